Source: an optimization exercise on an open RTL-to-GDS flow (aim: small area, a short achievable clock period and few clock cycles). Production flows keep margins and buffers that such runs may drop. At most, simulation tests tie the RTL to the original design; equivalence was not proved. Order is by start time. A run may have started before the one above it ended, and the first run may already hold edits. The series may have gaps, and a smaller design here may also do less where the tests do not look. No functional check of the RTL was part of runs 3 and 5.

==> design/flow/design.v <==
package gfMulPkg;
    localparam int HALF_W = 256 / 2;           
    localparam int NUM_DIGITS = HALF_W / 8;  
    typedef logic [32-1:0] wbDataT;
    typedef logic [6-1:0] wbAdrT;
    typedef logic [256-1:0] operandT;
    typedef logic [HALF_W-1:0] halfT;
    typedef logic [2*HALF_W-1:0] halfProdT;          
    typedef logic [2*256-1:0] productT;      
    typedef enum logic [2:0] {
        SEQ_IDLE,
        SEQ_LOW,       
        SEQ_HIGH,      
        SEQ_MID,       
        SEQ_COMBINE
    } seqStateT;
    typedef enum logic {
        CORE_IDLE,
        CORE_RUN
    } coreStateT;
endpackage
`timescale 1ns/1ps
module clMulCore(
    input  logic clk,
    input  logic rst,
    input  logic start,                  
    input  gfMulPkg::halfT opA,
    input  gfMulPkg::halfT opB,
    output logic done,                   
    output gfMulPkg::halfProdT prod      
);
    localparam int CNT_W = $clog2(gfMulPkg::NUM_DIGITS);
    gfMulPkg::coreStateT state;
    logic [CNT_W-1:0] digitCnt;
    gfMulPkg::halfProdT aShift;    
    gfMulPkg::halfT bShift;        
    gfMulPkg::halfProdT acc;
    gfMulPkg::halfProdT firstPart;
    gfMulPkg::halfProdT nextPart;
    function automatic gfMulPkg::halfProdT digitMul(input gfMulPkg::halfProdT a,
                                          input logic [8-1:0] d);
        gfMulPkg::halfProdT r;
        r = '0;
        for (int j = 0; j < 8; j++) begin
            if (d[j]) begin
                r = r ^ (a << j);
            end
        end
        digitMul = r;
    endfunction
    assign firstPart = digitMul(gfMulPkg::halfProdT'(opA), opB[8-1:0]);
    assign nextPart = digitMul(aShift, bShift[8-1:0]);
    always_ff @(posedge clk) begin
        if (rst) begin
            state <= gfMulPkg::CORE_IDLE;
            digitCnt <= '0;
            done <= 1'b0;
        end else begin
            done <= 1'b0;
            case (state)
                gfMulPkg::CORE_IDLE: begin
                    if (start) begin
                        state <= gfMulPkg::CORE_RUN;
                        digitCnt <= CNT_W'(1);   
                    end
                end
                gfMulPkg::CORE_RUN: begin
                    digitCnt <= digitCnt + 1'b1;
                    if (digitCnt == CNT_W'(gfMulPkg::NUM_DIGITS - 1)) begin
                        state <= gfMulPkg::CORE_IDLE;
                        done <= 1'b1;            
                    end
                end
                default: state <= gfMulPkg::CORE_IDLE;
            endcase
        end
    end
    always_ff @(posedge clk) begin
        if (state == gfMulPkg::CORE_IDLE && start) begin
            acc <= firstPart;
            aShift <= gfMulPkg::halfProdT'(opA) << 8;
            bShift <= opB >> 8;
        end else if (state == gfMulPkg::CORE_RUN) begin
            acc <= acc ^ nextPart;
            aShift <= aShift << 8;
            bShift <= bShift >> 8;
        end
    end
    assign prod = acc;   
endmodule
`timescale 1ns/1ps
module karatsubaSeq(
    input  logic clk,
    input  logic rst,
    input  logic go,
    input  gfMulPkg::operandT opA,
    input  gfMulPkg::operandT opB,
    output logic busy,
    output logic finish,
    output gfMulPkg::productT result,
    output logic mulStart,
    output gfMulPkg::halfT mulOpA,
    output gfMulPkg::halfT mulOpB,
    input  logic mulDone,
    input  gfMulPkg::halfProdT mulProd
);
    gfMulPkg::seqStateT state;
    gfMulPkg::halfT a0;
    gfMulPkg::halfT a1;
    gfMulPkg::halfT b0;
    gfMulPkg::halfT b1;
    gfMulPkg::halfProdT lowProd;    
    gfMulPkg::halfProdT highProd;   
    gfMulPkg::halfProdT midTerm;
    assign a0 = opA[gfMulPkg::HALF_W-1:0];
    assign a1 = opA[2*gfMulPkg::HALF_W-1:gfMulPkg::HALF_W];
    assign b0 = opB[gfMulPkg::HALF_W-1:0];
    assign b1 = opB[2*gfMulPkg::HALF_W-1:gfMulPkg::HALF_W];
    assign midTerm = mulProd ^ lowProd ^ highProd;
    assign busy = (state != gfMulPkg::SEQ_IDLE);
    always_ff @(posedge clk) begin
        if (rst) begin
            state <= gfMulPkg::SEQ_IDLE;
            mulStart <= 1'b0;
            finish <= 1'b0;
        end else begin
            mulStart <= 1'b0;
            finish <= 1'b0;
            case (state)
                gfMulPkg::SEQ_IDLE: begin
                    if (go) begin
                        mulStart <= 1'b1;
                        state <= gfMulPkg::SEQ_LOW;
                    end
                end
                gfMulPkg::SEQ_LOW: begin
                    if (mulDone) begin
                        mulStart <= 1'b1;
                        state <= gfMulPkg::SEQ_HIGH;
                    end
                end
                gfMulPkg::SEQ_HIGH: begin
                    if (mulDone) begin
                        mulStart <= 1'b1;
                        state <= gfMulPkg::SEQ_MID;
                    end
                end
                gfMulPkg::SEQ_MID: begin
                    if (mulDone) begin
                        state <= gfMulPkg::SEQ_COMBINE;
                    end
                end
                gfMulPkg::SEQ_COMBINE: begin
                    finish <= 1'b1;   
                    state <= gfMulPkg::SEQ_IDLE;
                end
                default: state <= gfMulPkg::SEQ_IDLE;
            endcase
        end
    end
    always_ff @(posedge clk) begin
        if (state == gfMulPkg::SEQ_IDLE && go) begin
            mulOpA <= a0;
            mulOpB <= b0;
        end else if (state == gfMulPkg::SEQ_LOW && mulDone) begin
            lowProd <= mulProd;
            mulOpA <= a1;
            mulOpB <= b1;
        end else if (state == gfMulPkg::SEQ_HIGH && mulDone) begin
            highProd <= mulProd;
            mulOpA <= a0 ^ a1;   
            mulOpB <= b0 ^ b1;
        end
        if (state == gfMulPkg::SEQ_COMBINE) begin
            result <= gfMulPkg::productT'(lowProd)
                    ^ (gfMulPkg::productT'(highProd) << (2 * gfMulPkg::HALF_W))
                    ^ (gfMulPkg::productT'(midTerm) << gfMulPkg::HALF_W);
        end
    end
endmodule
`timescale 1ns/1ps
module wbRegBank(
    input  logic clk,
    input  logic rst,
    input  logic wbCyc,
    input  logic wbStb,
    input  logic wbWe,
    input  gfMulPkg::wbAdrT wbAdr,
    input  gfMulPkg::wbDataT wbDatW,
    input  logic busy,
    input  logic finish,
    input  gfMulPkg::productT result,
    output gfMulPkg::wbDataT wbDatR,
    output logic wbAck,
    output logic go,
    output gfMulPkg::operandT opA,
    output gfMulPkg::operandT opB,
    output logic irq
);
    localparam gfMulPkg::wbAdrT ADR_CTRL = gfMulPkg::wbAdrT'('h10);
    localparam gfMulPkg::wbAdrT ADR_STAT = gfMulPkg::wbAdrT'('h11);
    logic req;
    logic newReq;      
    logic wrStrobe;    
    logic startReq;
    logic isA;
    logic isB;
    logic isCtrl;
    logic isStat;
    logic isRes;
    logic active;      
    logic doneFlag;
    gfMulPkg::productT resultReg;
    assign req = wbCyc & wbStb;
    assign newReq = req & ~wbAck;
    assign wrStrobe = wbAck & wbWe;
    assign isA = (wbAdr[5:3] == 3'b000);     
    assign isB = (wbAdr[5:3] == 3'b001);     
    assign isCtrl = (wbAdr == ADR_CTRL);
    assign isStat = (wbAdr == ADR_STAT);
    assign isRes = (wbAdr[5:4] == 2'b10);    
    assign active = busy | finish;
    assign startReq = newReq & wbWe & isCtrl & wbDatW[0] & ~active;
    always_ff @(posedge clk) begin
        if (rst) begin
            wbAck <= 1'b0;
            go <= 1'b0;
            irq <= 1'b0;
            doneFlag <= 1'b0;
        end else begin
            wbAck <= newReq;     
            go <= startReq;      
            irq <= finish;
            if (finish) begin
                doneFlag <= 1'b1;
            end else if (startReq) begin
                doneFlag <= 1'b0;
            end
        end
    end
    always_ff @(posedge clk) begin
        if (rst) begin
            opA <= '0;
            opB <= '0;
            resultReg <= '0;
        end else begin
            if (wrStrobe && !active && isA) begin
                opA[wbAdr[2:0]*32 +: 32] <= wbDatW;
            end
            if (wrStrobe && !active && isB) begin
                opB[wbAdr[2:0]*32 +: 32] <= wbDatW;
            end
            if (finish) begin
                resultReg <= result;
            end
        end
    end
    always_comb begin
        wbDatR = '0;
        if (wbAck && !wbWe) begin
            if (isA) begin
                wbDatR = opA[wbAdr[2:0]*32 +: 32];
            end else if (isB) begin
                wbDatR = opB[wbAdr[2:0]*32 +: 32];
            end else if (isStat) begin
                wbDatR = gfMulPkg::wbDataT'({doneFlag, active});
            end else if (isRes) begin
                wbDatR = resultReg[wbAdr[3:0]*32 +: 32];
            end
        end
    end
endmodule
`timescale 1ns/1ps
module gfMulTop(
    input  logic clk,
    input  logic rst,
    input  logic wbCyc,
    input  logic wbStb,
    input  logic wbWe,
    input  gfMulPkg::wbAdrT wbAdr,
    input  gfMulPkg::wbDataT wbDatW,
    output gfMulPkg::wbDataT wbDatR,
    output logic wbAck,
    output logic irq
);
    logic go;
    logic busy;
    logic finish;
    gfMulPkg::operandT opA;
    gfMulPkg::operandT opB;
    gfMulPkg::productT result;
    logic mulStart;
    gfMulPkg::halfT mulOpA;
    gfMulPkg::halfT mulOpB;
    logic mulDone;
    gfMulPkg::halfProdT mulProd;
    wbRegBank regBank0 (
        .clk    (clk),
        .rst    (rst),
        .wbCyc  (wbCyc),
        .wbStb  (wbStb),
        .wbWe   (wbWe),
        .wbAdr  (wbAdr),
        .wbDatW (wbDatW),
        .busy   (busy),
        .finish (finish),
        .result (result),
        .wbDatR (wbDatR),
        .wbAck  (wbAck),
        .go     (go),
        .opA    (opA),
        .opB    (opB),
        .irq    (irq)
    );
    karatsubaSeq seq0 (
        .clk    (clk),
        .rst    (rst),
        .go     (go),
        .opA    (opA),
        .opB    (opB),
        .busy   (busy),
        .finish (finish),
        .result (result),
        .mulStart (mulStart),
        .mulOpA   (mulOpA),
        .mulOpB   (mulOpB),
        .mulDone  (mulDone),
        .mulProd  (mulProd)
    );
    clMulCore core0 (
        .clk (clk),
        .rst (rst),
        .start (mulStart),
        .opA   (mulOpA),
        .opB   (mulOpB),
        .done  (mulDone),
        .prod  (mulProd)
    );
endmodule
==> design/flow/run.sh <==
#!/bin/bash
# synth_recipe.tcl (not shown) runs the flow's synth.tcl, then flattens the netlist and writes it again
# the make line also repeats each setting of config.mk as NAME=value (left out here)
make -C /OpenROAD-flow-scripts/flow DESIGN_CONFIG=/design/flow/config.mk WORK_HOME=/design/flow/orfs CLKGATE_MAP_FILE= SYNTH_SCRIPT=/design/flow/synth_recipe.tcl finish
==> design/flow/config.mk <==
export PLATFORM = sky130hd
export DESIGN_NAME = gfMulTop
export DESIGN_NICKNAME = gfMulTop
export VERILOG_FILES = /design/flow/design.v
export SDC_FILE = /design/flow/constraint.sdc
export NUM_CORES = 4
export LEC_CHECK = 0
export CAP_MARGIN = 20
export CORE_MARGIN = 2
export CORE_UTILIZATION = 40
export SLEW_MARGIN = 20
==> design/flow/constraint.sdc <==
create_clock -name core_clock -period 6.5 [get_ports {clk}]
set_input_delay 1.3000 -clock core_clock [delete_from_list [all_inputs] [get_ports {clk}]]
set_output_delay 1.3000 -clock core_clock [all_outputs]
set_load 0.01 [all_outputs]
==> out/metrics.yaml, run 1 <==
run_status:
  status: "no timing/DRC/antenna violations"
critical_path:
  path_class: "primary input to output pin"
  cp-start-kind: "primary input"
  arrival_ps: 5100
  path_max_fanout: 16
  end_kind: "output pin"
  critPathRequiredTime_ps: 5200
floorplan:
  die_width_um: 630
  initial_core_util_pct: 40.2
  rows: 229
  io_pins: 77
  die_area_um2: 397000
  core-area_um2: 389000
  die_y_um: 630
grt:
  first_global_vias: 104000
  grt_first_pass_wirelength_mm: 740
  grt_overflow: 0
  antenna_found_initial: 26
  grt_max_degree: 169
  grt_usage_pct: 24.9
logic_synthesis:
  yosysWarnings: 3
  synth_top_area_share_pct: 34.2
  async_flop_share_pct: 0
  synth_edf_count: 1784
  ys_seq_area_share_pct: 49.0
  ys_top_cells_by_area: "edfxtp_1, dfxtp_1, xnor2_1"
  synth_area_per_cell_um2: 10.2
  syn_nets: 15300
  synth_seq_cells: 2943
  synthCells: 15300
  synthTopCellsByCount: "nand2_1, xnor2_1, edfxtp_1"
  post-synth-top-count-cell: "nand2_1"
  yosysTopAreaCell: "edfxtp_1"
  netlist_area_um2: 157000
  synth_cell_types: 52
  ys.flop_type: "edfxtp_1"
drt:
  totalWireLength_mm: 507
  ant_nets: 0
  dr.pass1.iters: 8
  drc: 0
  via_per_inst: 5.42
  via_count: 109000
  drt_first_iter_violations: 12800
  wl_per_cell_um: 25.2
timing:
  setup_tns_ps: 0
  period_minus_slack_ps: 6400
  grt_setup_unrepaired: "false"
  period_share_pct: 98.5
  slew_viol_final: 0
  slew_headroom_pct: 19.2
  timing.fmax_ghz: 0.156
  hold_viol_final: 0
  worst_slack_ps: 101
  worst_pin_slew_ps: 1210
  setup_viol: 0
  finClkSkew_ps: 78.5
clock_network:
  ctsHoldBuffers: 0
  postCtsSetupRepairBufs: 0
  ctsLongestPathBuffers: 4
  cts_root_buf: "clkbuf_16"
  clock_sinks: 2943
  htree_levels: 5
  clk_latency_ps: 950
  cts_tree: "built"
  cts_resized: 0
  cts_inserted_buffers: 326
  clk_pin_slew_ps: 60
placement:
  post-place-ws_ps: 270
  io_buffers: 76
  dp.cells: 19500
  gp_congestion: 0.936
  dpl.hpwl_mm: 330
layout:
  fill_cells: 36000
  syn_to_final_growth_pct: 10.4
  fin_nets: 14700
  final_cells: 20200
  layout-drive-gt1-share_pct: 7.70
worst_hold_path:
  hp-class: "register to register"
job:
  cap_violations: 0
-- cells in the final DEF, fill, tap and decap left out, drive strengths merged, types with 35 or more instances in the layout --
cell	n
clkinv	84
nand2	4329
buf	271
xnor3	242
a21oi	50
xor2	886
a22oi	258
a211oi	62
mux2i	673
clkdlybuf4s50	73
and3	35
nor2	925
mux2	180
edfxtp	1784
nand2b	129
nor2b	98
clkbuf	462
o21ai	130
xnor2	2373
o22ai	119
a22o	285
dfxtp	1159
nor3	40
mux4	132
-- metrics by stage --
step	utilization, %	cell area, um2	hold slack (ps)
floorplan	-	157000	449
global placement	41.6	162000	451
detailed placement	41.6	162000	456
CTS	44.4	173000	420
global route	44.4	173000	443
finish	44.4	173000	418
-- per-layer routing --
| metal | track usage (%) | wire length, um | up-vias |
|---|---|---|---|
| li1 | - | - | 49100 |
| met1 | 34.8 | 214000 | 54200 |
| met2 | 37.5 | 221000 | 4948 |
| met3 | 4.15 | 45100 | 954 |
| met4 | 12.1 | 27300 | 6 |
| met5 | 0 | 43 | - |
-- worst paths after layout --
check	start	endpoint	slack, ps	cells past startpoint
setup / recovery	wbAdr[1]	wbDatR[28]	100	10
setup reg to reg	seq0.state[0]$_SDFFE_PP0P_	seq0.lowProd[46]$_DFFE_PP_	3030	4
hold / removal	seq0.result[146]$_DFFE_PP_	regBank0.resultReg[146]$_SDFFE_PP0P_	420	2
hold reg to reg	seq0.result[146]$_DFFE_PP_	regBank0.resultReg[146]$_SDFFE_PP0P_	420	2
-- state kept, by name (all words and copies together), names as in the netlist, 3 cells and up --
| signal | cells |
|---|---|
| seq0.state | 3 |
| seq0.mulOpA | 128 |
| seq0.highProd | 256 |
| core0.digitCnt | 4 |
| seq0.mulOpB | 128 |
| regBank0.resultReg | 512 |
| core0.acc | 256 |
| regBank0.opB | 256 |
| regBank0.opA | 256 |
| core0.aShift | 248 |
| core0.bShift | 120 |
| seq0.result | 512 |
| seq0.lowProd | 256 |
-- worst max-delay path, stage by stage --
cell	delay [ps]
clkdlybuf4s50_1	720
nand2b_2	380
buf_12	220
buf_12	170
o22ai_1	100
a211oi_1	560
buf_4	220
a21oi_1	160
o22ai_1	560
clkdlybuf4s50_1	660
-- cell families after synthesis --
logic type | synth area share, %
DFF | 49.0
and+or+nand+nor | 14.1
AOI/OAI and AO/OA | 4.38
adders and majority gates | 0.0479
muxes | 7.49
xor gates and xnor gates | 21.7
buffers and inverters | 3.32
-- final cells by class --
cell class,instances,area (um2),area share (%)
flip-flops and latches,2943,76800,44.4
multi-input cells,11100,75000,43.4
clock buffers,461,9370,5.42
well taps,5197,6500,3.76
repair buffers,345,3560,2.06
clock inverters,144,1670,0.964
inverters,8,45.0,0.0260
diodes,10,25.0,0.0145
Testbench counts, summed over its fixed seeds: cycles 11,424.
Power of run 1 is not shown: the default activity estimate is doubtful for this run.
==> inputs of run 2 (changes only) <==
==> design/flow/design.v (replaced) <==
package gfMulPkg;
    localparam int OP_W = 256;
    localparam int PROD_W = 2 * OP_W - 1;              
    localparam int KARA = 1;
    localparam int DIG = 4;
    localparam int PARTS = 1 << KARA;                  
    localparam int PART_W = OP_W / PARTS;
    localparam int STEPS = PART_W / DIG;               
    localparam int CNT_W = $clog2(STEPS);
    localparam int TERM_W = OP_W + (PARTS - 1) * PART_W + DIG - 1;   
    typedef logic [32-1:0] wbDataT;
    typedef logic [6-1:0] wbAdrT;
    typedef logic [OP_W-1:0] operandT;
    typedef logic [PROD_W-1:0] productT;
    typedef logic [PARTS*DIG-1:0] digitsT;             
    typedef logic [TERM_W-1:0] termT;
endpackage
`timescale 1ns/1ps
module clMulDigit #(
    parameter int W = 64,
    parameter int DIG = 8
) (
    input  logic [W-1:0] a,
    input  logic [DIG-1:0] d,
    output logic [W+DIG-2:0] p
);
    always_comb begin
        p = '0;
        for (int j = 0; j < DIG; j++) begin
            p = p ^ ((W+DIG-1)'(a & {W{d[j]}}) << j);
        end
    end
endmodule
module clMulKara1 #(
    parameter int W = 128,           
    parameter int DIG = 8
) (
    input  logic [2*W-1:0] a,
    input  logic [DIG-1:0] d0,
    input  logic [DIG-1:0] d1,
    output logic [3*W+DIG-2:0] p
);
    logic [W+DIG-2:0] pLo;
    logic [W+DIG-2:0] pHi;
    logic [W+DIG-2:0] pMid;
    clMulDigit #(.W(W), .DIG(DIG)) mLo (.a(a[W-1:0]), .d(d0), .p(pLo));
    clMulDigit #(.W(W), .DIG(DIG)) mHi (.a(a[2*W-1:W]), .d(d1), .p(pHi));
    clMulDigit #(.W(W), .DIG(DIG)) mMid (.a(a[W-1:0] ^ a[2*W-1:W]), .d(d0 ^ d1), .p(pMid));
    assign p = (3*W+DIG-1)'(pLo)
             ^ ((3*W+DIG-1)'(pLo ^ pHi ^ pMid) << W)
             ^ ((3*W+DIG-1)'(pHi) << (2*W));
endmodule
module clMulCore(
    input  gfMulPkg::operandT a,
    input  gfMulPkg::digitsT d,        
    output gfMulPkg::termT t
);
    localparam int DIG = gfMulPkg::DIG;
    localparam int H = gfMulPkg::OP_W / 2;
    localparam int Q = gfMulPkg::OP_W / 4;
    generate
        if (gfMulPkg::KARA == 0) begin : g0
            clMulDigit #(.W(gfMulPkg::OP_W), .DIG(DIG)) m (.a(a), .d(d), .p(t));
        end else if (gfMulPkg::KARA == 1) begin : g1
            clMulKara1 #(.W(H), .DIG(DIG)) m (.a(a), .d0(d[0 +: DIG]), .d1(d[DIG +: DIG]), .p(t));
        end else begin : g2
            localparam int PW = 3*Q + DIG - 1;
            logic [PW-1:0] pLo;
            logic [PW-1:0] pHi;
            logic [PW-1:0] pMid;
            clMulKara1 #(.W(Q), .DIG(DIG)) mLo (.a(a[H-1:0]), .d0(d[0 +: DIG]), .d1(d[DIG +: DIG]), .p(pLo));
            clMulKara1 #(.W(Q), .DIG(DIG)) mHi (.a(a[2*H-1:H]), .d0(d[2*DIG +: DIG]), .d1(d[3*DIG +: DIG]), .p(pHi));
            clMulKara1 #(.W(Q), .DIG(DIG)) mMid (.a(a[H-1:0] ^ a[2*H-1:H]),
                                                 .d0(d[0 +: DIG] ^ d[2*DIG +: DIG]),
                                                 .d1(d[DIG +: DIG] ^ d[3*DIG +: DIG]), .p(pMid));
            assign t = gfMulPkg::TERM_W'(pLo)
                     ^ (gfMulPkg::TERM_W'(pLo ^ pHi ^ pMid) << H)
                     ^ (gfMulPkg::TERM_W'(pHi) << (2*H));
        end
    endgenerate
endmodule
`timescale 1ns/1ps
module karatsubaSeq(
    input  logic clk,
    input  logic rst,
    input  logic startReq,                    
    input  gfMulPkg::operandT opB,
    input  gfMulPkg::operandT opBNext,        
    output logic lastStep,                    
    output gfMulPkg::digitsT stepDigits,      
    input  gfMulPkg::termT stepTerm,          
    output gfMulPkg::productT stepOut
);
    localparam int DIG = gfMulPkg::DIG;
    localparam int STEPS = gfMulPkg::STEPS;
    localparam int CNT_W = gfMulPkg::CNT_W;
    logic run;                     
    logic [CNT_W-1:0] cnt;         
    gfMulPkg::digitsT digReg;      
    gfMulPkg::digitsT digNext;
    gfMulPkg::productT acc;
    function automatic gfMulPkg::digitsT digitsAt(input gfMulPkg::operandT b, input int i);
        gfMulPkg::digitsT r;
        for (int p = 0; p < gfMulPkg::PARTS; p++) begin
            r[p*DIG +: DIG] = b[p*gfMulPkg::PART_W + i*DIG +: DIG];
        end
        digitsAt = r;
    endfunction
    always_comb begin
        digNext = digitsAt(opBNext, STEPS - 1);
        if (run && !lastStep) begin
            for (int k = 1; k < STEPS - 1; k++) begin
                if (cnt == CNT_W'(k)) begin
                    digNext = digitsAt(opB, STEPS - 2 - k);
                end
            end
        end else if (startReq) begin
            digNext = digitsAt(opB, STEPS - 2);
        end
    end
    assign stepDigits = digReg;
    assign stepOut = ((acc & {gfMulPkg::PROD_W{run}}) << DIG) ^ gfMulPkg::productT'(stepTerm);
    always_ff @(posedge clk) begin
        if (rst) begin
            run <= 1'b0;
            lastStep <= 1'b0;
        end else begin
            if (!run) begin
                run <= startReq;
            end else if (lastStep) begin
                run <= 1'b0;
            end
            lastStep <= run && (cnt == CNT_W'(STEPS - 2));
        end
    end
    always_ff @(posedge clk) begin
        cnt <= run ? cnt + 1'b1 : CNT_W'(1);
        digReg <= digNext;
        acc <= stepOut;
    end
endmodule
`timescale 1ns/1ps
module wbRegBank(
    input  logic clk,
    input  logic rst,
    input  logic wbCyc,
    input  logic wbStb,
    input  logic wbWe,
    input  gfMulPkg::wbAdrT wbAdr,
    input  gfMulPkg::wbDataT wbDatW,
    output gfMulPkg::wbDataT wbDatR,
    output logic wbAck,
    output logic irq,
    output logic startReq,
    output gfMulPkg::operandT opA,
    output gfMulPkg::operandT opB,
    output gfMulPkg::operandT opBNext,
    input  logic lastStep,
    input  gfMulPkg::productT stepOut
);
    localparam int DW = 32;
    localparam logic [6-1:0] ADR_CTRL = 6'h10;
    localparam logic [6-1:0] ADR_STAT = 6'h11;
    logic newReq;
    logic wrStrobe;
    logic busyF;         
    logic doneF;
    logic fin1;          
    logic prodValid;     
    gfMulPkg::productT prodReg;
    gfMulPkg::wbDataT rdData;
    gfMulPkg::wbDataT rdNext;
    assign newReq = wbCyc & wbStb & ~wbAck;
    assign wrStrobe = wbAck & wbWe & ~busyF;
    assign startReq = newReq & wbWe & (wbAdr == ADR_CTRL) & wbDatW[0] & ~busyF;
    always_ff @(posedge clk) begin
        if (rst) begin
            wbAck <= 1'b0;
            irq <= 1'b0;
            busyF <= 1'b0;
            doneF <= 1'b0;
            fin1 <= 1'b0;
            prodValid <= 1'b0;
        end else begin
            wbAck <= newReq;
            fin1 <= lastStep;
            irq <= fin1;
            if (startReq) begin
                busyF <= 1'b1;
                doneF <= 1'b0;
            end else if (fin1) begin
                busyF <= 1'b0;
                doneF <= 1'b1;
            end
            if (lastStep) begin
                prodValid <= 1'b1;
            end
        end
    end
    always_ff @(posedge clk) begin
        if (rst) begin
            opA <= '0;
            opB <= '0;
        end else if (wrStrobe) begin
            for (int i = 0; i < 8; i++) begin
                if (wbAdr == gfMulPkg::wbAdrT'(i)) begin
                    opA[i*DW +: DW] <= wbDatW;
                end
                if (wbAdr == gfMulPkg::wbAdrT'(8 + i)) begin
                    opB[i*DW +: DW] <= wbDatW;
                end
            end
        end
    end
    always_comb begin
        opBNext = opB;
        if (rst) begin
            opBNext = '0;
        end else if (wrStrobe) begin
            for (int i = 0; i < 8; i++) begin
                if (wbAdr == gfMulPkg::wbAdrT'(8 + i)) begin
                    opBNext[i*DW +: DW] = wbDatW;
                end
            end
        end
    end
    always_ff @(posedge clk) begin
        if (lastStep) begin
            prodReg <= stepOut;
        end
    end
    always_comb begin
        rdNext = '0;
        case (wbAdr[5:3])
            3'b000: rdNext = opA[wbAdr[2:0]*DW +: DW];
            3'b001: rdNext = opB[wbAdr[2:0]*DW +: DW];
            3'b100, 3'b101: begin
                if (prodValid) begin
                    rdNext = gfMulPkg::wbDataT'({1'b0, prodReg} >> (wbAdr[3:0]*DW));
                end
            end
            default: begin
                if (wbAdr == ADR_STAT) begin
                    rdNext = gfMulPkg::wbDataT'({doneF | fin1, busyF & ~fin1});
                end
            end
        endcase
    end
    always_ff @(posedge clk) begin
        rdData <= rdNext;
    end
    assign wbDatR = rdData;
endmodule
`timescale 1ns/1ps
module gfMulTop(
    input  logic clk,
    input  logic rst,
    input  logic wbCyc,
    input  logic wbStb,
    input  logic wbWe,
    input  gfMulPkg::wbAdrT wbAdr,
    input  gfMulPkg::wbDataT wbDatW,
    output gfMulPkg::wbDataT wbDatR,
    output logic wbAck,
    output logic irq
);
    logic startReq;
    logic lastStep;
    gfMulPkg::operandT opA;
    gfMulPkg::operandT opB;
    gfMulPkg::operandT opBNext;
    gfMulPkg::digitsT stepDigits;
    gfMulPkg::termT stepTerm;
    gfMulPkg::productT stepOut;
    wbRegBank regBank0 (
        .clk      (clk),
        .rst      (rst),
        .wbCyc    (wbCyc),
        .wbStb    (wbStb),
        .wbWe     (wbWe),
        .wbAdr    (wbAdr),
        .wbDatW   (wbDatW),
        .wbDatR   (wbDatR),
        .wbAck    (wbAck),
        .irq      (irq),
        .startReq (startReq),
        .opA      (opA),
        .opB      (opB),
        .opBNext  (opBNext),
        .lastStep (lastStep),
        .stepOut  (stepOut)
    );
    karatsubaSeq seq0 (
        .clk        (clk),
        .rst        (rst),
        .startReq   (startReq),
        .opB        (opB),
        .opBNext    (opBNext),
        .lastStep   (lastStep),
        .stepDigits (stepDigits),
        .stepTerm   (stepTerm),
        .stepOut    (stepOut)
    );
    clMulCore core0 (
        .a (opA),
        .d (stepDigits),
        .t (stepTerm)
    );
endmodule
--- a/design/flow/config.mk
+++ b/design/flow/config.mk
@@ -7,2 +7,3 @@
 export LEC_CHECK = 0
+export ABC_CLOCK_PERIOD_IN_PS = 3000
 export CAP_MARGIN = 20
@@ -10,2 +11,3 @@
 export CORE_UTILIZATION = 40
+export SETUP_SLACK_MARGIN = 3.5
 export SLEW_MARGIN = 20
==> run 2 against run 1 <==
Compared with the run above:
- register-to-register slack better by 290 ps
- design area down 47%
- largest cell class is now multi-input combinational cells
- first-iteration DRC count shrank 22%
- sequential share of layout area fell by 4.4 points
- highest routed layer unchanged
- utilization increased by 0.70 points
- still clean
==> out/metrics.yaml, run 2 <==
placement:
  dpl.hpwl_mm: 270  # -18%
  io_buffers: 76  # unchanged
  gp_congestion: 1.02  # +9.5%
drt:
  wl_per_cell_um: 33.3  # +32%
  drt_first_iter_violations: 9989  # -22%
  via_count: 67500  # -38%
  totalWireLength_mm: 380  # -25%
  drc: 0  # unchanged
  via_per_inst: 5.92  # +9.3%
  dr.pass1.iters: 8  # unchanged
  ant_nets: 0  # unchanged
grt:
  grt_max_degree: 188  # +11%
  grt_usage_pct: 35.3  # +10 points
  grt_first_pass_wirelength_mm: 514  # -31%
  first_global_vias: 63900  # -38%
  grt_overflow: 0  # unchanged
  antenna_found_initial: 53  # +100%
clock_network:
  clk_pin_slew_ps: 70  # about the same
  ctsLongestPathBuffers: 3  # -1
  clk_latency_ps: 870  # -80 ps
  ctsHoldBuffers: 0  # unchanged
  cts_tree: "built"
  cts_inserted_buffers: 169  # -48%
  cts_root_buf: "clkbuf_16"
  clock_sinks: 1583  # -46%
  htree_levels: 4  # -1
timing:
  grt_setup_unrepaired: "true"
  setup_tns_ps: 0  # unchanged
  setup_viol: 0  # unchanged
  finClkSkew_ps: 41.6  # -36.9 ps
  timing.fmax_ghz: 0.314  # +100%
  hold_viol_final: 0  # unchanged
  slew_headroom_pct: 13.8  # -5.5 points
  period_share_pct: 48.9  # -50 points
  period_minus_slack_ps: 3180  # -3220 ps
  worst_pin_slew_ps: 1280  # +72.6 ps
  slew_viol_final: 0  # unchanged
layout:
  fin_nets: 8597  # -42%
  multi_input_area_um2: 43300  # -42%
  seq_area_um2: 36900  # -52%
  final_common_cell: "nand2_1"
  layout-drive-gt1-share_pct: 10.6  # +2.9 points
  fill_cells: 19400  # -46%
  syn_to_final_growth_pct: 12.3
  final_cell_mix: "nand2_1, xnor2_1, dfxtp_1"
worst_hold_path:
  hp-class: "register to register"
floorplan:
  die_area_um2: 209000  # -47%
  core-area_um2: 204000  # -48%
  die_width_um: 457  # -27%
  initial_core_util_pct: 40.2  # -0.058 points
  io_pins: 77  # unchanged
  rows: 166  # -28%
  die_y_um: 457  # -27%
job:
  cap_violations: 0  # unchanged
logic_synthesis:
  async_flop_share_pct: 0  # unchanged
  syn_nets: 8835  # -42%
  synth_seq_cells: 1583  # -46%
  synth_edf_count: 511  # -71%
  yosysWarnings: 3  # unchanged
  ys_top_cells_by_area: "dfxtp_1, edfxtp_1, xnor2_1"
  post-synth-top-count-cell: "nand2_1"
  synthTopCellsByCount: "nand2_1, xnor2_1, dfxtp_1"
  yosysTopAreaCell: "dfxtp_1"
  synth_top_area_share_pct: 26.1  # -8.1 points
  ys_seq_area_share_pct: 44.8  # -4.2 points
  synth_area_per_cell_um2: 9.34  # -8.8%
  synthCells: 8787  # -43%
  ys.flop_type: "dfxtp_1"
  synth_cell_types: 76  # +46%
  netlist_area_um2: 82100  # -48%
critical_path:
  end_kind: "register"
  arrival_ps: 3730  # -1370 ps
  critPathRequiredTime_ps: 7050  # +1850 ps
  cp-start-kind: "register"
  path_max_fanout: 43  # +27
  path_class: "register to register"
run_status:
  status: "no timing/DRC/antenna violations"
==> run 2: routing by layer <==
layer / share of wire [%] / global-route usage [%] / vias to the layer above / wire (um)
met5: 0.037 / 0 / - / 139
met4: 8.2 / 23.5 / 20 / 31000
met3: 11 / 8.96 / 1207 / 42100
met2: 45 / 55.2 / 4706 / 170000
met1: 36 / 43.1 / 33300 / 136000
li1: - / - / 28300 / -
==> run 2: what timing repair did <==
item	CTS	global route
setup buffers	28	9
endpoints found under the setup margin	751	388
gates cloned	8	2
resized for setup	170	46
pin swaps	7	3
==> run 2: worst max-delay path, stage by stage, from the launching register on <==
cell	delay, ps
dfxtp_4	570
nand2b_2	420
and2_4	260
buf_12	200
buf_12	280
nor2_1	100
xor2_1	220
xnor2_1	140
xnor2_1	600
==> run 2: worst paths after layout <==
kind,endpoint,depth (start not counted),slack [ps],from
worst max-delay path,regBank0.prodReg[133]$_DFFE_PP_,8,3320,seq0.digReg[3]$_DFF_P_
worst min-delay path,seq0.acc[402]$_DFF_P_,1,450,seq0.acc[398]$_DFF_P_
worst max register to register,regBank0.prodReg[133]$_DFFE_PP_,8,3320,seq0.digReg[3]$_DFF_P_
worst min register to register,seq0.acc[402]$_DFF_P_,1,450,seq0.acc[398]$_DFF_P_
==> run 2: metrics by stage <==
step	hold slack [ps]	utilization (%)	cells	worst slack, ps	area (um2)
3_3_place_gp	428	41.6	11000	1890	85100
3_5_place_dp	440	41.6	11000	1740	85100
5_1_grt	460	45.1	11400	3260	92200
2_1_floorplan	413	-	8787	1610	82600
4_1_cts	434	44.9	11400	3300	91800
6_report	449	45.1	11400	3320	92200
==> run 2: logic make-up (layout without fill, tap and decap cells) <==
group / after synthesis / count (layout) / share of synthesized area [%]
xor gates and xnor gates: 1921 / 1921 / 20.5
adders and majority gates: 5 / 5 / 0.0762
muxes: 333 / 333 / 8.93
buffers and inverters: 707 / 610 / 3.29
AOI/OAI and AO/OA: 788 / 788 / 5.36
other: 0 / 21 / 0
and+or+nand+nor: 3450 / 3455 / 17.0
DFF: 1583 / 1583 / 44.8
==> run 2: area by class of cell <==
class                   instances  area share (%)
multi-input cells            6502            46.9
flip-flops and latches       1583            40.0
clock buffers                 233            5.15
well taps                    2688            3.65
repair buffers                248            2.90
clock inverters                84            1.10
inverters                      45           0.191
diodes                         21          0.0570
Testbench counts for the RTL of run 2, summed over its fixed seeds: cycles 9,312.
Power of run 2 is not shown: the default activity estimate is doubtful for this run.
==> inputs of run 3 (changes only) <==
--- a/design/flow/design.v
+++ b/design/flow/design.v
@@ -82,2 +82,26 @@
 `timescale 1ns/1ps
+module digLate(
+    input  logic rst,
+    input  logic startReq,
+    input  gfMulPkg::digitsT second,       
+    input  gfMulPkg::digitsT early,        
+    input  logic [gfMulPkg::PARTS-1:0] wrTop,    
+    input  gfMulPkg::digitsT datTop,       
+    output gfMulPkg::digitsT digNext
+);
+    localparam int DIG = gfMulPkg::DIG;
+    always_comb begin
+        for (int p = 0; p < gfMulPkg::PARTS; p++) begin
+            if (rst) begin
+                digNext[p*DIG +: DIG] = '0;
+            end else if (startReq) begin
+                digNext[p*DIG +: DIG] = second[p*DIG +: DIG];
+            end else if (wrTop[p]) begin
+                digNext[p*DIG +: DIG] = datTop[p*DIG +: DIG];
+            end else begin
+                digNext[p*DIG +: DIG] = early[p*DIG +: DIG];
+            end
+        end
+    end
+endmodule
 module karatsubaSeq(
@@ -87,3 +111,4 @@
     input  gfMulPkg::operandT opB,
-    input  gfMulPkg::operandT opBNext,        
+    input  logic [7:0] wrB,                   
+    input  gfMulPkg::wbDataT wbDatW,
     output logic lastStep,                    
@@ -95,7 +120,11 @@
     localparam int STEPS = gfMulPkg::STEPS;
-    localparam int CNT_W = gfMulPkg::CNT_W;
     logic run;                     
-    logic [CNT_W-1:0] cnt;         
+    logic [STEPS-3:0] pos;         
+    logic selTop;
     gfMulPkg::digitsT digReg;      
+    gfMulPkg::digitsT digEarly;
+    gfMulPkg::digitsT digSecond;
     gfMulPkg::digitsT digNext;
+    logic [gfMulPkg::PARTS-1:0] wrTop;
+    gfMulPkg::digitsT datTop;
     gfMulPkg::productT acc;
@@ -108,14 +137,23 @@
     endfunction
+    assign selTop = ~run | lastStep;
     always_comb begin
-        digNext = digitsAt(opBNext, STEPS - 1);
-        if (run && !lastStep) begin
-            for (int k = 1; k < STEPS - 1; k++) begin
-                if (cnt == CNT_W'(k)) begin
-                    digNext = digitsAt(opB, STEPS - 2 - k);
-                end
-            end
-        end else if (startReq) begin
-            digNext = digitsAt(opB, STEPS - 2);
+        digEarly = digitsAt(opB, STEPS - 1) & {gfMulPkg::PARTS*DIG{selTop}};
+        for (int k = 0; k < STEPS - 2; k++) begin
+            digEarly = digEarly | (digitsAt(opB, k) & {gfMulPkg::PARTS*DIG{pos[k]}});
+        end
+        for (int p = 0; p < gfMulPkg::PARTS; p++) begin
+            wrTop[p] = wrB[((p + 1) * gfMulPkg::PART_W - 1) / 32];
+            datTop[p*DIG +: DIG] = wbDatW[((p + 1) * gfMulPkg::PART_W - DIG) % 32 +: DIG];
         end
     end
+    assign digSecond = digitsAt(opB, STEPS - 2);
+    digLate late0 (
+        .rst      (rst),
+        .startReq (startReq),
+        .second   (digSecond),
+        .early    (digEarly),
+        .wrTop    (wrTop),
+        .datTop   (datTop),
+        .digNext  (digNext)
+    );
     assign stepDigits = digReg;
@@ -126,3 +164,9 @@
             lastStep <= 1'b0;
+            pos <= '0;
         end else begin
+            if (run) begin
+                pos <= pos >> 1;
+            end else begin
+                pos <= {startReq, (STEPS-3)'(0)};
+            end
             if (!run) begin
@@ -132,3 +176,3 @@
             end
-            lastStep <= run && (cnt == CNT_W'(STEPS - 2));
+            lastStep <= run && pos[0];
         end
@@ -136,3 +180,2 @@
     always_ff @(posedge clk) begin
-        cnt <= run ? cnt + 1'b1 : CNT_W'(1);
         digReg <= digNext;
@@ -142,2 +185,69 @@
 `timescale 1ns/1ps
+module wbDecode(
+    input  logic rst,
+    input  gfMulPkg::wbDataT wbDatW,
+    input  logic wbCyc,
+    input  logic wbStb,
+    input  logic wbWe,
+    input  gfMulPkg::wbAdrT wbAdr,
+    input  logic wbAck,
+    input  logic busyF,
+    input  logic prodValid,
+    output logic newReq,
+    output logic startReq,
+    output logic [7:0] wrA,           
+    output logic [7:0] wrB,
+    output logic [7:0] ldA,           
+    output logic [7:0] ldB,
+    output gfMulPkg::wbDataT ldDat,   
+    output logic [7:0] selA,          
+    output logic [7:0] selB,
+    output logic [15:0] selP,
+    output logic selStat
+);
+    logic wrOk;
+    assign newReq = wbCyc & wbStb & ~wbAck;
+    assign startReq = newReq & wbWe & (wbAdr == 6'h10) & wbDatW[0] & ~busyF;
+    assign wrOk = wbAck & wbWe & ~busyF;
+    assign ldDat = wbDatW & {32{~rst}};
+    always_comb begin
+        for (int i = 0; i < 8; i++) begin
+            wrA[i] = wrOk & (wbAdr == 6'(i));
+            wrB[i] = wrOk & (wbAdr == 6'(8 + i));
+            ldA[i] = wrA[i] | rst;
+            ldB[i] = wrB[i] | rst;
+            selA[i] = (wbAdr == 6'(i));
+            selB[i] = (wbAdr == 6'(8 + i));
+        end
+        for (int i = 0; i < 16; i++) begin
+            selP[i] = prodValid & (wbAdr == 6'(32 + i));
+        end
+        selStat = (wbAdr == 6'h11);
+    end
+endmodule
+module rdSelect(
+    input  logic [7:0] selA,
+    input  logic [7:0] selB,
+    input  logic [15:0] selP,
+    input  logic selStat,
+    input  gfMulPkg::operandT opA,
+    input  gfMulPkg::operandT opB,
+    input  gfMulPkg::productT prodReg,
+    input  logic [1:0] status,
+    output gfMulPkg::wbDataT rd
+);
+    localparam int DW = 32;
+    logic [16*DW-1:0] prodWords;
+    assign prodWords = {1'b0, prodReg};
+    always_comb begin
+        rd = gfMulPkg::wbDataT'(status & {2{selStat}});
+        for (int i = 0; i < 8; i++) begin
+            rd = rd | (opA[i*DW +: DW] & {DW{selA[i]}});
+            rd = rd | (opB[i*DW +: DW] & {DW{selB[i]}});
+        end
+        for (int i = 0; i < 16; i++) begin
+            rd = rd | (prodWords[i*DW +: DW] & {DW{selP[i]}});
+        end
+    end
+endmodule
 module wbRegBank(
@@ -154,5 +264,5 @@
     output logic startReq,
+    output logic [7:0] wrB,           
     output gfMulPkg::operandT opA,
     output gfMulPkg::operandT opB,
-    output gfMulPkg::operandT opBNext,
     input  logic lastStep,
@@ -161,6 +271,3 @@
     localparam int DW = 32;
-    localparam logic [6-1:0] ADR_CTRL = 6'h10;
-    localparam logic [6-1:0] ADR_STAT = 6'h11;
     logic newReq;
-    logic wrStrobe;
     logic busyF;         
@@ -169,2 +276,10 @@
     logic prodValid;     
+    logic [7:0] wrA;
+    logic [7:0] ldA;
+    logic [7:0] ldB;
+    gfMulPkg::wbDataT ldDat;
+    logic [7:0] selA;
+    logic [7:0] selB;
+    logic [15:0] selP;
+    logic selStat;
     gfMulPkg::productT prodReg;
@@ -172,5 +287,24 @@
     gfMulPkg::wbDataT rdNext;
-    assign newReq = wbCyc & wbStb & ~wbAck;
-    assign wrStrobe = wbAck & wbWe & ~busyF;
-    assign startReq = newReq & wbWe & (wbAdr == ADR_CTRL) & wbDatW[0] & ~busyF;
+    wbDecode dec0 (
+        .rst       (rst),
+        .wbDatW    (wbDatW),
+        .wbCyc     (wbCyc),
+        .wbStb     (wbStb),
+        .wbWe      (wbWe),
+        .wbAdr     (wbAdr),
+        .wbAck     (wbAck),
+        .busyF     (busyF),
+        .prodValid (prodValid),
+        .newReq    (newReq),
+        .startReq  (startReq),
+        .wrA       (wrA),
+        .wrB       (wrB),
+        .ldA       (ldA),
+        .ldB       (ldB),
+        .ldDat     (ldDat),
+        .selA      (selA),
+        .selB      (selB),
+        .selP      (selP),
+        .selStat   (selStat)
+    );
     always_ff @(posedge clk) begin
@@ -200,25 +334,8 @@
     always_ff @(posedge clk) begin
-        if (rst) begin
-            opA <= '0;
-            opB <= '0;
-        end else if (wrStrobe) begin
-            for (int i = 0; i < 8; i++) begin
-                if (wbAdr == gfMulPkg::wbAdrT'(i)) begin
-                    opA[i*DW +: DW] <= wbDatW;
-                end
-                if (wbAdr == gfMulPkg::wbAdrT'(8 + i)) begin
-                    opB[i*DW +: DW] <= wbDatW;
-                end
+        for (int i = 0; i < 8; i++) begin
+            if (ldA[i]) begin
+                opA[i*DW +: DW] <= ldDat;
             end
-        end
-    end
-    always_comb begin
-        opBNext = opB;
-        if (rst) begin
-            opBNext = '0;
-        end else if (wrStrobe) begin
-            for (int i = 0; i < 8; i++) begin
-                if (wbAdr == gfMulPkg::wbAdrT'(8 + i)) begin
-                    opBNext[i*DW +: DW] = wbDatW;
-                end
+            if (ldB[i]) begin
+                opB[i*DW +: DW] <= ldDat;
             end
@@ -231,19 +348,13 @@
     end
-    always_comb begin
-        rdNext = '0;
-        case (wbAdr[5:3])
-            3'b000: rdNext = opA[wbAdr[2:0]*DW +: DW];
-            3'b001: rdNext = opB[wbAdr[2:0]*DW +: DW];
-            3'b100, 3'b101: begin
-                if (prodValid) begin
-                    rdNext = gfMulPkg::wbDataT'({1'b0, prodReg} >> (wbAdr[3:0]*DW));
-                end
-            end
-            default: begin
-                if (wbAdr == ADR_STAT) begin
-                    rdNext = gfMulPkg::wbDataT'({doneF | fin1, busyF & ~fin1});
-                end
-            end
-        endcase
-    end
+    rdSelect rd0 (
+        .selA    (selA),
+        .selB    (selB),
+        .selP    (selP),
+        .selStat (selStat),
+        .opA     (opA),
+        .opB     (opB),
+        .prodReg (prodReg),
+        .status  ({doneF | fin1, busyF & ~fin1}),
+        .rd      (rdNext)
+    );
     always_ff @(posedge clk) begin
@@ -270,3 +381,3 @@
     gfMulPkg::operandT opB;
-    gfMulPkg::operandT opBNext;
+    logic [7:0] wrB;
     gfMulPkg::digitsT stepDigits;
@@ -288,3 +399,3 @@
         .opB      (opB),
-        .opBNext  (opBNext),
+        .wrB      (wrB),
         .lastStep (lastStep),
@@ -297,3 +408,4 @@
         .opB        (opB),
-        .opBNext    (opBNext),
+        .wrB        (wrB),
+        .wbDatW     (wbDatW),
         .lastStep   (lastStep),
==> design/flow/flow/run.sh (new file) <==
#!/bin/bash
# The standard layout, with plain buffers (instead of the delay cells the
# default picks) on the ports.
set -euo pipefail
export BUFFER_PORTS_ARGS="-buffer_cell sky130_fd_sc_hd__buf_4"
bash standard.sh > standard.log 2>&1
==> design/flow/standard.sh (new file) <==
#!/bin/bash
# synth_recipe.tcl (not shown) runs the flow's synth.tcl, then flattens the netlist and writes it again
# the make line also repeats each setting of config.mk as NAME=value (left out here)
make -C /OpenROAD-flow-scripts/flow DESIGN_CONFIG=/design/flow/config.mk WORK_HOME=/design/flow/orfs CLKGATE_MAP_FILE= SYNTH_SCRIPT=/design/flow/synth_recipe.tcl "${@:-finish}"
--- a/design/flow/config.mk
+++ b/design/flow/config.mk
@@ -7,3 +7,2 @@
 export LEC_CHECK = 0
-export ABC_CLOCK_PERIOD_IN_PS = 3000
 export CAP_MARGIN = 20
@@ -11,3 +10,6 @@
 export CORE_UTILIZATION = 40
+export CTS_CLUSTER_DIAMETER = 100
+export CTS_CLUSTER_SIZE = 22
 export SETUP_SLACK_MARGIN = 3.5
 export SLEW_MARGIN = 20
+export SYNTH_HIERARCHICAL = 1
removed: design/flow/run.sh
==> run 3 against run 2 <==
Compared with the run above:
- flip-flop and latch count rose by 25
- critical path type unchanged
- synthesized cell count fell by 21%
- count of clock-buffer cells in the layout is 89 lower
- largest cell class is now sequential cells
- clock skew is 1.7 ps lower
==> out/metrics.yaml, run 3 <==
logic_synthesis:
  synthCells: 6964  # -21%
  yosysWarnings: 12  # +9
  synth_area_per_cell_um2: 11.1  # +18%
  syn_nets: 7007  # -21%
  netlist_area_um2: 77000  # -6.2%
worst_hold_path:
  hp-class: "register to register"
  hold_start: "seq0.acc[438]$_DFF_P_"
critical_path:
  crit_start: "regBank0.opA[166]$_DFFE_PP_"
  cp-start-kind: "register"
  arrival_ps: 3660  # -70 ps
  r2r_end: "regBank0.prodReg[166]$_DFFE_PP_"
  critPathRequiredTime_ps: 7000  # -50 ps
  end_kind: "register"
  reg2reg_from: "regBank0.opA[166]$_DFFE_PP_"
  rrSetupSlack_ps: 3340  # +20 ps
  crit_path_end: "regBank0.prodReg[166]$_DFFE_PP_"
  path_max_fanout: 6  # -86%
  r2r_cells: 7  # -1
  path_class: "register to register"
drt:
  wl_met3_mm: 50.6  # +20%
  wl_per_cell_um: 40.1  # +20%
  via_count: 59600  # -12%
  drc: 0  # unchanged
  dr.pass1.iters: 7  # -1
  drt_first_iter_violations: 11100  # +11%
  wl_met1_mm: 142  # +4.4%
  ant_nets: 0  # unchanged
  top_layer_used: "met5"
  wl_met2_mm: 161  # -5.2%
  totalWireLength_mm: 383  # +0.84%
  via_per_inst: 6.23  # +5.2%
grt:
  antenna_found_initial: 42  # -21%
  grt_overflow: 0  # unchanged
  grt_max_degree: 174  # -7.4%
  grt_first_pass_wirelength_mm: 502  # -2.3%
  grt_usage_pct: 37.8  # +2.5 points
  first_global_vias: 55200  # -14%
clock_network:
  ctsLongestPathBuffers: 3  # unchanged
  clock_sinks: 1608  # +1.6%
  htree_levels: 3  # -1
  cts_inserted_buffers: 85  # -50%
  cts_root_buf: "clkbuf_16"
  clk_pin_slew_ps: 100  # +30 ps
  clk_latency_ps: 770  # -100 ps
  ctsHoldBuffers: 0  # unchanged
  cts_tree: "built"
timing:
  setup_tns_ps: 0  # unchanged
  slew_headroom_pct: 18.6  # +4.8 points
  timing.fmax_ghz: 0.316  # +0.56%
  grt_setup_unrepaired: "true"
  slew_viol_final: 0  # unchanged
  worst_pin_slew_ps: 1220  # -63.0 ps
  setup_viol: 0  # unchanged
  period_minus_slack_ps: 3160  # -17.7 ps
  finClkSkew_ps: 39.9  # -1.72 ps
  hold_viol_final: 0  # unchanged
  period_share_pct: 48.7  # -0.27 points
layout:
  largest_reg_flops: 511
  layout-drive-gt1-share_pct: 7.60  # -3.0 points
  syn_to_final_growth_pct: 9.03
  fin_nets: 6983  # -19%
  largest-register: "regBank0.prodReg"
  final_util_pct: 43.7  # -1.4 points
  reg_top3: "regBank0.prodReg x511, seq0.acc x507"
  final_common_cell: "nand2_1"
  final_cell_mix: "nand2_1, xnor2_1, edfxtp_1"
  fill_cells: 18100  # -6.8%
  stdcell_area_um2: 83900  # -8.9%
placement:
  placed_area_um2: 80000  # -6.0%
  gp_congestion: 1.01  # -1.3%
  io_buffers: 76  # unchanged
  dpl.hpwl_mm: 264  # -2.2%
floorplan:
  io_pins: 77  # unchanged
  core-area_um2: 192000  # -6.1%
  die_y_um: 443  # -3.1%
  die_area_um2: 196000  # -6.2%
  initial_core_util_pct: 40.1  # -0.069 points
  die_width_um: 443  # -3.1%
  rows: 161  # -3.0%
job:
  cap_violations: 0  # unchanged
run_status:
  status: "no timing/DRC/antenna violations"
-- run 3: cell type report --
class                           instances  area (um2)  share of cell area (%)
Antenna cell                           19        47.5                  0.0566
Clock buffer                          144        2430                    2.90
Clock inverter                         14         120                   0.143
Inverter                                3        11.3                  0.0134
Multi-Input combinational cell       4973       33100                    39.4
Sequential cell                      1608       42500                    50.6
Tap cell                             2526        3160                    3.76
Timing Repair Buffer                  269        2590                    3.08
-- run 3: worst min path at each step --
stage               depth (start not counted)                     to
finish                                      1  seq0.acc[442]$_DFF_P_
global placement                            1  seq0.acc[482]$_DFF_P_
floorplan                                   1  seq0.acc[387]$_DFF_P_
CTS                                         1  seq0.acc[442]$_DFF_P_
detailed placement                          1  seq0.acc[392]$_DFF_P_
global route                                1  seq0.acc[441]$_DFF_P_
-- run 3: metrics by stage --
step / worst slack, ps / std cells / hold slack [ps]
2_1_floorplan: 1790 / 6964 / 430
3_3_place_gp: 2360 / 9310 / 439
3_5_place_dp: 2270 / 9310 / 444
4_1_cts: 3500 / 9524 / 470
5_1_grt: 3490 / 9539 / 493
6_report: 3340 / 9556 / 467
-- run 3: routing by layer --
| layer | up-vias | GRT usage (%) |
|---|---|---|
| met5 | - | 0 |
| met4 | 8 | 22.5 |
| met3 | 984 | 10.4 |
| met2 | 5178 | 55.4 |
| met1 | 29900 | 49.7 |
| li1 | 23500 | - |
-- run 3: worst max-delay path, cell delays in order (launching register included) --
cell	delay, ps
edfxtp_1	780
xor2_1	540
nand2_1	140
xor2_1	400
xnor2_1	160
xnor2_1	150
xnor2_1	180
xnor2_2	530
-- run 3: what timing repair did --
action / CTS / global route
gates cloned: 1 / 0
endpoints found under the setup margin: 457 / 47
setup buffers: 55 / 13
pin swaps: 11 / 4
gates resized for setup: 55 / 26
hold endpoints to repair: 0 / 0
Power of run 3 is not shown: the default activity estimate is doubtful for this run.
==> inputs of run 4 (changes only) <==
--- a/design/flow/design.v
+++ b/design/flow/design.v
@@ -116,3 +116,3 @@
     input  gfMulPkg::termT stepTerm,          
-    output gfMulPkg::productT stepOut
+    output gfMulPkg::productT acc             
 );
@@ -129,3 +129,3 @@
     gfMulPkg::digitsT datTop;
-    gfMulPkg::productT acc;
+    gfMulPkg::productT stepOut;
     function automatic gfMulPkg::digitsT digitsAt(input gfMulPkg::operandT b, input int i);
@@ -268,3 +268,3 @@
     input  logic lastStep,
-    input  gfMulPkg::productT stepOut
+    input  gfMulPkg::productT acc             
 );
@@ -275,2 +275,3 @@
     logic fin1;          
+    logic fin2;          
     logic prodValid;     
@@ -316,2 +317,3 @@
             fin1 <= 1'b0;
+            fin2 <= 1'b0;
             prodValid <= 1'b0;
@@ -320,3 +322,4 @@
             fin1 <= lastStep;
-            irq <= fin1;
+            fin2 <= fin1;
+            irq <= fin2;
             if (startReq) begin
@@ -324,3 +327,3 @@
                 doneF <= 1'b0;
-            end else if (fin1) begin
+            end else if (fin2) begin
                 busyF <= 1'b0;
@@ -328,3 +331,3 @@
             end
-            if (lastStep) begin
+            if (fin1) begin
                 prodValid <= 1'b1;
@@ -344,4 +347,4 @@
     always_ff @(posedge clk) begin
-        if (lastStep) begin
-            prodReg <= stepOut;
+        if (fin1) begin
+            prodReg <= acc;
         end
@@ -356,3 +359,3 @@
         .prodReg (prodReg),
-        .status  ({doneF | fin1, busyF & ~fin1}),
+        .status  ({doneF | fin2, busyF & ~fin2}),
         .rd      (rdNext)
@@ -384,3 +387,3 @@
     gfMulPkg::termT stepTerm;
-    gfMulPkg::productT stepOut;
+    gfMulPkg::productT acc;
     wbRegBank regBank0 (
@@ -401,3 +404,3 @@
         .lastStep (lastStep),
-        .stepOut  (stepOut)
+        .acc      (acc)
     );
@@ -413,3 +416,3 @@
         .stepTerm   (stepTerm),
-        .stepOut    (stepOut)
+        .acc        (acc)
     );
==> run 4 against run 3 <==
Compared with the run above:
- still clean
- via count shrank 2.3%
- non-clock buffer count shrank 42
- synthesized cell count is essentially flat
- sequential share of layout area grew 0.68 points
- area after synthesis is essentially flat
- critical path depth is the same
- clock skew grew 15 ps
- first-iteration DRC count shrank 4.5%
- worst setup slack gained 120 ps
- global-route usage shrank 2.3 points
- critical path type is now primary input to register
- critical endpoint is now regBank0.rdData[25]$_DFF_P_
==> out/metrics.yaml, run 4 <==
run_status:
  status: "no timing/DRC/antenna violations"
drt:
  dr.pass1.iters: 9  # +2
  totalWireLength_mm: 362  # -5.6%
  via_count: 58200  # -2.3%
  ant_nets: 0  # unchanged
  drc: 0  # unchanged
  wl_per_cell_um: 38.0  # -5.1%
  drt_first_iter_violations: 10600  # -4.5%
  via_per_inst: 6.12  # -1.8%
grt:
  use_met2_pct: 53.0  # -2.4 points
  grt_max_degree: 167  # -4.0%
  first_global_vias: 53600  # -2.8%
  grt_first_pass_wirelength_mm: 477  # -5.1%
  use_met1_pct: 46.5  # -3.2 points
  grt_overflow: 0  # unchanged
  grt_usage_pct: 35.5  # -2.3 points
  met3_usage_pct: 7.46  # -3.0 points
  antenna_found_initial: 15  # -64%
  grt_busiest_layer: "met2"
logic_synthesis:
  syn_nets: 7009  # +0.029%
  netlist_area_um2: 77100  # about the same
  synthCells: 6966  # +0.029%
  yosysWarnings: 12  # unchanged
  synth_area_per_cell_um2: 11.1  # about the same
worst_hold_path:
  hp-class: "register to register"
  hold_start: "seq0.acc[508]$_DFF_P_"
  hold_end: "regBank0.prodReg[508]$_DFFE_PP_"
  whs_path_depth: 0  # -1
clock_network:
  ctsLongestPathBuffers: 3  # unchanged
  cts_tree: "built"
  clk_latency_ps: 760  # about the same
  cts_root_buf: "clkbuf_16"
  clk_pin_slew_ps: 90  # about the same
  cts_inserted_buffers: 84  # -1.2%
  clock_sinks: 1613  # +0.31%
  ctsHoldBuffers: 0  # unchanged
  htree_levels: 3  # unchanged
timing:
  worst_slack_ps: 3460  # +125 ps
  worst_pin_slew_ps: 1170  # -54.6 ps
  timing.fmax_ghz: 0.329  # +4.1%
  period_share_pct: 46.7  # -1.9 points
  period_minus_slack_ps: 3040  # -125 ps
  slew_headroom_pct: 21.9  # +3.3 points
  hold_viol_final: 0  # unchanged
  slew_viol_final: 0  # unchanged
  setup_tns_ps: 0  # unchanged
  finClkSkew_ps: 54.5  # +14.6 ps
  setup_viol: 0  # unchanged
  grt_setup_unrepaired: "true"
critical_path:
  crit_start: "wbAdr[2]"
  cp-start-kind: "primary input"
  path_class: "primary input to register"
  rrSetupSlack_ps: 3470  # +130 ps
  arrival_ps: 3730  # +70 ps
  r2r_end: "seq0.acc[244]$_DFF_P_"
  reg2reg_from: "seq0.digReg[0]$_DFF_P_"
  path_max_fanout: 32  # +26
  r2r_cells: 9  # +2
  end_kind: "register"
  critPathRequiredTime_ps: 7200  # +200 ps
floorplan:
  rows: 161  # unchanged
  core-area_um2: 192000  # unchanged
  io_pins: 77  # unchanged
  initial_core_util_pct: 40.1  # about the same
  die_area_um2: 196000  # about the same
  die_y_um: 443  # about the same
  die_width_um: 443  # about the same
placement:
  gp_congestion: 1.03  # +1.6%
  dpl.hpwl_mm: 254  # -3.9%
  io_buffers: 76  # unchanged
  post-place-ws_ps: 2310  # +42.4 ps
layout:
  fill_cells: 17900  # -0.86%
  fin_nets: 6946  # -0.53%
  syn_to_final_growth_pct: 7.71
  final_cell_mix: "nand2_1, xnor2_1, edfxtp_1"
  layout-drive-gt1-share_pct: 6.09  # -1.5 points
  final_common_cell: "nand2_1"
  reg_top3: "regBank0.prodReg x511, seq0.acc x511"
job:
  cap_violations: 0  # unchanged
==> run 4: worst max-delay path, cell delays in order <==
cell,delay [ps]
buf_4,140
or4b_2,880
nor2_4,140
buf_4,580
a22oi_1,330
nand4_1,170
or4_1,130
==> run 4: layout make-up <==
cell class	instances	area, um2	share of cell area [%]
antenna	9	22.5	0.0271
inverter	3	11.3	0.0136
tap	2526	3160	3.81
sequential	1613	42600	51.3
clock inverter	7	90.1	0.109
clock buffer	150	2420	2.92
timing repair buffer	227	2040	2.46
multi-input combinational	4974	32700	39.4
==> run 4: how the worst max path moves through the flow <==
stage	to	slack, ps	depth (start not counted)
finish	regBank0.rdData[25]$_DFF_P_	3460	7
global route	regBank0.rdData[1]$_DFF_P_	3500	8
CTS	wbDatR[27]	3510	1
detailed placement	regBank0.rdData[28]$_DFF_P_	2310	7
global placement	regBank0.rdData[28]$_DFF_P_	2410	7
floorplan	regBank0.prodReg[0]$_DFFE_PP_	2300	0
==> run 4: per-layer routing <==
metal,vias up,routed length [um]
met5,-,91
met4,12,30100
met3,956,42600
met2,4888,154000
met1,29000,135000
li1,23400,-
==> run 4: per-stage QoR <==
stage          utilization (%)  instances  cell area (um2)  hold WS, ps
2_1_floorplan                -       6966            77400          386
3_3_place_gp              41.7       9316            80100          388
3_5_place_dp              41.7       9317            80100          392
4_1_cts                   43.2       9496            82900          413
5_1_grt                   43.2       9503            83000          428
6_report                  43.2       9509            83000          415
==> run 4: repair_timing <==
action / CTS / global route
pin swaps: 5 / 1
cloned: 0 / 0
setup endpoints to repair: 191 / 25
setup buffers: 22 / 4
resized for setup: 7 / 5
Testbench counts for the RTL of run 4, summed over its fixed seeds: cycles 9,408.
Power of run 4 is not shown: the default activity estimate is doubtful for this run.
==> inputs of run 5 (changes only) <==
--- a/design/flow/design.v
+++ b/design/flow/design.v
@@ -116,3 +116,3 @@
     input  gfMulPkg::termT stepTerm,          
-    output gfMulPkg::productT acc             
+    output gfMulPkg::productT stepOut
 );
@@ -129,3 +129,3 @@
     gfMulPkg::digitsT datTop;
-    gfMulPkg::productT stepOut;
+    gfMulPkg::productT acc;
     function automatic gfMulPkg::digitsT digitsAt(input gfMulPkg::operandT b, input int i);
@@ -268,3 +268,3 @@
     input  logic lastStep,
-    input  gfMulPkg::productT acc             
+    input  gfMulPkg::productT stepOut
 );
@@ -275,3 +275,2 @@
     logic fin1;          
-    logic fin2;          
     logic prodValid;     
@@ -317,3 +316,2 @@
             fin1 <= 1'b0;
-            fin2 <= 1'b0;
             prodValid <= 1'b0;
@@ -322,4 +320,3 @@
             fin1 <= lastStep;
-            fin2 <= fin1;
-            irq <= fin2;
+            irq <= fin1;
             if (startReq) begin
@@ -327,3 +324,3 @@
                 doneF <= 1'b0;
-            end else if (fin2) begin
+            end else if (fin1) begin
                 busyF <= 1'b0;
@@ -331,3 +328,3 @@
             end
-            if (fin1) begin
+            if (lastStep) begin
                 prodValid <= 1'b1;
@@ -347,4 +344,4 @@
     always_ff @(posedge clk) begin
-        if (fin1) begin
-            prodReg <= acc;
+        if (lastStep) begin
+            prodReg <= stepOut;
         end
@@ -359,3 +356,3 @@
         .prodReg (prodReg),
-        .status  ({doneF | fin2, busyF & ~fin2}),
+        .status  ({doneF | fin1, busyF & ~fin1}),
         .rd      (rdNext)
@@ -387,3 +384,3 @@
     gfMulPkg::termT stepTerm;
-    gfMulPkg::productT acc;
+    gfMulPkg::productT stepOut;
     wbRegBank regBank0 (
@@ -404,3 +401,3 @@
         .lastStep (lastStep),
-        .acc      (acc)
+        .stepOut  (stepOut)
     );
@@ -416,3 +413,3 @@
         .stepTerm   (stepTerm),
-        .acc        (acc)
+        .stepOut    (stepOut)
     );
--- a/design/flow/config.mk
+++ b/design/flow/config.mk
@@ -12,3 +12,3 @@
 export CTS_CLUSTER_SIZE = 22
-export SETUP_SLACK_MARGIN = 3.5
+export SETUP_SLACK_MARGIN = 3.8
 export SLEW_MARGIN = 20
==> run 5 against run 4 <==
Compared with the run above:
- design area is 4.2% higher
- die area hardly changed
- wire length is 7.9% higher
- via count is 4.1% higher
- largest cell class unchanged
- first-iteration DRC count is 9.4% higher
==> out/metrics.yaml, run 5 <==
critical_path:
  critPathRequiredTime_ps: 6930  # -270 ps
  crit_family: "XOR/XNOR gates"
  r2r_cells: 6  # -3
  reg2reg_from: "seq0.digReg[0]$_DFF_P_"
  crit_cells: 6  # -1
  critPathMaxStageDelay_ps: 860  # -20 ps
  path_class: "register to register"
  end_kind: "register"
  arrival_ps: 3290  # -440 ps
  crit_top_cell: "xnor2_1"
  path_max_fanout: 30  # -6.3%
  path_buf_inv: 2  # unchanged
  rrSetupSlack_ps: 3630  # +160 ps
  cp-start-kind: "register"
  r2r_end: "regBank0.prodReg[105]$_DFFE_PP_"
  crit_chain: "buf_6 > buf_16 > nand2_1 > xor2_1 > xnor2_1 > xnor2_1"
  cp_slowest_cell: "xnor2_1"
grt:
  grt_usage_pct: 37.8  # +2.3 points
  grt_max_degree: 168  # +0.60%
  grt_overflow: 0  # unchanged
  first_global_vias: 55100  # +2.9%
  antenna_found_initial: 36  # +21
  grt_first_pass_wirelength_mm: 502  # +5.3%
clock_network:
  htree_levels: 3  # unchanged
  clock_sinks: 1608  # -0.31%
  clk_latency_ps: 770  # about the same
  cts_inserted_buffers: 85  # +1.2%
  cts_root_buf: "clkbuf_16"
  cts_tree: "built"
  ctsLongestPathBuffers: 3  # unchanged
  clk_pin_slew_ps: 100  # about the same
  ctsHoldBuffers: 0  # unchanged
timing:
  setup_tns_ps: 0  # unchanged
  timing.fmax_ghz: 0.349  # +6.0%
  hold_viol_final: 0  # unchanged
  slew_viol_final: 0  # unchanged
  setup_viol: 0  # unchanged
  period_share_pct: 44.1  # -2.7 points
  period_minus_slack_ps: 2870  # -173 ps
  worst_pin_slew_ps: 1130  # -36.1 ps
  grt_setup_unrepaired: "true"
  slew_headroom_pct: 24.6  # +2.8 points
  finClkSkew_ps: 39.0  # -15.4 ps
drt:
  wl_per_cell_um: 40.4  # +6.3%
  via_count: 60600  # +4.1%
  ant_nets: 0  # unchanged
  drc: 0  # unchanged
  via_per_inst: 6.28  # +2.6%
  drt_first_iter_violations: 11600  # +9.4%
  dr.pass1.iters: 8  # -1
  totalWireLength_mm: 390  # +7.9%
layout:
  final_cell_mix: "nand2_1, xnor2_1, edfxtp_1"
  layout-drive-gt1-share_pct: 11.2  # +5.1 points
  largest_reg_flops: 511
  largest-register: "regBank0.prodReg"
  reg_top3: "regBank0.prodReg x511, seq0.acc x507"
  final_common_cell: "nand2_1"
  fin_nets: 7080  # +1.9%
  syn_to_final_growth_pct: 12.3
logic_synthesis:
  synth_area_per_cell_um2: 11.1  # about the same
  syn_nets: 7007  # -0.029%
  yosysWarnings: 12  # unchanged
  netlist_area_um2: 77000  # about the same
  synthCells: 6964  # -0.029%
worst_hold_path:
  hp-class: "register to register"
  hold_start: "seq0.acc[410]$_DFF_P_"
  whs_path_depth: 1  # +1
  hold_end: "seq0.acc[414]$_DFF_P_"
placement:
  dpl.hpwl_mm: 264  # +4.1%
  gp_congestion: 1.03  # +0.28%
  io_buffers: 76  # unchanged
floorplan:
  die_y_um: 443  # about the same
  initial_core_util_pct: 40.1  # about the same
  core-area_um2: 192000  # unchanged
  rows: 161  # unchanged
  die_area_um2: 196000  # about the same
  io_pins: 77  # unchanged
  die_width_um: 443  # about the same
job:
  cap_violations: 0  # unchanged
run_status:
  status: "no timing/DRC/antenna violations"
[run 5: cell types whose count changed in the layout (fill, tap and decap cells not counted), moves of 14 or more]
cell | before | now
buf_6 | 7 | 29
buf_16 | 0 | 17
xor2_2 | 1 | 27
xor2_1 | 517 | 487
dfxtp_1 | 577 | 544
xnor2_1 | 1401 | 1256
xnor2_2 | 0 | 145
buf_8 | 0 | 14
dfxtp_4 | 10 | 26
buf_4 | 195 | 259
[run 5: metal layers]
| metal | part of all wire, % | wire [um] | track usage [%] | up-vias |
|---|---|---|---|---|
| met3 | 14 | 56500 | 11.0 | 1098 |
| met1 | 36 | 142000 | 49.9 | 30400 |
| met5 | 0.036 | 140 | 0 | - |
| met2 | 41 | 162000 | 55.1 | 5436 |
| met4 | 7.6 | 29600 | 22.1 | 18 |
| li1 | - | - | - | 23600 |
[run 5: layout make-up]
type	count	area [um2]
Inverter	3	11.3
Timing Repair Buffer	366	3940
Tap cell	2526	3160
Clock buffer	148	2420
Multi-Input combinational cell	4973	34200
Sequential cell	1608	42500
Fill cell	17800	105000
Antenna cell	15	37.5
Clock inverter	12	164
[run 5: what timing repair did]
action                     in CTS  in global routing
cloned                          4                 10
pin swaps                      30                 49
hold endpoints to repair        0                  0
setup endpoints to repair    1050                241
setup buffers                  94                 41
gates resized for setup       216                126
[run 5: per-stage QoR]
stage | instance area [um2] | std cells | setup slack (ps) | util, % | hold slack [ps]
floorplan | 77400 | 6964 | 1790 | - | 430
global placement | 80200 | 9327 | 2490 | 41.8 | 448
detailed placement | 80200 | 9327 | 2410 | 41.8 | 445
CTS | 85100 | 9585 | 3770 | 44.3 | 467
global route | 86500 | 9637 | 3740 | 45.0 | 488
finish | 86500 | 9651 | 3630 | 45.1 | 467
[run 5: how the worst max path moves through the flow]
stage	start	to	slack, ps
final	seq0.digReg[0]$_DFF_P_	regBank0.prodReg[105]$_DFFE_PP_	3630
after CTS	regBank0.rdData[20]$_DFF_P_	wbDatR[20]	3770
after detailed placement	wbAdr[3]	regBank0.rdData[11]$_DFF_P_	2410
after global placement	wbAdr[3]	regBank0.rdData[17]$_DFF_P_	2490
after floorplan	seq0.lastStep$_SDFF_PP0_	seq0.digReg[6]$_DFF_P_	1790
after global routing	seq0.digReg[6]$_DFF_P_	regBank0.prodReg[146]$_DFFE_PP_	3740
[run 5: worst register-to-register path, delay by kind of cell, from the launching register on]
kind	cells	cell delay [ps]
xor+xnor	3	1240
buf+inv	2	650
flops	1	490
simple gates	1	140
Power of run 5 is not shown: the default activity estimate is doubtful for this run.
==> inputs of run 6 (changes only) <==
--- a/design/flow/design.v
+++ b/design/flow/design.v
@@ -116,3 +116,3 @@
     input  gfMulPkg::termT stepTerm,          
-    output gfMulPkg::productT stepOut
+    output gfMulPkg::productT acc             
 );
@@ -129,3 +129,3 @@
     gfMulPkg::digitsT datTop;
-    gfMulPkg::productT acc;
+    gfMulPkg::productT stepOut;
     function automatic gfMulPkg::digitsT digitsAt(input gfMulPkg::operandT b, input int i);
@@ -268,3 +268,3 @@
     input  logic lastStep,
-    input  gfMulPkg::productT stepOut
+    input  gfMulPkg::productT acc             
 );
@@ -275,2 +275,3 @@
     logic fin1;          
+    logic fin2;          
     logic prodValid;     
@@ -316,2 +317,3 @@
             fin1 <= 1'b0;
+            fin2 <= 1'b0;
             prodValid <= 1'b0;
@@ -320,3 +322,4 @@
             fin1 <= lastStep;
-            irq <= fin1;
+            fin2 <= fin1;
+            irq <= fin2;
             if (startReq) begin
@@ -324,3 +327,3 @@
                 doneF <= 1'b0;
-            end else if (fin1) begin
+            end else if (fin2) begin
                 busyF <= 1'b0;
@@ -328,3 +331,3 @@
             end
-            if (lastStep) begin
+            if (fin1) begin
                 prodValid <= 1'b1;
@@ -344,4 +347,4 @@
     always_ff @(posedge clk) begin
-        if (lastStep) begin
-            prodReg <= stepOut;
+        if (fin1) begin
+            prodReg <= acc;
         end
@@ -356,3 +359,3 @@
         .prodReg (prodReg),
-        .status  ({doneF | fin1, busyF & ~fin1}),
+        .status  ({doneF | fin2, busyF & ~fin2}),
         .rd      (rdNext)
@@ -384,3 +387,3 @@
     gfMulPkg::termT stepTerm;
-    gfMulPkg::productT stepOut;
+    gfMulPkg::productT acc;
     wbRegBank regBank0 (
@@ -401,3 +404,3 @@
         .lastStep (lastStep),
-        .stepOut  (stepOut)
+        .acc      (acc)
     );
@@ -413,3 +416,3 @@
         .stepTerm   (stepTerm),
-        .stepOut    (stepOut)
+        .acc        (acc)
     );
--- a/design/flow/config.mk
+++ b/design/flow/config.mk
@@ -12,3 +12,3 @@
 export CTS_CLUSTER_SIZE = 22
-export SETUP_SLACK_MARGIN = 3.8
+export SETUP_SLACK_MARGIN = 4.1
 export SLEW_MARGIN = 20
==> run 6 against run 5 <==
Compared with the run above:
- still clean
- register-to-register slack better by 230 ps
- synthesized cell count about the same
- critical path depth down 5
- clock skew down 3.3 ps
- largest cell class unchanged
==> out/metrics.yaml, run 6 <==
run_status:
  status: "no timing/DRC/antenna violations"
timing:
  slew_viol_final: 0  # unchanged
  worst_slack_ps: 3800  # +167 ps
  period_share_pct: 41.5  # -2.6 points
  setup_viol: 0  # unchanged
  grt_setup_unrepaired: "true"
  slew_headroom_pct: 10.0  # -15 points
  period_minus_slack_ps: 2700  # -167 ps
  hold_viol_final: 0  # unchanged
  whs_ps: 413  # -54.3 ps
  timing.fmax_ghz: 0.371  # +6.2%
  finClkSkew_ps: 35.8  # -3.25 ps
  worst_pin_slew_ps: 1350  # +219 ps
  setup_tns_ps: 0  # unchanged
critical_path:
  cp-start-kind: "register"
  crit_family: "flip-flops"
  crit_cells: 1  # -5
  critPathMaxStageDelay_ps: 460  # -400 ps
  critPathRequiredTime_ps: 5200  # -1730 ps
  arrival_ps: 1400  # -1890 ps
  r2r_cells: 7  # +1
  end_kind: "output pin"
  crit_chain: "buf_6"
  path_buf_inv: 1  # -1
  cp_slowest_cell: "dfxtp_4"
  path_max_fanout: 1  # -97%
  path_class: "register to output pin"
logic_synthesis:
  yosysWarnings: 12  # unchanged
  synthCells: 6966  # +0.029%
  syn_nets: 7009  # +0.029%
  synth_area_per_cell_um2: 11.1  # about the same
  netlist_area_um2: 77100  # about the same
drt:
  via_count: 62300  # +2.9%
  drc: 0  # unchanged
  via_per_inst: 6.39  # +1.8%
  dr.pass1.iters: 9  # +1
  wl_per_cell_um: 42.2  # +4.4%
  drt_first_iter_violations: 12800  # +11%
  ant_nets: 0  # unchanged
  totalWireLength_mm: 412  # +5.5%
clock_network:
  clk_pin_slew_ps: 90  # about the same
  cts_root_buf: "clkbuf_16"
  htree_levels: 3  # unchanged
  clk_latency_ps: 780  # about the same
  ctsHoldBuffers: 0  # unchanged
  cts_inserted_buffers: 85  # unchanged
  ctsLongestPathBuffers: 3  # unchanged
  cts_tree: "built"
  clock_sinks: 1613  # +0.31%
job:
  cap_violations: 0  # unchanged
layout:
  syn_to_final_growth_pct: 18.9
  layout-drive-gt1-share_pct: 16.9  # +5.7 points
  reg_top3: "regBank0.prodReg x511, seq0.acc x511"
  final_common_cell: "nand2_1"
  fin_nets: 7189  # +1.5%
  final_util_pct: 47.7  # +2.7 points
  final_cell_mix: "nand2_1, xnor2_1, edfxtp_1"
  fill_cells: 17200  # -3.2%
grt:
  grt_max_degree: 169  # +0.60%
  grt_first_pass_wirelength_mm: 512  # +2.1%
  grt_usage_pct: 38.8  # +0.96 points
  grt_overflow: 0  # unchanged
  antenna_found_initial: 20  # -44%
  first_global_vias: 55600  # +0.87%
placement:
  post-place-ws_ps: 2280  # -133 ps
  gp_congestion: 1.00  # -2.9%
  io_buffers: 76  # unchanged
  dpl.hpwl_mm: 257  # -2.6%
worst_hold_path:
  hp-class: "register to register"
  whs_path_depth: 0  # -1
floorplan:
  core-area_um2: 192000  # unchanged
  initial_core_util_pct: 40.1  # about the same
  die_y_um: 443  # about the same
  die_width_um: 443  # about the same
  io_pins: 77  # unchanged
  die_area_um2: 196000  # about the same
  rows: 161  # unchanged
run 6: cell count changes in the layout (fill, tap and decap cells not counted), moves of 44 or more:
cell	previous run	this run
a22oi_2	13	123
nand2_2	2	46
buf_6	29	78
xor2_2	27	96
nand2_4	2	62
buf_12	36	103
a22oi_1	557	447
xor2_1	487	392
buf_4	259	194
nand2_1	1913	1796
run 6: cell type report:
class,count,area [um2],area share [%]
antenna,15,37.5,0.0410
clock buffer,143,2380,2.59
clock inverter,13,135,0.147
inverter,3,11.3,0.0123
multi-input combinational,4974,36600,39.9
sequential,1613,42700,46.6
tap,2526,3160,3.45
timing repair buffer,469,6630,7.24
run 6: path summary, 6_finish.rpt:
check	slack, ps	startpoint	to
worst max-delay path	3800	regBank0.rdData[24]$_DFF_P_	wbDatR[24]
worst min-delay path	410	seq0.acc[508]$_DFF_P_	regBank0.prodReg[508]$_DFFE_PP_
worst max register to register	3860	regBank0.opA[156]$_DFFE_PP_	seq0.acc[157]$_DFF_P_
worst min register to register	410	seq0.acc[508]$_DFF_P_	regBank0.prodReg[508]$_DFFE_PP_
run 6: timing repair:
action,4_1_cts,5_1_grt
endpoints found under the setup margin,984,552
setup buffers,92,122
gates cloned,24,31
pin swaps,50,474
gates resized for setup,379,651
hold endpoints to repair,0,0
run 6: metrics by stage:
step / area [um2] / std cells
final: 91600 / 9756
after global routing: 91600 / 9746
after CTS: 86000 / 9588
after detailed placement: 80100 / 9316
after global placement: 80100 / 9315
after floorplan: 77600 / 6966
run 6: metal layers:
layer / vias up / global-route usage, % / share of wire (%)
li1: 23800 / - / -
met1: 31100 / 50.1 / 35
met4: 14 / 24.1 / 9.0
met5: - / 0 / 0.10
met2: 6025 / 56.0 / 41
met3: 1406 / 12.7 / 15
Testbench counts for the RTL of run 6, summed over its fixed seeds: cycles 9,408.
Power of run 6 is not shown: the default activity estimate is doubtful for this run.
==> inputs of run 7 (changes only) <==
--- a/design/flow/config.mk
+++ b/design/flow/config.mk
@@ -12,3 +12,3 @@
 export CTS_CLUSTER_SIZE = 22
-export SETUP_SLACK_MARGIN = 4.1
+export SETUP_SLACK_MARGIN = 3.8
 export SLEW_MARGIN = 20
==> run 7 against run 6 <==
Compared with the run above:
- flip-flop and latch count is the same
- clock skew grew 5.5 ps
- still clean
- area after synthesis is the same
- count of clock-buffer cells in the layout grew 5
- wire length shrank 11%
- sequential share of layout area grew 4.4 points
- fmax shrank 4.2%
- worst setup slack lost 120 ps
==> out/metrics.yaml, run 7 <==
worst_hold_path:
  hold_start: "seq0.acc[509]$_DFF_P_"
  hold_end: "regBank0.prodReg[509]$_DFFE_PP_"
  hp-class: "register to register"
  whs_path_depth: 0  # unchanged
clock_network:
  cts_tree: "built"
  cts_inserted_buffers: 85  # unchanged
  cts_root_buf: "clkbuf_16"
  ctsLongestPathBuffers: 3  # unchanged
  htree_levels: 3  # unchanged
  clock_sinks: 1613  # unchanged
  ctsHoldBuffers: 0  # unchanged
  clk_pin_slew_ps: 100  # about the same
  clk_latency_ps: 770  # about the same
placement:
  post-place-ws_ps: 2640  # +367 ps
  gp_congestion: 1.02  # +2.2%
  io_buffers: 76  # unchanged
  placed_area_um2: 80100  # about the same
  dp.cells: 9316  # unchanged
  dpl.hpwl_mm: 254  # -1.4%
layout:
  final_common_cell: "nand2_1"
  syn_to_final_growth_pct: 8.61
  layout-drive-gt1-share_pct: 6.89  # -10 points
  fin_nets: 6957  # -3.2%
  reg_top3: "regBank0.prodReg x511, seq0.acc x511"
  stdcell_area_um2: 83700  # -8.7%
  final_cells: 9523  # -2.4%
  final_cell_mix: "nand2_1, xnor2_1, edfxtp_1"
timing:
  setup_tns_ps: 0  # unchanged
  setup_viol: 0  # unchanged
  timing.fmax_ghz: 0.355  # -4.2%
  period_share_pct: 43.3  # +1.8 points
  slew_viol_final: 0  # unchanged
  worst_slack_ps: 3680  # -118 ps
  period_minus_slack_ps: 2820  # +118 ps
  finClkSkew_ps: 41.3  # +5.51 ps
  slew_headroom_pct: 7.30  # -2.7 points
  hold_viol_final: 0  # unchanged
  grt_setup_unrepaired: "true"
  worst_pin_slew_ps: 1390  # +41.0 ps
drt:
  dr.pass1.iters: 8  # -1
  drc: 0  # unchanged
  drt_first_iter_violations: 12200  # -4.6%
  via_count: 59400  # -4.7%
  via_per_inst: 6.24  # -2.4%
  totalWireLength_mm: 365  # -11%
  ant_nets: 0  # unchanged
  wl_per_cell_um: 38.4  # -9.1%
critical_path:
  r2r_cells: 9  # +2
  cp-start-kind: "register"
  reg2reg_from: "seq0.digReg[1]$_DFF_P_"
  path_max_fanout: 20  # +19
  arrival_ps: 3460  # +2060 ps
  rrSetupSlack_ps: 3680  # -180 ps
  r2r_end: "seq0.acc[156]$_DFF_P_"
  critPathRequiredTime_ps: 7150  # +1950 ps
  crit_start: "seq0.digReg[1]$_DFF_P_"
  end_kind: "register"
  path_class: "register to register"
floorplan:
  core-area_um2: 192000  # unchanged
  die_area_um2: 196000  # unchanged
  die_width_um: 443  # unchanged
  io_pins: 77  # unchanged
  rows: 161  # unchanged
  initial_core_util_pct: 40.1  # unchanged
  die_y_um: 443  # unchanged
job:
  cap_violations: 0  # unchanged
grt:
  antenna_found_initial: 15  # -25%
  first_global_vias: 54200  # -2.6%
  grt_first_pass_wirelength_mm: 480  # -6.3%
  grt_usage_pct: 35.7  # -3.1 points
  grt_overflow: 0  # unchanged
  grt_max_degree: 179  # +5.9%
run_status:
  status: "no timing/DRC/antenna violations"
logic_synthesis:
  synth_area_per_cell_um2: 11.1  # unchanged
  netlist_area_um2: 77100  # unchanged
  synthCells: 6966  # unchanged
  syn_nets: 7009  # unchanged
  yosysWarnings: 12  # unchanged
==> run 7: repair_timing <==
| item | in CTS | in global routing |
|---|---|---|
| setup endpoints to repair | 708 | 157 |
| gates cloned | 2 | 3 |
| resized for setup | 92 | 33 |
| setup buffers | 30 | 2 |
| pin swaps | 4 | 2 |
==> run 7: layer usage <==
metal	vias to the layer above	part of all wire (%)	GRT usage (%)
li1	23400	-	-
met5	-	0.018	0
met1	29600	37	47.9
met4	10	7.2	19.8
met2	5408	42	52.2
met3	986	14	9.48
==> run 7: cell type report <==
type | count | area [um2]
clock inverters | 10 | 116
flip-flops and latches | 1613 | 42700
fillers | 17900 | 108000
inverters | 3 | 11.3
repair buffers | 237 | 2430
clock buffers | 148 | 2440
well taps | 2526 | 3160
diodes | 12 | 30.0
multi-input cells | 4974 | 32900
==> run 7: how the worst max path moves through the flow <==
stage	slack, ps	endpoint
6_report	3680	seq0.acc[156]$_DFF_P_
5_1_grt	3730	seq0.acc[189]$_DFF_P_
4_1_cts	3730	seq0.acc[156]$_DFF_P_
3_5_place_dp	2640	regBank0.rdData[0]$_DFF_P_
3_3_place_gp	2660	regBank0.rdData[0]$_DFF_P_
2_1_floorplan	2300	regBank0.prodReg[0]$_DFFE_PP_
==> run 7: critical path, stage by stage (launching register included) <==
cell	delay, ps
dfxtp_4	610
xor2_4	240
buf_12	180
clkbuf_16	280
nand2_1	180
xor2_4	380
xnor2_1	150
xnor2_1	150
xnor2_1	150
xnor2_1	340
==> run 7: metrics by stage <==
step / utilization (%) / hold slack (ps)
2_1_floorplan: - / 386
3_3_place_gp: 41.7 / 387
3_5_place_dp: 41.7 / 393
4_1_cts: 43.5 / 414
5_1_grt: 43.6 / 428
6_report: 43.6 / 415
Power of run 7 is not shown: the default activity estimate is doubtful for this run.
==> inputs of run 8 (changes only) <==
--- a/design/flow/config.mk
+++ b/design/flow/config.mk
@@ -9,3 +9,3 @@
 export CORE_MARGIN = 2
-export CORE_UTILIZATION = 40
+export CORE_UTILIZATION = 50
 export CTS_CLUSTER_DIAMETER = 100
==> run 8 against run 7 <==
Compared with the run above:
- still clean
- critical path depth is 2 lower
- non-clock buffer count rose by 13
- fmax up 1.3%
- hold slack lost 3.6 ps
- wire length is 1.2% higher
- flip-flop and latch count is the same
- critical path type is now primary input to register
- highest routed layer unchanged
==> out/metrics.yaml, run 8 <==
layout:
  final_cells: 9046  # -5.0%
  fill_cells: 13600  # -24%
  final_util_pct: 54.2  # +11 points
  final_common_cell: "nand2_1"
  layout-drive-gt1-share_pct: 7.12  # +0.23 points
  fin_nets: 6968  # +0.16%
  seq_area_um2: 42600  # about the same
  final_cell_mix: "nand2_1, xnor2_1, edfxtp_1"
  reg_top3: "regBank0.prodReg x511, seq0.acc x511"
  stdcell_area_um2: 83200  # -0.58%
  syn_to_final_growth_pct: 7.98
  multi_input_area_um2: 33000  # +0.29%
floorplan:
  die_y_um: 397  # -10%
  die_width_um: 397  # -10%
  io_pins: 77  # unchanged
  initial_core_util_pct: 50.2  # +10 points
  rows: 144  # -11%
  die_area_um2: 157000  # -20%
  core-area_um2: 154000  # -20%
placement:
  dpl.hpwl_mm: 255  # +0.65%
  dp.cells: 8838  # -5.1%
  gp_congestion: 0.999  # -2.3%
  io_buffers: 76  # unchanged
  placed_area_um2: 79500  # -0.71%
critical_path:
  path_class: "primary input to register"
  crit_chain: "buf_4 > or4b_2 > nor2_4 > buf_6 > a22oi_1 > nand4_1 > or4_1"
  path_max_fanout: 32  # +60%
  path_buf_inv: 2  # unchanged
  crit_family: "simple AND/OR/NAND/NOR gates"
  critPathMaxStageDelay_ps: 860  # +250 ps
  cp_slowest_cell: "or4b_2"
  arrival_ps: 3440  # -20 ps
  end_kind: "register"
  critPathRequiredTime_ps: 7160  # about the same
  cp-start-kind: "primary input"
clock_network:
  cts_root_buf: "clkbuf_16"
  cts_tree: "built"
  clk_pin_slew_ps: 90  # about the same
  ctsHoldBuffers: 0  # unchanged
  clock_sinks: 1613  # unchanged
  clk_latency_ps: 740  # -30 ps
  ctsLongestPathBuffers: 3  # unchanged
  cts_inserted_buffers: 83  # -2.4%
  htree_levels: 3  # unchanged
drt:
  dr.pass1.iters: 8  # unchanged
  ant_nets: 0  # unchanged
  wl_per_cell_um: 40.9  # +6.5%
  via_per_inst: 6.51  # +4.3%
  drc: 0  # unchanged
  drt_first_iter_violations: 11000  # -10%
  via_count: 58900  # -0.88%
  totalWireLength_mm: 370  # +1.2%
worst_hold_path:
  hp-class: "register to register"
job:
  cap_violations: 0  # unchanged
timing:
  setup_viol: 0  # unchanged
  slew_viol_final: 0  # unchanged
  period_minus_slack_ps: 2780  # -36.8 ps
  hold_viol_final: 0  # unchanged
  grt_setup_unrepaired: "true"
  timing.fmax_ghz: 0.360  # +1.3%
  period_share_pct: 42.8  # -0.57 points
  worst_pin_slew_ps: 1240  # -155 ps
  slew_headroom_pct: 17.6  # +10 points
  setup_tns_ps: 0  # unchanged
  finClkSkew_ps: 26.4  # -14.8 ps
grt:
  first_global_vias: 54300  # +0.26%
  grt_max_degree: 174  # -2.8%
  antenna_found_initial: 15  # unchanged
  grt_usage_pct: 45.8  # +10 points
  grt_overflow: 0  # unchanged
  grt_first_pass_wirelength_mm: 485  # +1.0%
run_status:
  status: "no timing/DRC/antenna violations"
logic_synthesis:
  synthCells: 6966  # unchanged
  yosysWarnings: 12  # unchanged
  synth_area_per_cell_um2: 11.1  # unchanged
  netlist_area_um2: 77100  # unchanged
  syn_nets: 7009  # unchanged
run 8: worst reg2reg max path: stages (launching register included):
cell     delay (ps)
dfxtp_4         470
buf_4           710
nand2_1         280
xnor2_1         190
xnor2_1         340
xnor2_1         160
xnor2_1         170
xnor2_1         330
run 8: repair_timing:
| action | CTS | global route |
|---|---|---|
| gates cloned | 3 | 1 |
| setup buffers | 35 | 7 |
| pin swaps | 3 | 2 |
| gates resized for setup | 94 | 53 |
| setup endpoints to repair | 462 | 272 |
run 8: path summary, 6_finish.rpt:
| check | slack (ps) | cells after the start | end | startpoint |
|---|---|---|---|---|
| worst max-delay path | 3720 | 7 | regBank0.rdData[10]$_DFF_P_ | wbAdr[3] |
| worst min-delay path | 410 | 0 | regBank0.prodReg[508]$_DFFE_PP_ | seq0.acc[508]$_DFF_P_ |
| worst max register to register | 3740 | 7 | seq0.acc[235]$_DFF_P_ | seq0.digReg[2]$_DFF_P_ |
| worst min register to register | 410 | 0 | regBank0.prodReg[508]$_DFFE_PP_ | seq0.acc[508]$_DFF_P_ |
run 8: metal layers:
metal | wire [um] | track usage [%]
met1 | 136000 | 60.8
met2 | 155000 | 66.5
met3 | 53700 | 14.7
met4 | 24700 | 24.8
met5 | 149 | 0
run 8: layout make-up:
class                   instances  area share (%)
inverters                       3          0.0135
flip-flops and latches       1613            51.2
diodes                          8          0.0241
repair buffers                250            3.11
well taps                    2044            3.07
clock inverters                 7          0.0947
multi-input cells            4974            39.6
clock buffers                 147            2.85
run 8: metrics by stage:
step	hold WS, ps	worst slack, ps
after floorplan	386	2300
after global placement	387	2580
after detailed placement	389	2620
after CTS	411	3800
after global routing	415	3760
final	412	3720
Power of run 8 is not shown: the default activity estimate is doubtful for this run.
==> inputs of run 9 (changes only) <==
--- a/design/flow/config.mk
+++ b/design/flow/config.mk
@@ -9,5 +9,5 @@
 export CORE_MARGIN = 2
-export CORE_UTILIZATION = 50
+export CORE_UTILIZATION = 40
 export CTS_CLUSTER_DIAMETER = 100
-export CTS_CLUSTER_SIZE = 22
+export CTS_CLUSTER_SIZE = 26
 export SETUP_SLACK_MARGIN = 3.8
==> run 9 against run 8 <==
Compared with the run above:
- critical path type unchanged
- non-clock buffer count shrank 7
- worst setup slack gained 32 ps
- design area grew 0.44%
- critical path depth is the same
- synthesized cell count is the same
- utilization shrank 11 points
- area after synthesis is the same
- clock skew grew 5.7 ps
- largest cell class unchanged
- register-to-register slack gained 20 ps
==> out/metrics.yaml, run 9 <==
run_status:
  status: "no timing/DRC/antenna violations"
timing:
  worst_pin_slew_ps: 1240  # +7.38 ps
  hold_viol_final: 0  # unchanged
  slew_viol_final: 0  # unchanged
  setup_viol: 0  # unchanged
  setup_tns_ps: 0  # unchanged
  finClkSkew_ps: 32.1  # +5.65 ps
  grt_setup_unrepaired: "true"
  slew_headroom_pct: 17.1  # -0.49 points
  period_minus_slack_ps: 2750  # -31.6 ps
  period_share_pct: 42.3  # -0.49 points
  timing.fmax_ghz: 0.364  # +1.1%
drt:
  ant_nets: 0  # unchanged
  totalWireLength_mm: 365  # -1.3%
  via_per_inst: 6.23  # -4.3%
  dr.pass1.iters: 9  # +1
  drt_first_iter_violations: 11800  # +7.6%
  drc: 0  # unchanged
  wl_per_cell_um: 38.4  # -6.1%
  via_count: 59200  # +0.57%
layout:
  final_cell_mix: "nand2_1, xnor2_1, edfxtp_1"
  syn_to_final_growth_pct: 8.45
  reg_top3: "regBank0.prodReg x511, seq0.acc x511"
  layout-drive-gt1-share_pct: 6.93  # -0.19 points
  fin_nets: 6953  # -0.22%
  final_common_cell: "nand2_1"
grt:
  grt_usage_pct: 35.8  # -10 points
  grt_first_pass_wirelength_mm: 481  # -0.94%
  antenna_found_initial: 17  # +2
  grt_overflow: 0  # unchanged
  first_global_vias: 54100  # -0.33%
  grt_max_degree: 179  # +2.9%
placement:
  io_buffers: 76  # unchanged
  dpl.hpwl_mm: 254  # -0.65%
  gp_congestion: 1.02  # +2.3%
floorplan:
  rows: 161  # +12%
  core-area_um2: 192000  # +25%
  initial_core_util_pct: 40.1  # -10 points
  die_width_um: 443  # +12%
  die_area_um2: 196000  # +25%
  die_y_um: 443  # +12%
  io_pins: 77  # unchanged
clock_network:
  clk_latency_ps: 760  # +20 ps
  cts_inserted_buffers: 75  # -9.6%
  cts_tree: "built"
  ctsLongestPathBuffers: 3  # unchanged
  clk_pin_slew_ps: 120  # +30 ps
  htree_levels: 3  # unchanged
  clock_sinks: 1613  # unchanged
  cts_root_buf: "clkbuf_16"
critical_path:
  arrival_ps: 3460  # +20 ps
  cp-start-kind: "primary input"
  rrSetupSlack_ps: 3760  # +20 ps
  r2r_cells: 6  # -1
  end_kind: "register"
  reg2reg_from: "seq0.digReg[4]$_DFF_P_"
  critPathRequiredTime_ps: 7210  # +50 ps
  crit_start: "wbAdr[3]"
  crit_path_end: "regBank0.rdData[24]$_DFF_P_"
  path_class: "primary input to register"
  r2r_end: "seq0.acc[330]$_DFF_P_"
  path_max_fanout: 32  # unchanged
logic_synthesis:
  synthCells: 6966  # unchanged
  yosysWarnings: 12  # unchanged
  syn_nets: 7009  # unchanged
  synth_area_per_cell_um2: 11.1  # unchanged
  netlist_area_um2: 77100  # unchanged
worst_hold_path:
  hold_start: "seq0.acc[509]$_DFF_P_"
  hp-class: "register to register"
job:
  cap_violations: 0  # unchanged
[run 9: how the worst min path moves through the flow]
stage                     depth (start not counted)  slack, ps                               to
after CTS                                         0        420  regBank0.prodReg[509]$_DFFE_PP_
after detailed placement                          0        390  regBank0.prodReg[509]$_DFFE_PP_
after floorplan                                   0        390  regBank0.prodReg[507]$_DFFE_PP_
after global placement                            0        390  regBank0.prodReg[509]$_DFFE_PP_
final                                             0        420  regBank0.prodReg[509]$_DFFE_PP_
after global routing                              0        430  regBank0.prodReg[509]$_DFFE_PP_
[run 9: routing by layer]
metal / global-route usage, % / share of wire [%]
met5: 0 / 0.032
met4: 20.5 / 7.4
met3: 10.6 / 14
met2: 51.9 / 41
met1: 47.5 / 37
[run 9: stage by stage]
stage | instances | utilization, % | area [um2] | setup slack [ps] | hold slack, ps
3_3_place_gp | 9316 | 41.7 | 80100 | 2660 | 387
6_report | 9506 | 43.5 | 83600 | 3750 | 419
5_1_grt | 9499 | 43.5 | 83600 | 3780 | 431
3_5_place_dp | 9316 | 41.7 | 80100 | 2640 | 393
2_1_floorplan | 6966 | - | 77600 | 2300 | 386
4_1_cts | 9490 | 43.4 | 83400 | 3750 | 416
[run 9: repair_timing]
| action | 4_1_cts | 5_1_grt |
|---|---|---|
| cloned | 3 | 1 |
| gates resized for setup | 96 | 32 |
| setup buffers | 32 | 7 |
| pin swaps | 5 | 1 |
| endpoints found under the setup margin | 699 | 192 |
| hold buffers | 0 | 0 |
[run 9: layout make-up]
class | count | area (um2)
Tap cell | 2526 | 3160
Clock inverter | 16 | 201
Clock buffer | 123 | 2190
Sequential cell | 1613 | 42700
Inverter | 3 | 11.3
Fill cell | 17900 | 108000
Multi-Input combinational cell | 4974 | 32900
Antenna cell | 8 | 20.0
Timing Repair Buffer | 243 | 2490
[run 9: critical path: stages]
cell and delay, ps:
buf_4 150, or2_2 430, nor3_2 220, buf_4 690, a22oi_1 340, nand4_1 180, or4_1 120
Power of run 9 is not shown: the default activity estimate is doubtful for this run.

==> re-timing with driven ports <==
In the flow no input, the clock included, has a driving cell. The finished layouts below were timed again as built, in two steps.
Step 1 (the two cells are an assumption about what drives the block):
set clk [get_ports {clk}]
set_driving_cell -lib_cell sky130_fd_sc_hd__clkbuf_16 $clk
set_driving_cell -lib_cell sky130_fd_sc_hd__buf_2 [delete_from_list [all_inputs] $clk]
Step 2 also shifts input and output timing later by t, the mid clock arrival at the registers, as if the neighbouring blocks saw the same clock.
Three values: ideal ports, drivers, drivers and shift; two values: the first two.
| run | t (ns) | slack for setup (ns) | worst setup path at the end | worst register clock-pin slew, ns | cell pins on the clock port's net |
|---|---|---|---|---|---|
| run 1 | 1.027 | 0.101 / 0.079 / 0.079 | input to output | 0.07 / 0.07 | 1 |
| run 2 | 0.934 | 3.319 / 3.319 / 2.562 | input to register | 0.07 / 0.07 | 1 |
| run 3 | 0.843 | 3.337 / 3.337 / 2.663 | input to register | 0.11 / 0.11 | 1 |
| run 4 | 0.827 | 3.462 / 3.341 / 2.514 | input to register | 0.11 / 0.11 | 1 |
| run 5 | 0.841 | 3.634 / 3.634 / 2.932 | input to register | 0.11 / 0.11 | 1 |
| run 6 | 0.865 | 3.801 / 3.698 / 3.018 | input to register | 0.11 / 0.11 | 1 |
| run 7 | 0.836 | 3.683 / 3.683 / 2.933 | input to register | 0.10 / 0.10 | 1 |
| run 8 | 0.821 | 3.720 / 3.712 / 2.904 | input to register | 0.10 / 0.10 | 1 |
| run 9 | 0.835 | 3.751 / 3.697 / 2.961 | input to register | 0.12 / 0.12 | 1 |
After both steps setup and hold are still met in every run listed. The setup slack of run 4, which loses most, moves by -0.121 ns with the drivers and by -0.948 ns with both steps.
